Background: an optimization exercise with open tools, aiming at small area. Do not read the settings as production practice.
RTL that was checked went through simulation tests only; none was proved equivalent to the original.
Order is by start time. A run may have started before the one above it ended, and the first run may already hold edits.
Not every run is shown, and edits may drop behaviour that the tests do not exercise.
No functional check of the RTL was part of runs 4 to 7 and 16.
Power figures rest on the tool's default switching activity, not on a simulated workload.

<file path="flow/config.mk">
export PLATFORM = sky130hd
export DESIGN_NAME = filtro_fir_eq
export DESIGN_NICKNAME = filtro_fir_eq
export VERILOG_FILES = /design/flow/design.v
export SDC_FILE = /design/flow/constraint.sdc
export NUM_CORES = 4
export LEC_CHECK = 0
export CAP_MARGIN = 20
export CORE_MARGIN = 2
export CORE_UTILIZATION = 40
export SLEW_MARGIN = 20
</file>
<file path="flow/constraint.sdc">
create_clock -name core_clock -period 10.0 [get_ports {clock}]
set_input_delay 2.0000 -clock core_clock [delete_from_list [all_inputs] [get_ports {clock}]]
set_output_delay 2.0000 -clock core_clock [all_outputs]
set_load 0.01 [all_outputs]
</file>
<file path="flow/design.v">
package eq_pkg;
  localparam int SAMPLE_W = 12;
  localparam int COEF_W   = 16;
  localparam int FRAC     = COEF_W - 1;
  localparam int TAPS_DEF = 16;
  localparam int ACC_W    = SAMPLE_W + 5;
endpackage
import eq_pkg::*;
module fir_mac (
  input  logic                       clock,
  input  logic                       i_run,    
  input  logic                       i_hold,   
  input  logic                       i_sh,     
  input  logic                       i_neg,    
  input  logic                       i_rnd,    
  input  logic                       i_cbit,   
  input  logic signed [SAMPLE_W-1:0] i_x,
  output logic        [SAMPLE_W-1:0] o_y
);
  logic signed [ACC_W-1:0] r_acc;
  logic signed [ACC_W-1:0] w_base;
  logic signed [ACC_W-1:0] w_add;
  logic                    w_cin;
  logic                    w_shift;
  logic                    w_ovf;
  logic        [SAMPLE_W-1:0] w_y;
  assign w_shift = i_run ? i_sh : !i_hold;
  assign w_base  = w_shift ? {r_acc[ACC_W-1] & i_run, r_acc[ACC_W-1:1]} : r_acc;
  logic        [SAMPLE_W-1:0] w_xs;
  assign w_xs    = (i_neg ? ~i_x : i_x) & {SAMPLE_W{i_run && i_cbit}};
  assign w_add   = {{(ACC_W-SAMPLE_W){w_xs[SAMPLE_W-1]}}, w_xs};
  assign w_cin   = i_run && ((i_cbit && i_neg) || i_rnd);
  always_ff @(posedge clock)
    r_acc <= w_base + w_add + ACC_W'(w_cin);
  assign w_ovf = (r_acc[ACC_W-1:SAMPLE_W-1] != '0) && (r_acc[ACC_W-1:SAMPLE_W-1] != '1);
  assign w_y = w_ovf ? {r_acc[ACC_W-1], {(SAMPLE_W-1){!r_acc[ACC_W-1]}}}
                     : r_acc[SAMPLE_W-1:0];
  assign o_y = {~w_y[SAMPLE_W-1], w_y[SAMPLE_W-2:0]};
endmodule
import eq_pkg::*;
module filtro_fir_eq #(
  parameter int TAPS = TAPS_DEF
) (
  input  logic                       clock,
  input  logic                       reset,
  input  logic signed [SAMPLE_W-1:0] sample_in,
  input  logic                       sample_valid,
  input  logic                       coef_we,
  input  logic [$clog2(TAPS)-1:0]    coef_addr,
  input  logic signed [COEF_W-1:0]   coef_data,
  output logic [SAMPLE_W-1:0]        dac_out_data,
  output logic                       dac_out_valid,
  input  logic                       dac_out_ready,
  output logic                       busy,
  output logic                       overrun,
  output logic                       coef_err
);
  localparam int NC = TAPS * COEF_W;     
  localparam int NS = TAPS * SAMPLE_W;   
  logic [NC-1:0]       r_cr;       
  logic [NS-1:0]       r_sr;       
  logic [COEF_W-1:0]   r_wb;       
  logic [3:0]          r_wa;       
  logic [7:0]          r_p;        
  logic [3:0]          r_m;        
  logic                r_scrub, r_comp, r_valid, r_clr, r_pend, r_wact;
  logic                r_overrun, r_coef_err;
  logic                w_idle, w_win, w_open, w_take, w_write, w_end;
  logic [7:0]          w_q;
  logic                w_ins;
  logic                w_cin_bit;
  logic                w_dflt;
  logic [SAMPLE_W-1:0] w_x, w_new;
  logic [15:0]         w_tail;
  assign w_idle  = !(r_scrub || r_comp || r_valid || r_clr || r_pend);
  assign w_win   = (r_p == {4'hF, ~r_m});
  assign w_open  = w_idle && w_win;
  assign w_take  = w_open && sample_valid;
  assign w_write = w_open && coef_we;
  assign w_end   = r_comp && w_win;
  assign w_q     = r_p + {4'h0, r_m};
  assign w_tail    = r_cr[NC-1 -: 16];
  assign w_cin_bit = w_tail[4'd15 - r_m];
  assign w_dflt    = (r_p[3:0] == 4'hF) && (r_p[7:4] != 4'hF);
  assign w_ins     = r_wact && (r_p[3:0] == ~r_wa);
  assign w_x   = r_sr[NS-1 -: SAMPLE_W];
  assign w_new = w_take ? sample_in : (r_scrub ? '0 : w_x);
  always_ff @(posedge clock) begin
    r_cr <= {r_cr[NC-2:0], r_scrub ? w_dflt : (w_ins ? r_wb[0] : r_cr[NC-1])};
    r_sr <= {r_sr[NS-SAMPLE_W-1:0], w_new};
    if (!r_pend) begin
      r_wb <= coef_data;
      r_wa <= coef_addr;
    end else if (r_wact && r_p[3:0] == 4'hF) begin
      r_wb <= {1'b0, r_wb[COEF_W-1:1]};
    end
  end
  always_ff @(posedge clock or posedge reset) begin
    if (reset) begin
      r_p        <= '0;
      r_m        <= 4'hF;
      r_scrub    <= 1'b1;
      r_comp     <= 1'b0;
      r_valid    <= 1'b0;
      r_clr      <= 1'b0;
      r_pend     <= 1'b0;
      r_wact     <= 1'b0;
      r_overrun  <= 1'b0;
      r_coef_err <= 1'b0;
    end else begin
      r_p        <= r_p + 8'd1;
      r_overrun  <= sample_valid && !w_open;
      r_coef_err <= coef_we && !w_open;
      if (r_p == 8'hFF) r_scrub <= 1'b0;
      if (w_take) r_comp <= 1'b1;
      if (w_end) begin
        r_comp  <= 1'b0;
        r_valid <= 1'b1;
        r_m     <= r_m - 4'd1;
      end
      if (r_valid && dac_out_ready) begin
        r_valid <= 1'b0;
        r_clr   <= 1'b1;
      end
      if (r_clr && r_p[7:4] == 4'h0) r_clr <= 1'b0;
      if (w_write) r_pend <= 1'b1;
      if (r_p == 8'hFF) begin
        if (r_wact) begin
          r_wact <= 1'b0;
          r_pend <= 1'b0;
        end else if (r_pend || w_write) begin
          r_wact <= 1'b1;
        end
      end
    end
  end
  fir_mac u_mac (
    .clock  (clock),
    .i_run  (r_comp),
    .i_hold (r_valid),
    .i_sh   (w_q[3:0] == 4'h0),
    .i_neg  (w_q[7:4] == 4'hF),
    .i_rnd  (w_q == 8'd224),
    .i_cbit (w_cin_bit),
    .i_x    (w_x),
    .o_y    (dac_out_data)
  );
  assign dac_out_valid = r_valid;
  assign busy          = !w_open && !reset;
  assign overrun       = r_overrun;
  assign coef_err      = r_coef_err;
endmodule
</file>
<file path="flow/run.sh">
#!/bin/bash
# synth_recipe.tcl (not shown) runs the flow's synth.tcl, then flattens the netlist and writes it again
# the make line also repeats each setting of config.mk as NAME=value (left out here)
make -C /OpenROAD-flow-scripts/flow DESIGN_CONFIG=/design/flow/config.mk WORK_HOME=/design/flow/orfs CLKGATE_MAP_FILE= SYNTH_SCRIPT=/design/flow/synth_recipe.tcl finish
</file>
==> impl_metrics.tcl, run 1 <==
set metrics [dict create \
    register_area_um2 10400 \
    place_hpwl_um 11100 \
    totalWireLength_um 18200 \
    drtIter0Drc 275 \
    num_rows 66 \
    cts_root_buffer "clkbuf_16" \
    dr.pass1.iters 4 \
    vias_per_cell 4.26 \
    finalSetupTns_ns 0 \
    dieHeight_um 185 \
    fin_crit_ns 5.08 \
    die-area_um2 34100 \
    cts_made_buffers 47 \
    finalSetupViolations 0 \
    overflow 0 \
    critPathKind "input port to output pin" \
    cts-hold-fix-buffers 0 \
    synth_cells 871 \
    met3_usage_pct 2.75 \
    grt_util_met2_pct 17.7 \
    synth.area.top_cells "dfxtp_1, edfxtp_1, dfrtp_1" \
    cts_tree "built" \
    outcome "complete, no violations" \
    slew_headroom_pct 38.0 \
    cts_resized 0 \
    num-nets-final 1014 \
    clockBufferDepth 3 \
    hold_viol_final 0 \
    ys_dominant_reg_cell "dfxtp_1" \
    postCtsSetupRepairBufs 0 \
    grt_max_degree 21 \
    fill_cells 2791 \
    dpl.cell_count 1346 \
    clkSinkCount 505 \
    clkLatencyLatePin_ns 0.55 \
    grt_use_met1_pct 15.1 \
    drv_slew 0 \
    wl_per_cell_um 12.7 \
    drv_cap 0 \
    synth_edf_count 20 \
    worstMarginPinSlew_ns 0.929 \
    pin_count 53 \
    grt_pass1_wl_um 30600 \
    detailroute.via_count 6100 \
    synth_top_cell_area_share_pct 71.4 \
    arrival_ns 3.08 \
    yosysSeqAreaShare_pct 79.8 \
    synthArstFlopShare_pct 3.96 \
    die_x_um 185 \
    fmax_mhz 197 \
    multi_input_area_um2 2490 \
    synth_nets 932 \
    start_util_pct 40.4 \
    hp-class "register to register" \
    grt_usage_pct 11.2 \
    grt_antenna_before_repair 0 \
    antenna_cells 0 \
    port_buffers 52 \
    drc_errors 0 \
    finClkSkew_ns 0.0244 \
    endpoint_kind "output pin" \
    drive_above_1_share_pct 12.0 \
    htreeDepth 2 \
    ys_types 57 \
    syn_avg_cell_area_um2 15.0 \
    synth_seq_cells 505 \
    synth_common_cells "dfxtp_1, nand2_1, a21oi_1" \
    rsz0062_at_grt "false" \
    worstPathRequired_ns 8.00 \
    critPathLaunchType "input port" \
    first_global_vias 6209 \
    core_area_um2 32300 \
    busiest_layer "met2" \
    timing.final.crit_share_pct 50.8 \
    syn-cell-area_um2 13000 \
    gp_congestion 0.798 \
    syn_to_final_growth_pct 20.0 \
    ant_nets 0 \
    synthMostInstantiatedCell "dfxtp_1" \
    ys_warn_count 2 \
    synth_area_leader_cell "dfxtp_1" \
    clkTransAtPathRegs_ns 0.06 \
    crit_fanout 2 \
    stdcell_count 1431 \
]
-- final cells by class --
class	count	share of cell area (%)
Clock inverter	20	1.63
Clock buffer	65	8.85
Timing Repair Buffer	52	3.32
Multi-Input combinational cell	337	15.9
Inverter	10	0.240
Sequential cell	505	66.5
Tap cell	442	3.53
-- metal layers --
layer	up-vias	share of wire, %
met3	26	3.8
met2	83	44
met4	0	2.0
met5	-	0
li1	3105	-
met1	2886	50
-- cells in the final DEF, fill, tap and decap left out, drive strengths merged, types with 19 or more instances in the layout --
cell           Yosys  final
xnor2             19     19
clkdlybuf4s50      0     52
o21ai             25     25
mux2              32     32
nand2             46     46
edfxtp            20     20
ha                21     21
clkbuf             9     65
a21oi             29     29
a21o              20     20
dfxtp            465    465
-- worst paths after layout --
path	slack (ns)	end	cells after the start	from
worst max-delay path	4.92	busy	3	reset
worst min-delay path	0.30	r_sr[76]	0	r_sr[64]
worst max register to register	5.18	u_mac.r_acc[16]	14	r_m[0]
worst min register to register	0.30	r_sr[76]	0	r_sr[64]
max in group asynchronous	7.55	r_p[6]	2	reset
min in group asynchronous	1.94	r_coef_err	2	reset
-- through the flow --
stage | area, µm² | setup WS [ns] | utilization, % | hold slack, ns
6_report | 15700 | 4.92 | 48.5 | 0.304
2_1_floorplan | 13000 | 5.73 | - | 0.310
3_3_place_gp | 14000 | 4.93 | 43.4 | 0.311
4_1_cts | 15700 | 4.82 | 48.5 | 0.315
3_5_place_dp | 14000 | 4.93 | 43.4 | 0.312
5_1_grt | 15700 | 4.79 | 48.5 | 0.315
-- sequential cells by signal, summed over array words and instances (netlist names) --
register     count
r_cr           256
r_sr           192
u_mac.r_acc     17
r_wb            16
r_p              8
r_m              4
r_wa             4
r_clr            1
r_coef_err       1
r_comp           1
r_overrun        1
r_pend           1
r_scrub          1
r_valid          1
r_wact           1
-- worst max-delay path, cell delays in order --
cell and delay [ns]:
clkdlybuf4s50_1 0.42, nor2_1 0.12, clkdlybuf4s50_1 0.54
-- cells by family (layout without fill, tap and decap cells) --
logic type | after synthesis | after routing | share of synthesized area [%]
mux | 42 | 42 | 3.91
simple gates | 135 | 135 | 5.38
fa+ha+maj | 24 | 24 | 2.47
xor+xnor | 30 | 30 | 2.01
compound gates | 106 | 106 | 5.30
buf+inv | 29 | 147 | 1.06
flops | 505 | 505 | 79.8
Power of run 1 is not shown: the default activity estimate is doubtful for this run.
==> inputs of run 2 (changes only) <==
--- a/flow/config.mk
+++ b/flow/config.mk
@@ -10,2 +10,3 @@
 export CORE_UTILIZATION = 40
+export CTS_BUF_LIST = sky130_fd_sc_hd__clkbuf_4
 export SLEW_MARGIN = 20
==> run 2 against run 1 <==
Still clean on timing, DRC and antenna. Sequential share of layout area grew 0.87 points. Global-route usage is 0.26 points higher. Core utilization fell by 0.62 points. Clock skew increased by 0.0076 ns. Die area is the same. Cell count up 8.0%. Critical path type unchanged.
==> impl_metrics.tcl, run 2 <==
set metrics [dict create \
    synthArstFlopShare_pct 3.96 \
    rsz0062_at_grt "false" \
    fmax_mhz 197 \
    core_area_um2 32300 \
    finalSetupTns_ns 0 \
    cts_resized 0 \
    pin_count 53 \
    vias_per_cell 4.23 \
    synth_top_cell_area_share_pct 71.4 \
    postCtsSetupRepairBufs 0 \
    synthMostInstantiatedCell "dfxtp_1" \
    fin_crit_ns 5.08 \
    start_util_pct 40.4 \
    grt_usage_pct 11.5 \
    first_global_vias 6746 \
    clockBufferDepth 3 \
    syn-cell-area_um2 13000 \
    grt_antenna_before_repair 1 \
    totalWireLength_um 18400 \
    synth.area.top_cells "dfxtp_1, edfxtp_1, dfrtp_1" \
    die-area_um2 34100 \
    synth_area_leader_cell "dfxtp_1" \
    detailroute.via_count 6536 \
    largestRegisters "r_cr x256, r_sr x192, u_mac.r_acc x17" \
    ys_dominant_reg_cell "dfxtp_1" \
    hold_viol_final 0 \
    ys_types 57 \
    num_rows 66 \
    ys_warn_count 2 \
    drc_errors 0 \
    drtIter0Drc 219 \
    clkSinkCount 505 \
    grt_pass1_wl_um 31200 \
    finalSetupViolations 0 \
    overflow 0 \
    synth_edf_count 20 \
    outcome "complete, no violations" \
    critPathKind "input port to output pin" \
    drv_cap 0 \
    synth_seq_cells 505 \
    yosysSeqAreaShare_pct 79.8 \
    drv_slew 0 \
    cts-hold-fix-buffers 0 \
    htreeDepth 3 \
    fill_cells 2886 \
    clkLatencyLatePin_ns 0.70 \
    worstPathRequired_ns 8.00 \
    endpoint_kind "output pin" \
    regMostFlops "r_cr" \
    hold_path_depth 0 \
    ant_nets 0 \
    worstRegToRegCells 14 \
    synth_common_cells "dfxtp_1, nand2_1, a21oi_1" \
    syn_avg_cell_area_um2 15.0 \
    timing.final.crit_share_pct 50.8 \
    worstMarginPinSlew_ns 0.924 \
    syn_to_final_growth_pct 18.5 \
    crit_fanout 2 \
    grt_max_degree 21 \
    die_x_um 185 \
    layout_common_cells "dfxtp_1, clkbuf_4, clkdlybuf4s50_1, nand2_1, a21oi_1" \
    register_area_um2 10400 \
    wl_per_cell_um 11.9 \
    gp_congestion 0.798 \
    critPathLaunchType "input port" \
    largest_reg_flops 256 \
    synth_cells 871 \
    port_buffers 52 \
    hp-class "register to register" \
    final_common_cell "dfxtp_1" \
    arrival_ns 3.08 \
    dieHeight_um 185 \
    multi_input_area_um2 2490 \
    cts_tree "built" \
    cts_root_buffer "clkbuf_4" \
    clkTransAtPathRegs_ns 0.06 \
    cts_made_buffers 117 \
    num-nets-final 1084 \
    synth_nets 932 \
    dr.pass1.iters 4 \
    finClkSkew_ns 0.0321 \
    slew_headroom_pct 38.3 \
    drive_above_1_share_pct 20.0 \
    place_hpwl_um 11100 \
]
## run 2: through the flow
stage	hold WS, ns	worst slack (ns)	utilization, %	area (µm²)	std cells
after floorplan	0.310	5.73	-	13000	871
after global placement	0.311	4.93	43.4	14000	1346
after detailed placement	0.312	4.93	43.4	14000	1346
after CTS	0.290	4.63	47.9	15500	1545
after global routing	0.295	4.77	47.9	15500	1546
final	0.303	4.92	47.9	15500	1546
## run 2: final timing paths
path / startpoint / endpoint / slack, ns
max: reset / busy / 4.92
min: r_sr[169] / r_sr[181] / 0.30
max reg2reg: r_m[0] / u_mac.r_acc[16] / 5.16
min reg2reg: r_sr[169] / r_sr[181] / 0.30
max in group asynchronous: reset / r_p[6] / 7.69
min in group asynchronous: reset / r_valid / 1.78
## run 2: cell families (layout without fill, tap and decap cells)
group                    count (synthesis)  count (layout)  share of synthesized area (%)
AO/OA/AOI/OAI                          106             106                           5.30
XOR/XNOR                                30              30                           2.01
adder cells (fa/ha/maj)                 24              24                           2.47
buffers and inverters                   29             261                           1.06
flip-flops                             505             505                           79.8
multiplexers                            42              42                           3.91
other                                    0               1                              0
AND/OR/NAND/NOR                        135             135                           5.38
## run 2: layout make-up
type                       count  share of cell area [%]
timing repair buffer          52                    3.37
antenna                        1                  0.0162
inverter                      10                   0.243
sequential                   505                    67.4
tap                          442                    3.58
clock inverter                28                   0.996
multi-input combinational    337                    16.1
clock buffer                 171                    8.31
## run 2: per-layer routing
layer / share of wire [%] / global-route usage, % / vias to the layer above
li1: - / - / 3324
met4: 1.7 / 5.79 / 0
met2: 45 / 17.6 / 114
met3: 4.9 / 4.15 / 31
met5: 0 / 0 / -
met1: 49 / 14.3 / 3067
## run 2: critical path: stages
cell	delay, ns
clkdlybuf4s50_1	0.42
nor2_1	0.12
clkdlybuf4s50_1	0.54
Power of run 2 is not shown: the default activity estimate is doubtful for this run.
==> inputs of run 3 (changes only) <==
--- a/flow/config.mk
+++ b/flow/config.mk
@@ -9,4 +9,5 @@
 export CORE_MARGIN = 2
-export CORE_UTILIZATION = 40
-export CTS_BUF_LIST = sky130_fd_sc_hd__clkbuf_4
+export CORE_UTILIZATION = 60
+export CTS_BUF_LIST = sky130_fd_sc_hd__clkbuf_2
+export CTS_CLUSTER_SIZE = 20
 export SLEW_MARGIN = 20
==> run 3 against run 2 <==
Still clean on timing, DRC and antenna. Cell count down 11%. Core utilization grew 22 points. Fmax fell by 3.1%. Via count decreased by 0.17%. Wire length increased by 1.8%. Area after synthesis is the same. Sequential share of layout area rose by 2.9 points. Largest cell class unchanged. Highest routed layer unchanged.
==> impl_metrics.tcl, run 3 <==
set metrics [dict create \
    overflow 0 \
    drtIter0Drc 201 \
    grt_max_degree 21 \
    finalSetupViolations 0 \
    synth_common_cells "dfxtp_1, nand2_1, a21oi_1" \
    place_hpwl_um 11500 \
    cts_root_buffer "clkbuf_2" \
    die_x_um 151 \
    hold_start "r_sr[120]" \
    synth_top_cell_area_share_pct 71.4 \
    cts_tree "built" \
    largest_reg_flops 256 \
    timing.final.crit_share_pct 52.4 \
    grt_antenna_before_repair 1 \
    synth_seq_cells 505 \
    drv_cap 0 \
    slowest_delay_ns 0.58 \
    drive_above_1_share_pct 20.4 \
    core_area_um2 21200 \
    endpoint_kind "output pin" \
    grt_pass1_wl_um 31500 \
    dr.pass1.iters 4 \
    rsz0062_at_grt "false" \
    wl_per_cell_um 13.6 \
    hold_path_depth 0 \
    die-area_um2 22900 \
    met3_usage_pct 5.33 \
    synth_nets 932 \
    ant_nets 0 \
    slew_headroom_pct 40.8 \
    synth.area.top_cells "dfxtp_1, edfxtp_1, dfrtp_1" \
    clkLatencyLatePin_ns 0.89 \
    synth_area_leader_cell "dfxtp_1" \
    synthAdderAreaFrac_pct 2.47 \
    totalWireLength_um 18700 \
    clkTransAtPathRegs_ns 0.11 \
    cts-hold-fix-buffers 0 \
    synth_cells 871 \
    crit_top_cell "clkdlybuf4s50_1" \
    synthArstFlopShare_pct 3.96 \
    worstMarginPinSlew_ns 0.887 \
    finalSetupTns_ns 0 \
    yosysSeqAreaShare_pct 79.8 \
    synth_xor_area_share_pct 2.01 \
    arrival_ns 3.24 \
    vias_per_cell 4.77 \
    synth_edf_count 20 \
    regMostFlops "r_cr" \
    htreeDepth 3 \
    first_global_vias 6834 \
    critPathLaunchType "input port" \
    hold_viol_final 0 \
    busiest_layer "met2" \
    pin_count 53 \
    drc_errors 0 \
    cts_resized 0 \
    synth_comb_area_leader "simple AND/OR/NAND/NOR gates" \
    port_buffers 52 \
    start_util_pct 61.7 \
    worstPathRequired_ns 8.00 \
    largestRegisters "r_cr x256, r_sr x192, u_mac.r_acc x17" \
    synth_compound_area_share_pct 5.30 \
    whs_endpoint "r_sr[132]" \
    grt_usage_pct 17.4 \
    worstRegToRegCells 15 \
    clkSinkCount 505 \
    syn-cell-area_um2 13000 \
    crit_chain "clkdlybuf4s50_1, nor2_1, clkdlybuf4s50_1" \
    ys_types 57 \
    finClkSkew_ns 0.0529 \
    ys_dominant_reg_cell "dfxtp_1" \
    cp_slowest_cell "clkdlybuf4s50_1" \
    r2r-end "u_mac.r_acc[16]" \
    synth-simple-area-share_pct 5.38 \
    r2r_start "r_m[1]" \
    layout_common_cells "dfxtp_1, clkbuf_2, clkdlybuf4s50_1, nand2_1, a21oi_1" \
    clockBufferDepth 3 \
    outcome "complete, no violations" \
    final_common_cell "dfxtp_1" \
    gp_congestion 0.872 \
    grt_use_met1_pct 22.8 \
    fmax_mhz 191 \
    synthMostInstantiatedCell "dfxtp_1" \
    cts_made_buffers 108 \
    ys_warn_count 2 \
    detailroute.via_count 6525 \
    rrSetupSlack_ns 5.15 \
    grt_util_met2_pct 26.5 \
    syn_avg_cell_area_um2 15.0 \
    fin_crit_ns 5.24 \
    postCtsSetupRepairBufs 0 \
    syn_to_final_growth_pct 13.6 \
    num_rows 53 \
    drv_slew 0 \
    dieHeight_um 151 \
    crit_fanout 2 \
    num-nets-final 1076 \
    synth.area.mux_share_pct 3.91 \
    critPathKind "input port to output pin" \
    hp-class "register to register" \
]
## run 3: layout make-up
cell class,count,area (µm²)
Clock buffer,170,851
Multi-Input combinational cell,337,2490
Tap cell,275,344
Antenna cell,1,2.50
Fill cell,1488,6340
Inverter,10,37.5
Clock inverter,18,144
Timing Repair Buffer,53,528
Sequential cell,505,10400
## run 3: worst max path at each step
stage / from / to / slack [ns] / cells after the start
after floorplan: r_p[0] / u_mac.r_acc[16] / 5.73 / 17
after global placement: reset / busy / 4.73 / 3
after detailed placement: reset / busy / 4.75 / 3
after CTS: reset / busy / 4.74 / 3
after global routing: r_p[4] / busy / 4.67 / 5
final: reset / busy / 4.76 / 3
## run 3: metrics by stage
step / setup slack (ns) / utilization, % / hold slack (ns) / area, µm² / std cells
2_1_floorplan: 5.73 / - / 0.310 / 13000 / 871
3_3_place_gp: 4.73 / 65.3 / 0.310 / 13800 / 1180
3_5_place_dp: 4.75 / 65.3 / 0.312 / 13800 / 1180
6_report: 4.76 / 70.0 / 0.283 / 14800 / 1369
5_1_grt: 4.67 / 70.0 / 0.275 / 14800 / 1369
4_1_cts: 4.74 / 70.0 / 0.271 / 14800 / 1368
## run 3: critical path, delay by kind of cell
kind | cells | cell delay [ns]
and+or+nand+nor | 1 | 0.20
buffers and inverters | 2 | 1.04
## run 3: cells by family (layout without fill, tap and decap cells)
group                      Yosys count  in the layout
adders and majority gates           24             24
xor gates and xnor gates            30             30
DFF                                505            505
and+or+nand+nor                    135            135
other                                0              1
AOI/OAI and AO/OA                  106            106
muxes                               42             42
buffers and inverters               29            251
## run 3: layer usage
| layer | part of all wire (%) | wire length [µm] |
|---|---|---|
| met5 | 0 | 0 |
| met4 | 2.2 | 408 |
| met2 | 45 | 8360 |
| met3 | 4.5 | 837 |
| met1 | 49 | 9080 |
Power of run 3 is not shown: the default activity estimate is doubtful for this run.
==> inputs of run 4 (changes only) <==
--- a/flow/design.v
+++ b/flow/design.v
@@ -88,3 +88,3 @@
   always_ff @(posedge clock) begin
-    r_cr <= {r_cr[NC-2:0], r_scrub ? w_dflt : (w_ins ? r_wb[0] : r_cr[NC-1])};
+    r_cr <= {r_cr[NC-2:0], r_scrub ? w_dflt : (w_ins ? r_wb[r_p[7:4]] : r_cr[NC-1])};
     r_sr <= {r_sr[NS-SAMPLE_W-1:0], w_new};
@@ -93,4 +93,2 @@
       r_wa <= coef_addr;
-    end else if (r_wact && r_p[3:0] == 4'hF) begin
-      r_wb <= {1'b0, r_wb[COEF_W-1:1]};
     end
==> flow/flow/run.sh (new file) <==
#!/bin/bash
# Standard ORFS flow (standard.sh) with smaller port buffers and a
# clock tree without dummy loads. ORFS writes each step's log under orfs/logs.
set -e
bash standard.sh BUFFER_PORTS_ARGS="-inputs -outputs -buffer_cell sky130_fd_sc_hd__buf_1" \
  CTS_ARGS="-sink_clustering_enable -repair_clock_nets -buf_list sky130_fd_sc_hd__clkbuf_8 -sink_clustering_size 20 -sink_clustering_max_diameter 50 -dont_use_dummy_load" \
  finish > standard.log 2>&1
==> flow/standard.sh (new file) <==
#!/bin/bash
# synth_recipe.tcl (not shown) runs the flow's synth.tcl, then flattens the netlist and writes it again
# the make line also repeats each setting of config.mk as NAME=value (left out here)
make -C /OpenROAD-flow-scripts/flow DESIGN_CONFIG=/design/flow/config.mk WORK_HOME=/design/flow/orfs CLKGATE_MAP_FILE= SYNTH_SCRIPT=/design/flow/synth_recipe.tcl "${@:-finish}"
--- a/flow/config.mk
+++ b/flow/config.mk
@@ -10,4 +10,2 @@
 export CORE_UTILIZATION = 60
-export CTS_BUF_LIST = sky130_fd_sc_hd__clkbuf_2
-export CTS_CLUSTER_SIZE = 20
 export SLEW_MARGIN = 20
removed: flow/run.sh
==> run 4 against run 3 <==
Still clean. Core utilization decreased by 4.6 points. Worst hold slack got worse by 0.0080 ns. Die area fell by 2.3%. Sequential share of layout area increased by 5.7 points. First-iteration DRC count is 18% higher. Sequential cell count stayed put. Critical endpoint is now u_mac.r_acc[14]. Highest routed layer unchanged.
==> impl_metrics.tcl, run 4 <==
set metrics [dict create \
    outcome "complete, no violations" \
    worstPathRequired_ns 10.43 \
    gp_congestion 0.857 \
    clkSinkCount 505 \
    hold_viol_final 0 \
    r2r_start "r_p[0]" \
    die_x_um 150 \
    ys_warn_count 2 \
    synthArstFlopShare_pct 3.96 \
    start_util_pct 60.8 \
    timing.final.crit_share_pct 48.6 \
    grt_antenna_before_repair 0 \
    rsz0062_at_grt "false" \
    vias_per_cell 4.84 \
    critPathKind "register to register" \
    htreeDepth 2 \
    worstMarginPinSlew_ns 0.823 \
    crit_start "r_p[0]" \
    wl_per_cell_um 14.5 \
    synth_seq_cells 505 \
    postCtsSetupRepairBufs 0 \
    ys_dominant_reg_cell "dfxtp_1" \
    fill_cells 1565 \
    antenna_cells 0 \
    layout_common_cells "dfxtp_1, buf_1, nand2_1, clkbuf_8, nor2_1" \
    grt_pass1_wl_um 28600 \
    synthMostInstantiatedCell "dfxtp_1" \
    drv_slew 0 \
    synth_edf_count 20 \
    endpoint_kind "register" \
    largestRegisters "r_cr x256, r_sr x192, u_mac.r_acc x17" \
    port_buffers 52 \
    num_rows 53 \
    syn-cell-area_um2 12700 \
    endpoint "u_mac.r_acc[14]" \
    grt_usage_pct 16.0 \
    synth.area.top_cells "dfxtp_1, edfxtp_1, dfrtp_1" \
    cts_resized 0 \
    synth_common_cells "dfxtp_1, nand2_1, nor2_1" \
    detailroute.via_count 5649 \
    drive_above_1_share_pct 6.84 \
    cts_tree "built" \
    regMostFlops "r_cr" \
    hp-class "register to register" \
    overflow 0 \
    critPathLaunchType "register" \
    yosysSeqAreaShare_pct 81.7 \
    rrSetupSlack_ns 5.14 \
    core_area_um2 21000 \
    clkLatencyLatePin_ns 0.55 \
    fmax_mhz 206 \
    finClkSkew_ns 0.0668 \
    first_global_vias 5876 \
    fin_crit_ns 4.86 \
    placed_cell_area_um2 13200 \
    dieHeight_um 150 \
    dr.pass1.iters 4 \
    cts_made_buffers 35 \
    ant_nets 0 \
    final_cell_area_um2 13700 \
    drv_cap 0 \
    synth_area_leader_cell "dfxtp_1" \
    largest_reg_flops 256 \
    synth_top_cell_area_share_pct 73.0 \
    slew_headroom_pct 44.7 \
    totalWireLength_um 17000 \
    cts_root_buffer "clkbuf_8" \
    final_common_cell "dfxtp_1" \
    grt_max_degree 21 \
    finalSetupTns_ns 0 \
    ys_types 51 \
    syn_to_final_growth_pct 7.55 \
    place_hpwl_um 10500 \
    synth_cells 818 \
    synth_nets 879 \
    num-nets-final 955 \
    syn_avg_cell_area_um2 15.6 \
    finalSetupViolations 0 \
    drc_errors 0 \
    r2r-end "u_mac.r_acc[14]" \
    clkTransAtPathRegs_ns 0.10 \
    crit_fanout 12 \
    arrival_ns 5.29 \
    worstRegToRegCells 17 \
    cts-hold-fix-buffers 0 \
    die-area_um2 22400 \
    drtIter0Drc 238 \
    clockBufferDepth 3 \
    pin_count 53 \
]
run 4: cells by family after synthesis:
logic type	Yosys count	share of synthesized area, %
muxes	32	3.58
AOI/OAI and AO/OA	74	3.76
DFF	505	81.7
buffers and inverters	28	0.933
adders and majority gates	24	2.53
and+or+nand+nor	112	4.50
xor gates and xnor gates	43	2.96
run 4: area by class of cell:
cell class / instances / area, µm² / area share [%]
repair buffers: 53 / 203 / 1.48
clock buffers: 35 / 482 / 3.51
well taps: 275 / 344 / 2.51
inverters: 14 / 52.6 / 0.383
flip-flops and latches: 505 / 10400 / 76.0
multi-input cells: 285 / 2210 / 16.1
run 4: critical path: stages, from the launching register on:
cell      delay, ns
dfrtp_1        0.43
ha_1           0.26
fa_1           0.41
a21o_1         0.21
a21oi_2        0.27
nor3b_1        0.11
o21ai_2        0.61
xnor2_1        0.19
nand3_1        0.12
fa_1           0.49
fa_1           0.41
nand2b_1       0.18
a21oi_1        0.24
o21ba_1        0.20
o21ai_1        0.09
and2_1         0.18
o21ai_1        0.20
xor2_1         0.18
run 4: stage by stage:
step	std cells	util [%]	setup slack (ns)	hold WS, ns
after floorplan	818	-	5.77	0.310
after global placement	1132	63.1	5.36	0.310
after detailed placement	1132	63.1	5.20	0.312
after CTS	1167	65.4	5.00	0.264
after global routing	1167	65.4	4.77	0.267
final	1167	65.4	5.14	0.275
run 4: worst min path at each step:
stage,startpoint,endpoint,slack [ns],cells past startpoint
3_3_place_gp,r_sr[168],r_sr[180],0.31,0
4_1_cts,r_cr[0],r_cr[1],0.26,0
3_5_place_dp,r_cr[119],r_cr[120],0.31,0
2_1_floorplan,r_cr[99],r_cr[100],0.31,0
6_report,r_cr[0],r_cr[1],0.28,0
5_1_grt,r_cr[0],r_cr[1],0.27,0
run 4: routing by layer:
metal  GRT usage [%]  part of all wire [%]  wire length [µm]  vias to the layer above
met5               0                     0                 0                        -
met4            5.71                   2.5               425                        0
met3            3.75                   4.2               707                       35
met2            24.2                    43              7230                       91
met1            23.0                    51              8610                     2704
li1                -                     -                 -                     2819
Power of run 4 is not shown: the default activity estimate is doubtful for this run.
==> inputs of run 5 (changes only) <==
==> flow/flow/run.sh (replaced) <==
#!/bin/bash
# Standard ORFS flow (standard.sh) with smaller port buffers and a
# clock tree without dummy loads. ORFS writes each step's log under orfs/logs.
set -e
bash standard.sh BUFFER_PORTS_ARGS="-inputs -outputs -buffer_cell sky130_fd_sc_hd__buf_1" \
  CTS_ARGS="-sink_clustering_enable -repair_clock_nets -buf_list sky130_fd_sc_hd__clkbuf_4 -sink_clustering_size 10 -sink_clustering_max_diameter 40 -dont_use_dummy_load" \
  finish > standard.log 2>&1
==> run 5 against run 4 <==
Sequential share of layout area increased by 0.24 points. Fmax shrank 0.57%. Wire length is essentially flat. Via count grew 2.1%. Die area did not move. Final area decreased by 0.32%. Critical path type unchanged. Highest routed layer unchanged.
==> impl_metrics.tcl, run 5 <==
set metrics [dict create \
    start_util_pct 60.8 \
    hold_start "r_sr[120]" \
    synth_edf_count 20 \
    fill_cells 1586 \
    synth_nets 879 \
    hold_viol_final 0 \
    postCtsSetupRepairBufs 0 \
    layout_common_cells "dfxtp_1, clkbuf_4, buf_1, nand2_1, nor2_1" \
    worstPathRequired_ns 10.56 \
    finalSetupTns_ns 0 \
    cts_made_buffers 58 \
    placed_cell_area_um2 13200 \
    synthMostInstantiatedCell "dfxtp_1" \
    htreeDepth 2 \
    ys_warn_count 2 \
    first_global_vias 6071 \
    final_common_cell "dfxtp_1" \
    grt_usage_pct 16.3 \
    critPathLaunchType "register" \
    cts_resized 0 \
    hold_path_depth 0 \
    finClkSkew_ns 0.0929 \
    synth_seq_cells 505 \
    r2r-end "u_mac.r_acc[14]" \
    path_delay_family "adder cells" \
    syn_to_final_growth_pct 7.21 \
    worstRegToRegCells 18 \
    dpl.cell_count 1132 \
    hp-class "register to register" \
    largestRegisters "r_cr x256, r_sr x192, u_mac.r_acc x17" \
    whs_endpoint "r_sr[132]" \
    multi_input_area_um2 2210 \
    cts_tree "built" \
    ant_nets 0 \
    routed.top_layer "met4" \
    ys_dominant_reg_cell "dfxtp_1" \
    dieHeight_um 150 \
    fmax_mhz 204 \
    register_area_um2 10400 \
    slowest_delay_ns 0.67 \
    synth.area.top_cells "dfxtp_1, edfxtp_1, dfrtp_1" \
    ys_types 51 \
    syn_avg_cell_area_um2 15.6 \
    fin_util_pct 65.2 \
    stdcell_count 1191 \
    dr.pass1.iters 4 \
    gp_congestion 0.857 \
    wl_met3_um 786 \
    slew_headroom_pct 44.9 \
    drive_above_1_share_pct 9.18 \
    pin_count 53 \
    clkTransAtPathRegs_ns 0.11 \
    synth_common_cells "dfxtp_1, nand2_1, nor2_1" \
    crit_top_cell "fa_1" \
    grt_pass1_wl_um 29100 \
    wl_met1_um 8550 \
    fin_crit_ns 4.89 \
    num_rows 53 \
    grt_max_degree 21 \
    yosysSeqAreaShare_pct 81.7 \
    core_area_um2 21000 \
    worstMarginPinSlew_ns 0.821 \
    final_cell_area_um2 13700 \
    die-area_um2 22400 \
    grt_antenna_before_repair 1 \
    cp_slowest_cell "dfstp_2" \
    cts_root_buffer "clkbuf_4" \
    cts-hold-fix-buffers 0 \
    synth_top_cell_area_share_pct 73.0 \
    vias_per_cell 4.84 \
    critPathKind "register to register" \
    totalWireLength_um 17000 \
    dr_wl_met2_um 7240 \
    finalSetupViolations 0 \
    crit_buf_inv 0 \
    rrSetupSlack_ns 5.11 \
    overflow 0 \
    detailroute.via_count 5765 \
    clkSinkCount 505 \
    rsz0062_at_grt "false" \
    r2r_start "r_m[0]" \
    regMostFlops "r_cr" \
    wl_per_cell_um 14.3 \
    num-nets-final 978 \
    clkLatencyLatePin_ns 0.68 \
    drc_errors 0 \
    drv_cap 0 \
    drtIter0Drc 219 \
    arrival_ns 5.45 \
    syn-cell-area_um2 12700 \
    outcome "complete, no violations" \
    crit_chain "ha_1, fa_1, a21o_1, a21oi_2, or4b_1, o211ai_2, o21ai_2, xnor2_1, nand3_1, fa_1, fa_1, nand2b_1, a21oi_1, o21ba_1, o21ai_1, and2_1, o21ai_1, xor2_1" \
    timing.final.crit_share_pct 48.9 \
    port_buffers 52 \
    largest_reg_flops 256 \
    synthArstFlopShare_pct 3.96 \
    clockBufferDepth 3 \
    endpoint_kind "register" \
    crit_fanout 12 \
    synth_area_leader_cell "dfxtp_1" \
    die_x_um 150 \
    drv_slew 0 \
    synth_cells 818 \
    place_hpwl_um 10500 \
]
==> run 5: cell types whose count changed in the layout (fill, tap and decap cells not counted) <==
cell and change:
clkbuf_4 +58, clkbuf_8 -35, diode_2 +1
==> run 5: worst max path at each step <==
stage,start,end,slack [ns],depth (start not counted)
after global routing,r_m[0],u_mac.r_acc[16],4.72,18
after detailed placement,r_p[0],u_mac.r_acc[14],5.20,17
final,r_m[0],u_mac.r_acc[14],5.11,18
after CTS,u_mac.r_acc[16],dac_out_data[7],4.85,5
after floorplan,r_p[0],u_mac.r_acc[16],5.77,19
after global placement,r_m[1],u_mac.r_acc[16],5.36,17
==> run 5: layer usage <==
layer	track usage [%]	vias to the layer above
met5	0	-
met4	6.32	0
met3	4.15	41
met2	24.3	115
met1	23.0	2725
li1	-	2884
==> run 5: area by class of cell <==
type	instances	area share, %
Sequential cell	505	76.2
Antenna cell	1	0.0183
Timing Repair Buffer	53	1.48
Multi-Input combinational cell	285	16.2
Inverter	14	0.385
Clock buffer	58	3.19
Tap cell	275	2.52
==> run 5: metrics by stage <==
stage	hold WS, ns	setup WS [ns]
2_1_floorplan	0.310	5.77
3_3_place_gp	0.310	5.36
3_5_place_dp	0.312	5.20
4_1_cts	0.297	4.85
5_1_grt	0.297	4.72
6_report	0.290	5.11
==> run 5: logic make-up (layout without fill, tap and decap cells) <==
family          after synthesis  in the layout  synth area share (%)
simple gates                112            112                  4.50
buf+inv                      28            125                 0.933
flops                       505            505                  81.7
other cells                   0              1                     0
compound gates               74             74                  3.76
xor+xnor                     43             43                  2.96
mux                          32             32                  3.58
fa+ha+maj                    24             24                  2.53
Power of run 5 is not shown: the default activity estimate is doubtful for this run.
==> inputs of run 6 (changes only) <==
==> flow/flow/run.sh (replaced) <==
#!/bin/bash
# Standard ORFS flow (standard.sh) with smaller port buffers, a
# clock tree without dummy loads and power recovery (downsizing) after
# global routing. ORFS writes each step's log under orfs/logs.
set -e
bash standard.sh BUFFER_PORTS_ARGS="-inputs -outputs -buffer_cell sky130_fd_sc_hd__buf_1" \
  CTS_ARGS="-sink_clustering_enable -repair_clock_nets -buf_list sky130_fd_sc_hd__clkbuf_4 -sink_clustering_size 10 -sink_clustering_max_diameter 40 -dont_use_dummy_load" \
  RECOVER_POWER=100 finish > standard.log 2>&1
==> run 6 against run 5 <==
Register-to-register slack lost 1.2 ns. Worst hold slack gained 0.0041 ns. Cell count is the same. Fmax shrank 20%. Synthesized cell count is the same. Count of clock-buffer cells in the layout is the same. Global-route usage is the same. Critical endpoint unchanged. Wire length shrank 0.11%. Setup slack lost 1.2 ns. Highest routed layer unchanged. Area after synthesis is the same. First-iteration DRC count grew 3.7%. Critical path depth shrank 1. Now fails the layout checks on max-capacitance violations, max-slew violations.
==> impl_metrics.tcl, run 6 <==
set metrics [dict create \
    outcome "complete, but fails checks" \
    violatedChecks "max-capacitance violations, max-slew violations" \
    rrSetupSlack_ns 3.91 \
    gp_congestion 0.857 \
    clockBufferDepth 3 \
    finalSetupTns_ns 0 \
    syn_to_final_growth_pct 7.03 \
    grt_usage_pct 16.3 \
    worstMarginPinSlew_ns 1.98 \
    final_common_cell "dfxtp_1" \
    grt_antenna_before_repair 1 \
    critPathLaunchType "register" \
    register_area_um2 10400 \
    endpoint "u_mac.r_acc[14]" \
    ys_dominant_reg_cell "dfxtp_1" \
    crit_fanout 12 \
    synth_nets 879 \
    synth_cells 818 \
    dieHeight_um 150 \
    cts_made_buffers 58 \
    finClkSkew_ns 0.0881 \
    synth.area.top_cells "dfxtp_1, edfxtp_1, dfrtp_1" \
    cts_root_buffer "clkbuf_4" \
    yosysSeqAreaShare_pct 81.7 \
    synth_seq_cells 505 \
    syn-cell-area_um2 12700 \
    hp-class "register to register" \
    drc_errors 0 \
    die-area_um2 22400 \
    detailroute.via_count 5739 \
    synth.area.mux_share_pct 3.58 \
    synthArstFlopShare_pct 3.96 \
    final_cell_area_um2 13600 \
    fin_crit_ns 6.09 \
    htreeDepth 2 \
    dp_slack_ns 5.20 \
    fill_cells 1591 \
    drv_slew 13 \
    rsz0062_at_grt "false" \
    synthAdderAreaFrac_pct 2.53 \
    crit_start "r_p[0]" \
    worstRegToRegCells 17 \
    largest_reg_flops 256 \
    largestRegisters "r_cr x256, r_sr x192, u_mac.r_acc x17" \
    cts_resized 0 \
    cts_tree "built" \
    cts-hold-fix-buffers 0 \
    clkTransAtPathRegs_ns 0.11 \
    drtIter0Drc 227 \
    synth_compound_area_share_pct 3.76 \
    core_area_um2 21000 \
    synth_edf_count 20 \
    die_x_um 150 \
    regMostFlops "r_cr" \
    clkSinkCount 505 \
    grt_pass1_wl_um 29100 \
    layout_common_cells "dfxtp_1, clkbuf_4, buf_1, nand2_1, nor2_1" \
    pin_count 53 \
    totalWireLength_um 17000 \
    overflow 0 \
    arrival_ns 6.64 \
    vias_per_cell 4.82 \
    ant_nets 0 \
    worst_slack_ns 3.91 \
    drive_above_1_share_pct 8.85 \
    hold_viol_final 0 \
    worstPathRequired_ns 10.56 \
    ys_warn_count 2 \
    synth_area_leader_cell "dfxtp_1" \
    synth_comb_area_leader "simple AND/OR/NAND/NOR gates" \
    endpoint_kind "register" \
    clkLatencyLatePin_ns 0.68 \
    synth_xor_area_share_pct 2.96 \
    drv_cap 1 \
    num_rows 53 \
    multi_input_area_um2 2190 \
    timing.final.crit_share_pct 60.9 \
    first_global_vias 6071 \
    r2r_start "r_p[0]" \
    place_hpwl_um 10500 \
    synthMostInstantiatedCell "dfxtp_1" \
    port_buffers 52 \
    synth_common_cells "dfxtp_1, nand2_1, nor2_1" \
    finalSetupViolations 0 \
    wl_per_cell_um 14.2 \
    grt_max_degree 21 \
    dr.pass1.iters 4 \
    num-nets-final 978 \
    synth-simple-area-share_pct 4.50 \
    placed_cell_area_um2 13200 \
    critPathKind "register to register" \
    start_util_pct 60.8 \
    fmax_mhz 164 \
    synth_top_cell_area_share_pct 73.0 \
    ys_types 51 \
    postCtsSetupRepairBufs 0 \
    slew_headroom_pct -33.4 \
    syn_avg_cell_area_um2 15.6 \
    r2r-end "u_mac.r_acc[14]" \
]
run 6: cell count changes in the layout (fill, tap and decap cells not counted), moves of 2 or more:
| cell | change |
|---|---|
| o21ai_0 | +7 |
| o21ai_1 | -6 |
| and2_0 | +2 |
| and2_1 | -2 |
run 6: critical path, cell delays in order (launching register included):
cell	delay, ns
dfrtp_1	0.45
ha_1	0.26
fa_1	0.41
a21o_1	0.21
a21oi_1	0.41
nor3b_1	0.10
o21ai_0	1.51
xnor2_1	0.22
nand3_1	0.14
fa_1	0.49
fa_1	0.41
nand2b_1	0.18
a21oi_1	0.24
o21ba_1	0.19
o21ai_0	0.12
and2_0	0.20
o21ai_0	0.27
xor2_1	0.19
run 6: final cells by class:
class	instances	area share, %
sequential	505	76.4
clock buffer	58	3.19
timing repair buffer	53	1.49
antenna	1	0.0183
tap	275	2.52
multi-input combinational	285	16.0
inverter	14	0.385
run 6: worst min-delay path by stage:
stage	from	end	slack [ns]	cells past startpoint
after floorplan	r_cr[99]	r_cr[100]	0.31	0
after global placement	r_sr[168]	r_sr[180]	0.31	0
after detailed placement	r_cr[119]	r_cr[120]	0.31	0
after CTS	r_sr[49]	r_sr[61]	0.30	0
after global routing	r_sr[120]	r_sr[132]	0.30	0
final	r_sr[120]	r_sr[132]	0.29	0
run 6: cell families after synthesis:
kind of cell	Yosys count
xor+xnor	43
mux	32
simple gates	112
compound gates	74
buf+inv	28
fa+ha+maj	24
flops	505
run 6: through the flow:
stage / util [%] / instances / hold slack (ns)
floorplan: - / 818 / 0.310
global placement: 63.1 / 1132 / 0.310
detailed placement: 63.1 / 1132 / 0.312
CTS: 65.2 / 1190 / 0.297
global route: 65.1 / 1191 / 0.297
finish: 65.1 / 1191 / 0.294
run 6: layer usage:
layer	GRT usage, %	up-vias	share of wire, %	wire length (µm)
met5	0	-	0	0
met4	6.32	0	2.0	333
met3	4.15	33	4.5	765
met2	24.3	105	43	7310
met1	23.0	2715	50	8560
li1	-	2886	-	-
Power of run 6 is not shown: the default activity estimate is doubtful for this run.
==> inputs of run 7 (changes only) <==
--- a/flow/design.v
+++ b/flow/design.v
@@ -32,4 +32,11 @@
   assign w_cin   = i_run && ((i_cbit && i_neg) || i_rnd);
+  logic [ACC_W:0]   w_c;
+  logic [ACC_W-1:0] w_sum;
+  assign w_c[0] = w_cin;
+  for (genvar i = 0; i < ACC_W; i++) begin : g_fa
+    assign w_sum[i]  = w_base[i] ^ w_add[i] ^ w_c[i];
+    assign w_c[i+1]  = (w_base[i] & w_add[i]) | (w_c[i] & (w_base[i] ^ w_add[i]));
+  end
   always_ff @(posedge clock)
-    r_acc <= w_base + w_add + ACC_W'(w_cin);
+    r_acc <= w_sum;
   assign w_ovf = (r_acc[ACC_W-1:SAMPLE_W-1] != '0) && (r_acc[ACC_W-1:SAMPLE_W-1] != '1);
@@ -64,3 +71,4 @@
   logic [7:0]          r_p;        
-  logic [3:0]          r_m;        
+  logic [3:0]          r_k;        
+  logic                r_sh;       
   logic                r_scrub, r_comp, r_valid, r_clr, r_pend, r_wact;
@@ -68,3 +76,4 @@
   logic                w_idle, w_win, w_open, w_take, w_write, w_end;
-  logic [7:0]          w_q;
+  logic                w_lo, w_gt;
+  logic [3:0]          w_qh;
   logic                w_ins;
@@ -75,3 +84,4 @@
   assign w_idle  = !(r_scrub || r_comp || r_valid || r_clr || r_pend);
-  assign w_win   = (r_p == {4'hF, ~r_m});
+  assign w_lo    = (r_p[3:0] == r_k);
+  assign w_win   = w_lo && (r_p[7:4] == 4'hF);
   assign w_open  = w_idle && w_win;
@@ -80,5 +90,6 @@
   assign w_end   = r_comp && w_win;
-  assign w_q     = r_p + {4'h0, r_m};
+  assign w_gt    = (r_p[3:0] > r_k);
+  assign w_qh    = r_p[7:4] + {3'b000, w_gt};
   assign w_tail    = r_cr[NC-1 -: 16];
-  assign w_cin_bit = w_tail[4'd15 - r_m];
+  assign w_cin_bit = w_tail[r_k];
   assign w_dflt    = (r_p[3:0] == 4'hF) && (r_p[7:4] != 4'hF);
@@ -98,3 +109,4 @@
       r_p        <= '0;
-      r_m        <= 4'hF;
+      r_k        <= 4'h0;
+      r_sh       <= 1'b0;
       r_scrub    <= 1'b1;
@@ -109,2 +121,3 @@
       r_p        <= r_p + 8'd1;
+      r_sh       <= w_lo;
       r_overrun  <= sample_valid && !w_open;
@@ -116,3 +129,3 @@
         r_valid <= 1'b1;
-        r_m     <= r_m - 4'd1;
+        r_k     <= r_k + 4'd1;
       end
@@ -138,5 +151,5 @@
     .i_hold (r_valid),
-    .i_sh   (w_q[3:0] == 4'h0),
-    .i_neg  (w_q[7:4] == 4'hF),
-    .i_rnd  (w_q == 8'd224),
+    .i_sh   (r_sh),
+    .i_neg  (w_qh == 4'hF),
+    .i_rnd  (r_sh && w_qh == 4'hE),
     .i_cbit (w_cin_bit),
==> flow/flow/run.sh (replaced) <==
#!/bin/bash
# Standard ORFS flow (standard.sh) with smaller port buffers and a
# clock tree without dummy loads. ORFS writes each step's log under orfs/logs.
set -e
bash standard.sh BUFFER_PORTS_ARGS="-inputs -outputs -buffer_cell sky130_fd_sc_hd__buf_1" \
  CTS_ARGS="-sink_clustering_enable -repair_clock_nets -buf_list sky130_fd_sc_hd__clkbuf_4 -sink_clustering_size 10 -sink_clustering_max_diameter 40 -dont_use_dummy_load" \
  finish > standard.log 2>&1
==> run 7 against run 6 <==
The run now finishes clean. Sequential share of layout area rose by 1.9 points. Critical path type unchanged. Worst hold slack got worse by 0.013 ns. Critical path depth up 16. Global-route usage decreased by 1.1 points. Register-to-register slack worse by 2.1 ns. Clock skew increased by 0.0072 ns.
==> impl_metrics.tcl, run 7 <==
set metrics [dict create \
    place_hpwl_um 9430 \
    die-area_um2 21800 \
    synth_common_cells "dfxtp_1, nand2_1" \
    synth_seq_cells 506 \
    grt_usage_pct 15.1 \
    rsz0062_at_grt "false" \
    drv_cap 0 \
    outcome "complete, no violations" \
    crit_fanout 11 \
    arrival_ns 8.67 \
    final_common_cell "dfxtp_1" \
    finalSetupViolations 0 \
    crit_buf_inv 4 \
    synth.area.top_cells "dfxtp_1, edfxtp_1, dfrtp_1" \
    grt_pass1_wl_um 26400 \
    ant_nets 0 \
    hp-class "register to register" \
    ys_types 46 \
    finalSetupTns_ns 0 \
    worstPathRequired_ns 10.47 \
    synth_edf_count 20 \
    cts_tree "built" \
    drtIter0Drc 183 \
    finClkSkew_ns 0.0953 \
    slew_headroom_pct 45.4 \
    fmax_mhz 122 \
    cts_made_buffers 59 \
    synth_top_cell_area_share_pct 75.0 \
    register_area_um2 10400 \
    detailroute.via_count 5214 \
    synthArstFlopShare_pct 4.15 \
    syn-cell-area_um2 12400 \
    regMostFlops "r_cr" \
    clockBufferDepth 3 \
    start_util_pct 61.3 \
    synthMostInstantiatedCell "dfxtp_1" \
    cp_slowest_cell "dfrtp_1" \
    critPathLaunchType "register" \
    synth_area_leader_cell "dfxtp_1" \
    grt_antenna_before_repair 1 \
    dr.pass1.iters 4 \
    totalWireLength_um 15400 \
    clkLatencyLatePin_ns 0.71 \
    die_x_um 148 \
    clkTransAtPathRegs_ns 0.09 \
    largestRegisters "r_cr x256, r_sr x192, u_mac.r_acc x17" \
    syn_to_final_growth_pct 7.43 \
    ys_dominant_reg_cell "dfxtp_1" \
    gp_congestion 0.736 \
    path_delay_family "adder cells" \
    fin_crit_ns 8.20 \
    core_area_um2 20200 \
    overflow 0 \
    clkSinkCount 506 \
    num_rows 52 \
    wl_per_cell_um 13.7 \
    layout_common_cells "dfxtp_1, clkbuf_4, buf_1, nand2_1" \
    drive_above_1_share_pct 10.7 \
    num-nets-final 913 \
    drc_errors 0 \
    first_global_vias 5380 \
    postCtsSetupRepairBufs 0 \
    cts-hold-fix-buffers 0 \
    yosysSeqAreaShare_pct 84.1 \
    ys_warn_count 2 \
    largest_reg_flops 256 \
    critPathKind "register to register" \
    syn_avg_cell_area_um2 16.6 \
    synth_nets 810 \
    crit_top_cell "fa_1" \
    fill_cells 1463 \
    dieHeight_um 148 \
    port_buffers 52 \
    pin_count 53 \
    slowest_delay_ns 0.48 \
    endpoint_kind "register" \
    multi_input_area_um2 1840 \
    grt_max_degree 22 \
    vias_per_cell 4.65 \
    cts_resized 0 \
    worstMarginPinSlew_ns 0.818 \
    cts_root_buffer "clkbuf_4" \
    drv_slew 0 \
    timing.final.crit_share_pct 82.0 \
    htreeDepth 2 \
    hold_viol_final 0 \
    synth_cells 749 \
]
==> run 7: path summary, 6_finish.rpt <==
kind                          start               to  slack, ns  cells after the start
setup / recovery             r_k[2]  u_mac.r_acc[16]       1.80                     33
hold / removal             r_sr[20]         r_sr[32]       0.28                      0
setup reg to reg             r_k[2]  u_mac.r_acc[16]       1.80                     33
hold reg to reg            r_sr[20]         r_sr[32]       0.28                      0
max in group asynchronous     reset        r_overrun       7.97                      2
min in group asynchronous     reset       r_coef_err       1.49                      2
==> run 7: layer usage <==
layer  GRT usage [%]  part of all wire (%)  vias to the layer above
met1            21.1                    49                     2461
met2            22.3                    43                      102
met4            5.53                   2.0                        0
li1                -                     -                     2625
met5               0                     0                        -
met3            5.06                   5.7                       26
==> run 7: worst reg2reg max path, delay by kind of cell (launching register included) <==
family          cells  cell delay (ns)
fa+ha+maj          19             5.79
compound gates      5             0.73
flops               1             0.48
buf+inv             4             0.43
xor+xnor            3             0.34
simple gates        2             0.24
==> run 7: per-stage QoR <==
| step | hold slack (ns) | std cells | area [µm²] | util [%] | worst slack (ns) |
|---|---|---|---|---|---|
| after floorplan | 0.310 | 749 | 12400 | - | 2.50 |
| after global placement | 0.310 | 1061 | 12900 | 63.7 | 2.08 |
| after detailed placement | 0.312 | 1061 | 12900 | 63.7 | 1.90 |
| after CTS | 0.275 | 1120 | 13300 | 65.8 | 1.82 |
| after global routing | 0.279 | 1122 | 13300 | 65.9 | 1.26 |
| final | 0.281 | 1122 | 13300 | 65.9 | 1.80 |
==> run 7: cell families (layout without fill, tap and decap cells) <==
family          after synthesis  count (layout)  share of synthesized area (%)
mux                          34              34                           3.60
compound gates               35              35                           1.95
flops                       506             506                           84.1
buf+inv                      28             129                           1.08
fa+ha+maj                    24              24                           3.39
other cells                   0               2                              0
xor+xnor                     26              26                           1.84
simple gates                 96              96                           4.02
==> run 7: cell type report <==
| cell class | instances | area share [%] |
|---|---|---|
| sequential | 506 | 78.3 |
| multi-input combinational | 215 | 13.8 |
| clock buffer | 59 | 3.32 |
| tap | 270 | 2.53 |
| timing repair buffer | 54 | 1.58 |
| inverter | 16 | 0.451 |
| antenna | 2 | 0.0376 |
Power of run 7 is not shown: the default activity estimate is doubtful for this run.
==> inputs of run 8 (changes only) <==
--- a/flow/design.v
+++ b/flow/design.v
@@ -71,4 +71,3 @@
   logic [7:0]          r_p;        
-  logic [3:0]          r_k;        
-  logic                r_sh;       
+  logic [3:0]          r_m;        
   logic                r_scrub, r_comp, r_valid, r_clr, r_pend, r_wact;
@@ -76,4 +75,3 @@
   logic                w_idle, w_win, w_open, w_take, w_write, w_end;
-  logic                w_lo, w_gt;
-  logic [3:0]          w_qh;
+  logic [7:0]          w_q;
   logic                w_ins;
@@ -84,4 +82,3 @@
   assign w_idle  = !(r_scrub || r_comp || r_valid || r_clr || r_pend);
-  assign w_lo    = (r_p[3:0] == r_k);
-  assign w_win   = w_lo && (r_p[7:4] == 4'hF);
+  assign w_win   = (r_p == {4'hF, ~r_m});
   assign w_open  = w_idle && w_win;
@@ -90,6 +87,5 @@
   assign w_end   = r_comp && w_win;
-  assign w_gt    = (r_p[3:0] > r_k);
-  assign w_qh    = r_p[7:4] + {3'b000, w_gt};
+  assign w_q     = r_p + {4'h0, r_m};
   assign w_tail    = r_cr[NC-1 -: 16];
-  assign w_cin_bit = w_tail[r_k];
+  assign w_cin_bit = w_tail[4'd15 - r_m];
   assign w_dflt    = (r_p[3:0] == 4'hF) && (r_p[7:4] != 4'hF);
@@ -109,4 +105,3 @@
       r_p        <= '0;
-      r_k        <= 4'h0;
-      r_sh       <= 1'b0;
+      r_m        <= 4'hF;
       r_scrub    <= 1'b1;
@@ -121,3 +116,2 @@
       r_p        <= r_p + 8'd1;
-      r_sh       <= w_lo;
       r_overrun  <= sample_valid && !w_open;
@@ -129,3 +123,3 @@
         r_valid <= 1'b1;
-        r_k     <= r_k + 4'd1;
+        r_m     <= r_m - 4'd1;
       end
@@ -151,5 +145,5 @@
     .i_hold (r_valid),
-    .i_sh   (r_sh),
-    .i_neg  (w_qh == 4'hF),
-    .i_rnd  (r_sh && w_qh == 4'hE),
+    .i_sh   (w_q[3:0] == 4'h0),
+    .i_neg  (w_q[7:4] == 4'hF),
+    .i_rnd  (w_q == 8'd224),
     .i_cbit (w_cin_bit),
==> run 8 against run 7 <==
Cell count hardly changed. Global-route usage is 0.88 points higher. Area after synthesis is 0.28% lower.
==> impl_metrics.tcl, run 8 <==
set metrics [dict create \
    outcome "complete, no violations" \
    finalSetupViolations 0 \
    clkLatencyLatePin_ns 0.70 \
    synth.area.top_cells "dfxtp_1, edfxtp_1, dfrtp_1" \
    syn_avg_cell_area_um2 16.4 \
    syn-cell-area_um2 12400 \
    arrival_ns 9.10 \
    drv_slew 0 \
    worstMarginPinSlew_ns 0.818 \
    slowest_delay_ns 0.67 \
    dr.pass1.iters 4 \
    ys_types 41 \
    timing.final.crit_share_pct 86.0 \
    clockBufferDepth 3 \
    hold_viol_final 0 \
    slew_headroom_pct 45.4 \
    synth_nets 814 \
    yosysSeqAreaShare_pct 84.2 \
    overflow 0 \
    worst_slack_ns 1.40 \
    detailroute.via_count 5271 \
    start_util_pct 61.1 \
    fin_crit_ns 8.60 \
    rsz0062_at_grt "false" \
    cp_slowest_cell "a311o_1" \
    cts_tree "built" \
    synth_cells 754 \
    crit_fanout 12 \
    ys_dominant_reg_cell "dfxtp_1" \
    largestRegisters "r_cr x256, r_sr x192, u_mac.r_acc x17" \
    endpoint_kind "register" \
    drive_above_1_share_pct 10.7 \
    syn_to_final_growth_pct 7.43 \
    layout_common_cells "dfxtp_1, clkbuf_4, buf_1, nand2_1, nor2_1" \
    postCtsSetupRepairBufs 0 \
    cts_root_buffer "clkbuf_4" \
    dieHeight_um 148 \
    htreeDepth 2 \
    num_rows 52 \
    drtIter0Drc 188 \
    synth_seq_cells 505 \
    ys_warn_count 2 \
    synthMostInstantiatedCell "dfxtp_1" \
    rrSetupSlack_ns 1.40 \
    grt_usage_pct 16.0 \
    grt_max_degree 21 \
    cts-hold-fix-buffers 0 \
    fill_cells 1480 \
    fin_util_pct 65.7 \
    grt_use_met1_pct 23.0 \
    worstPathRequired_ns 10.50 \
    place_hpwl_um 9910 \
    drv_cap 0 \
    core_area_um2 20200 \
    synthArstFlopShare_pct 3.96 \
    synth_common_cells "dfxtp_1, nand2_1, nor2_1" \
    clkSinkCount 505 \
    synth_area_leader_cell "dfxtp_1" \
    final_common_cell "dfxtp_1" \
    dp_slack_ns 1.38 \
    gp_congestion 0.793 \
    first_global_vias 5666 \
    multi_input_area_um2 1840 \
    finClkSkew_ns 0.100 \
    totalWireLength_um 16000 \
    grt_util_met2_pct 23.5 \
    hp-class "register to register" \
    cts_resized 0 \
    fmax_mhz 116 \
    largest_reg_flops 256 \
    cts_made_buffers 58 \
    finalSetupTns_ns 0 \
    synth_top_cell_area_share_pct 75.3 \
    critPathKind "register to register" \
    num-nets-final 914 \
    crit_top_cell "fa_1" \
    die_x_um 148 \
    grt_antenna_before_repair 1 \
    regMostFlops "r_cr" \
    grt_pass1_wl_um 27900 \
    critPathLaunchType "register" \
    busiest_layer "met2" \
    die-area_um2 21800 \
    holdWs_ns 0.275 \
    port_buffers 52 \
    register_area_um2 10400 \
    drc_errors 0 \
    vias_per_cell 4.69 \
    wl_per_cell_um 14.3 \
    synth_edf_count 20 \
    pin_count 53 \
    met3_usage_pct 4.23 \
    ant_nets 0 \
    clkTransAtPathRegs_ns 0.10 \
]
==> run 8: kinds of logic (layout without fill, tap and decap cells) <==
group	count (synthesis)	count (layout)	synth area share (%)
AOI/OAI and AO/OA	35	35	1.93
xor gates and xnor gates	32	32	2.27
adders and majority gates	23	23	3.36
buffers and inverters	28	126	0.961
DFF	505	505	84.2
muxes	28	28	3.33
other	0	1	0
and+or+nand+nor	103	103	3.95
==> run 8: area by class of cell <==
| class | instances | area share [%] |
|---|---|---|
| timing repair buffer | 54 | 1.58 |
| multi-input combinational | 221 | 13.8 |
| inverter | 14 | 0.395 |
| tap | 270 | 2.54 |
| antenna | 1 | 0.0188 |
| sequential | 505 | 78.4 |
| clock buffer | 58 | 3.28 |
==> run 8: per-layer routing <==
metal,vias up,share of wire [%],wire [µm]
met5,-,0,0
met4,0,2.3,361
met3,31,5.6,892
met2,114,43,6950
met1,2501,49,7820
li1,2625,-,-
==> run 8: final timing paths <==
| kind | startpoint | endpoint | cells past startpoint |
|---|---|---|---|
| setup / recovery | r_m[0] | u_mac.r_acc[16] | 28 |
| setup reg to reg | r_m[0] | u_mac.r_acc[16] | 28 |
| max in group asynchronous | reset | r_p[0] | 2 |
| hold / removal | r_sr[108] | r_sr[120] | 0 |
| hold reg to reg | r_sr[108] | r_sr[120] | 0 |
| min in group asynchronous | reset | r_p[1] | 2 |
==> run 8: per-stage QoR <==
| stage | instances | area [µm²] |
|---|---|---|
| finish | 1123 | 13300 |
| global route | 1123 | 13300 |
| floorplan | 754 | 12400 |
| detailed placement | 1064 | 12900 |
| CTS | 1122 | 13300 |
| global placement | 1064 | 12900 |
==> run 8: worst max-delay path, delay by kind of cell, from the launching register on <==
kind,cells,cell delay [ns]
adders and majority gates,18,5.80
AOI/OAI and AO/OA,2,0.76
DFF,1,0.66
xor gates and xnor gates,4,0.66
and+or+nand+nor,3,0.51
buffers and inverters,1,0.08
Power of run 8 is not shown: the default activity estimate is doubtful for this run.
==> inputs of run 9 (changes only) <==
==> flow/flow/run.sh (replaced) <==
#!/bin/bash
# Standard ORFS flow (standard.sh) with smaller port buffers and a
# clock tree without dummy loads. ORFS writes each step's log under orfs/logs.
set -e
bash standard.sh BUFFER_PORTS_ARGS="-inputs -outputs -buffer_cell sky130_fd_sc_hd__buf_1" \
  CTS_ARGS="-sink_clustering_enable -repair_clock_nets -buf_list {sky130_fd_sc_hd__clkbuf_2 sky130_fd_sc_hd__clkbuf_4 sky130_fd_sc_hd__clkbuf_8} -sink_clustering_size 12 -sink_clustering_max_diameter 35 -dont_use_dummy_load" \
  finish > standard.log 2>&1
==> run 9 against run 8 <==
First-iteration DRC count down 18%. Worst hold slack got worse by 0.013 ns. Final area grew 2.1%. Count of clock-buffer cells in the layout down 6. Fmax hardly changed. Global-route usage is 0.15 points lower. Sequential share of layout area decreased by 1.6 points. Via count is 0.65% lower. Setup slack better by 0.0032 ns. Critical path type unchanged. Critical endpoint unchanged.
==> impl_metrics.tcl, run 9 <==
set metrics [dict create \
    outcome "complete, no violations" \
    synthArstFlopShare_pct 3.96 \
    grt_antenna_before_repair 0 \
    finalSetupViolations 0 \
    worstMarginPinSlew_ns 0.834 \
    start_util_pct 61.1 \
    worstPathRequired_ns 10.40 \
    layout_common_cells "dfxtp_1, clkbuf_8, buf_1, nand2_1, nor2_1" \
    crit_buf_inv 1 \
    grt_pass1_wl_um 27700 \
    synthMostInstantiatedCell "dfxtp_1" \
    port_buffers 52 \
    clockBufferDepth 3 \
    detailroute.via_count 5237 \
    postCtsSetupRepairBufs 0 \
    largest_reg_flops 256 \
    drv_cap 0 \
    synth_cells 754 \
    cp_slowest_cell "a311o_1" \
    synth_nets 814 \
    final_common_cell "dfxtp_1" \
    slowest_delay_ns 0.69 \
    syn_to_final_growth_pct 9.68 \
    num-nets-final 908 \
    fin_crit_ns 8.59 \
    stdcell_count 1116 \
    synth_area_leader_cell "dfxtp_1" \
    cts_made_buffers 52 \
    worstRegToRegCells 28 \
    syn-cell-area_um2 12400 \
    hold_viol_final 0 \
    gp_congestion 0.793 \
    antenna_cells 0 \
    yosysSeqAreaShare_pct 84.2 \
    vias_per_cell 4.69 \
    core_area_um2 20200 \
    finalSetupTns_ns 0 \
    first_global_vias 5571 \
    arrival_ns 8.99 \
    regMostFlops "r_cr" \
    drv_slew 0 \
    totalWireLength_um 16000 \
    drc_errors 0 \
    cts_tree "built" \
    ant_nets 0 \
    clkTransAtPathRegs_ns 0.07 \
    die_x_um 148 \
    pin_count 53 \
    rsz0062_at_grt "false" \
    cp.depth 28 \
    grt_max_degree 21 \
    endpoint_kind "register" \
    ys_warn_count 2 \
    dr.pass1.iters 4 \
    htreeDepth 2 \
    overflow 0 \
    cts_root_buffer "clkbuf_8" \
    ys_types 41 \
    dpl.cell_count 1064 \
    drtIter0Drc 155 \
    synth_top_cell_area_share_pct 75.3 \
    place_hpwl_um 9910 \
    hold_path_depth 0 \
    crit_fanout 12 \
    synth.area.top_cells "dfxtp_1, edfxtp_1, dfrtp_1" \
    critPathLaunchType "register" \
    drive_above_1_share_pct 10.0 \
    grt_usage_pct 15.8 \
    clkSinkCount 505 \
    cts_resized 0 \
    die-area_um2 21800 \
    finClkSkew_ns 0.0736 \
    slew_headroom_pct 44.4 \
    crit_top_cell "fa_1" \
    synth_seq_cells 505 \
    largestRegisters "r_cr x256, r_sr x192, u_mac.r_acc x17" \
    path_delay_family "adder cells" \
    ys_dominant_reg_cell "dfxtp_1" \
    critPathKind "register to register" \
    hp-class "register to register" \
    wl_per_cell_um 14.4 \
    fmax_mhz 116 \
    synth_edf_count 20 \
    synth_common_cells "dfxtp_1, nand2_1, nor2_1" \
    cts-hold-fix-buffers 0 \
    syn_avg_cell_area_um2 16.4 \
    clkLatencyLatePin_ns 0.57 \
    num_rows 52 \
    timing.final.crit_share_pct 85.9 \
    dieHeight_um 148 \
]
-- run 9: worst paths after layout --
check,from,to,slack [ns]
min in group asynchronous,reset,r_p[1],1.60
worst max-delay path,r_m[0],u_mac.r_acc[16],1.41
worst min register to register,r_sr[130],r_sr[142],0.26
worst max register to register,r_m[0],u_mac.r_acc[16],1.41
max in group asynchronous,reset,r_p[0],7.86
worst min-delay path,r_sr[130],r_sr[142],0.26
-- run 9: kinds of logic (layout without fill, tap and decap cells) --
group	after synthesis	in the layout	synth area share (%)
mux	28	28	3.33
simple gates	103	103	3.95
flops	505	505	84.2
xor+xnor	32	32	2.27
buf+inv	28	120	0.961
fa+ha+maj	23	23	3.36
compound gates	35	35	1.93
-- run 9: area by class of cell --
class	instances	area, µm²
multi-input cells	221	1840
inverters	14	52.6
well taps	270	338
fillers	1424	6670
clock buffers	52	716
flip-flops and latches	505	10400
repair buffers	54	210
-- run 9: per-layer routing --
| metal | vias to the layer above | wire [µm] | global-route usage (%) |
|---|---|---|---|
| li1 | 2594 | - | - |
| met5 | - | 0 | 0 |
| met3 | 29 | 801 | 4.23 |
| met4 | 0 | 327 | 6.25 |
| met2 | 99 | 6940 | 23.0 |
| met1 | 2515 | 7960 | 23.0 |
-- run 9: per-stage QoR --
stage                     utilization [%]  hold slack (ns)  area [µm²]  worst slack [ns]
after floorplan                         -            0.310       12400              2.22
final                                67.1            0.263       13600              1.41
after global routing                 67.1            0.252       13600             0.836
after detailed placement             63.5            0.312       12900              1.38
after global placement               63.5            0.310       12900              1.65
after CTS                            67.1            0.256       13600              1.37
Power of run 9 is not shown: the default activity estimate is doubtful for this run.
==> inputs of run 10 (changes only) <==
==> flow/flow/run.sh (replaced) <==
#!/bin/bash
# Standard ORFS flow (standard.sh) with smaller port buffers and a
# clock tree without dummy loads. ORFS writes each step's log under orfs/logs.
set -e
bash standard.sh BUFFER_PORTS_ARGS="-inputs -outputs -buffer_cell sky130_fd_sc_hd__buf_1" \
  CTS_ARGS="-sink_clustering_enable -repair_clock_nets -buf_list sky130_fd_sc_hd__clkbuf_2 -sink_clustering_size 7 -sink_clustering_max_diameter 30 -dont_use_dummy_load" \
  finish > standard.log 2>&1
==> run 10 against run 9 <==
Cell count increased by 3.1%. Worst hold slack got worse by 0.024 ns. Clock skew grew 0.079 ns. Fmax is 1.5% lower. Synthesized cell count did not move. Global-route usage increased by 0.60 points. Sequential cell count is the same. Register-to-register slack worse by 0.13 ns. Wire length is 2.4% higher. Area after synthesis stayed put. Die area unchanged.
==> impl_metrics.tcl, run 10 <==
set metrics [dict create \
    drtIter0Drc 160 \
    cts_tree "built" \
    critPathLaunchType "register" \
    dieHeight_um 148 \
    hold_start "r_cr[241]" \
    wl_per_cell_um 14.3 \
    detailroute.via_count 5367 \
    ant_nets 0 \
    overflow 0 \
    htreeDepth 3 \
    port_buffers 52 \
    regMostFlops "r_cr" \
    grt_antenna_before_repair 1 \
    placed_cell_area_um2 12900 \
    die_x_um 148 \
    cp_slowest_cell "a311o_1" \
    synth_nets 814 \
    synth_seq_cells 505 \
    synth_area_leader_cell "dfxtp_1" \
    path_delay_family "adder cells" \
    die-area_um2 21800 \
    num-nets-final 942 \
    cts_made_buffers 86 \
    clkSinkCount 505 \
    worstPathRequired_ns 10.57 \
    syn-cell-area_um2 12400 \
    yosysSeqAreaShare_pct 84.2 \
    drive_above_1_share_pct 13.5 \
    core_area_um2 20200 \
    cts-hold-fix-buffers 0 \
    r2r-end "u_mac.r_acc[16]" \
    fmax_mhz 115 \
    totalWireLength_um 16400 \
    synth_common_cells "dfxtp_1, nand2_1, nor2_1" \
    drc_errors 0 \
    r2r_start "r_m[0]" \
    timing.final.crit_share_pct 87.2 \
    hold_viol_final 0 \
    hp-class "register to register" \
    endpoint_kind "register" \
    drv_cap 0 \
    clkTransAtPathRegs_ns 0.12 \
    grt_max_degree 21 \
    dr.pass1.iters 4 \
    largest_reg_flops 256 \
    pin_count 53 \
    whs_endpoint "r_cr[242]" \
    ys_warn_count 2 \
    synthMostInstantiatedCell "dfxtp_1" \
    synth_cells 754 \
    critPathKind "register to register" \
    gp_congestion 0.793 \
    grt_pass1_wl_um 28400 \
    worstMarginPinSlew_ns 0.833 \
    worstRegToRegCells 28 \
    synthArstFlopShare_pct 3.96 \
    rsz0062_at_grt "false" \
    clockBufferDepth 3 \
    finalSetupViolations 0 \
    finalSetupTns_ns 0 \
    postCtsSetupRepairBufs 0 \
    fin_crit_ns 8.72 \
    slew_headroom_pct 44.4 \
    slowest_delay_ns 0.68 \
    syn_avg_cell_area_um2 16.4 \
    synth.area.top_cells "dfxtp_1, edfxtp_1, dfrtp_1" \
    num_rows 52 \
    clkLatencyLatePin_ns 0.83 \
    ys_types 41 \
    cts_resized 0 \
    synth_top_cell_area_share_pct 75.3 \
    crit_fanout 12 \
    cts_root_buffer "clkbuf_2" \
    vias_per_cell 4.66 \
    finClkSkew_ns 0.153 \
    grt_usage_pct 16.4 \
    arrival_ns 9.29 \
    syn_to_final_growth_pct 7.39 \
    synth_edf_count 20 \
    drv_slew 0 \
    ys_dominant_reg_cell "dfxtp_1" \
    start_util_pct 61.1 \
    place_hpwl_um 9910 \
    hold_path_depth 0 \
    final_cell_area_um2 13300 \
    first_global_vias 5897 \
    crit_top_cell "fa_1" \
    layout_common_cells "dfxtp_1, clkbuf_2, buf_1, nand2_1, nor2_1" \
    largestRegisters "r_cr x256, r_sr x192, u_mac.r_acc x17" \
    final_common_cell "dfxtp_1" \
    rrSetupSlack_ns 1.28 \
    crit_buf_inv 1 \
    outcome "complete, no violations" \
]
-- run 10: cell counts after synthesis --
No cell type changed its count.
-- run 10: cells by family after synthesis --
logic type | synth area share [%]
xor gates and xnor gates | 2.27
DFF | 84.2
adders and majority gates | 3.36
and+or+nand+nor | 3.95
muxes | 3.33
buffers and inverters | 0.961
AOI/OAI and AO/OA | 1.93
-- run 10: area by class of cell --
class,instances,area (µm²)
flip-flops and latches,505,10400
repair buffers,54,210
well taps,270,338
clock buffers,86,430
inverters,14,52.6
multi-input cells,221,1840
diodes,1,2.50
fillers,1471,6950
-- run 10: metrics by stage --
stage,hold slack (ns),setup WS [ns],std cells,util [%]
floorplan,0.310,2.22,754,-
global route,0.197,0.736,1151,65.7
CTS,0.237,1.26,1150,65.6
global placement,0.310,1.65,1064,63.5
finish,0.239,1.28,1151,65.7
detailed placement,0.312,1.38,1064,63.5
-- run 10: worst max path at each step --
stage / start / end / slack, ns / cells after the start
2_1_floorplan: r_p[0] / u_mac.r_acc[16] / 2.22 / 27
3_5_place_dp: r_m[0] / u_mac.r_acc[16] / 1.38 / 28
6_report: r_m[0] / u_mac.r_acc[16] / 1.28 / 28
4_1_cts: r_m[0] / u_mac.r_acc[16] / 1.26 / 28
3_3_place_gp: r_p[0] / u_mac.r_acc[16] / 1.65 / 27
5_1_grt: r_m[0] / u_mac.r_acc[16] / 0.74 / 28
-- run 10: metal layers --
layer,up-vias,track usage [%],routed length [µm]
li1,2685,-,-
met1,2549,22.8,8080
met2,111,23.7,7240
met3,22,5.71,848
met4,0,7.26,243
met5,-,0,0
Power of run 10 is not shown: the default activity estimate is doubtful for this run.
==> inputs of run 11 (changes only) <==
==> flow/flow/run.sh (replaced) <==
#!/bin/bash
# Standard ORFS flow (standard.sh) with smaller port buffers and a
# clock tree without dummy loads. ORFS writes each step's log under orfs/logs.
set -e
bash standard.sh BUFFER_PORTS_ARGS="-inputs -outputs -buffer_cell sky130_fd_sc_hd__buf_1" \
  CTS_ARGS="-sink_clustering_enable -repair_clock_nets -buf_list sky130_fd_sc_hd__clkbuf_4 -sink_clustering_size 12 -sink_clustering_max_diameter 30 -dont_use_dummy_load" \
  finish > standard.log 2>&1
==> run 11 against run 10 <==
Cell count fell by 2.3%. Via count shrank 1.2%. First-iteration DRC count grew 6.9%. Area after synthesis did not move. Critical path type unchanged. Register-to-register slack gained 0.12 ns. Die area stayed put. Highest routed layer unchanged. Count of clock-buffer cells in the layout shrank 26. Critical path depth stayed put. Global-route usage shrank 0.58 points. Sequential share of layout area shrank 0.12 points. Synthesized cell count did not move.
==> impl_metrics.tcl, run 11 <==
set metrics [dict create \
    outcome "complete, no violations" \
    final_common_cell "dfxtp_1" \
    syn_to_final_growth_pct 7.56 \
    worstMarginPinSlew_ns 0.830 \
    num-nets-final 916 \
    finClkSkew_ns 0.108 \
    synth_top_cell_area_share_pct 75.3 \
    cts_root_buffer "clkbuf_4" \
    core_area_um2 20200 \
    finalSetupTns_ns 0 \
    grt_max_degree 21 \
    port_buffers 52 \
    detailroute.via_count 5305 \
    hold_start "r_sr[47]" \
    finalSetupViolations 0 \
    regMostFlops "r_cr" \
    grt_antenna_before_repair 1 \
    slowest_delay_ns 0.69 \
    endpoint_kind "register" \
    synthArstFlopShare_pct 3.96 \
    hp-class "register to register" \
    synth-simple-area-share_pct 3.95 \
    ys_warn_count 2 \
    cts_made_buffers 60 \
    ys_types 41 \
    start_util_pct 61.1 \
    synthMostInstantiatedCell "dfxtp_1" \
    wl_per_cell_um 14.3 \
    r2r-end "u_mac.r_acc[16]" \
    synth.area.mux_share_pct 3.33 \
    die-area_um2 21800 \
    largestRegisters "r_cr x256, r_sr x192, u_mac.r_acc x17" \
    clkLatencyLatePin_ns 0.69 \
    synth_compound_area_share_pct 1.93 \
    rsz0062_at_grt "false" \
    synth_area_leader_cell "dfxtp_1" \
    die_x_um 148 \
    synth.area.top_cells "dfxtp_1, edfxtp_1, dfrtp_1" \
    whs_endpoint "r_sr[59]" \
    gp_congestion 0.793 \
    rrSetupSlack_ns 1.40 \
    ys_dominant_reg_cell "dfxtp_1" \
    synth_seq_cells 505 \
    timing.final.crit_share_pct 86.0 \
    drive_above_1_share_pct 10.9 \
    htreeDepth 2 \
    crit_top_cell "fa_1" \
    clockBufferDepth 3 \
    num_rows 52 \
    critPathLaunchType "register" \
    synth_comb_area_leader "simple AND/OR/NAND/NOR gates" \
    fin_util_pct 65.8 \
    totalWireLength_um 16100 \
    place_hpwl_um 9910 \
    drtIter0Drc 171 \
    synth_nets 814 \
    syn-cell-area_um2 12400 \
    worstPathRequired_ns 10.51 \
    vias_per_cell 4.72 \
    fin_crit_ns 8.60 \
    overflow 0 \
    grt_pass1_wl_um 27700 \
    drc_errors 0 \
    cts_resized 0 \
    drv_slew 0 \
    synth_xor_area_share_pct 2.27 \
    clkSinkCount 505 \
    synthAdderAreaFrac_pct 3.36 \
    hold_viol_final 0 \
    syn_avg_cell_area_um2 16.4 \
    layout_common_cells "dfxtp_1, clkbuf_4, buf_1, nand2_1, nor2_1" \
    r2r_start "r_m[0]" \
    grt_usage_pct 15.9 \
    cts_tree "built" \
    postCtsSetupRepairBufs 0 \
    crit_fanout 12 \
    critPathKind "register to register" \
    yosysSeqAreaShare_pct 84.2 \
    synth_edf_count 20 \
    fmax_mhz 116 \
    worstRegToRegCells 28 \
    pin_count 53 \
    clkTransAtPathRegs_ns 0.11 \
    cts-hold-fix-buffers 0 \
    ant_nets 0 \
    dr.pass1.iters 5 \
    drv_cap 0 \
    dieHeight_um 148 \
    first_global_vias 5611 \
    hold_path_depth 0 \
    synth_cells 754 \
    largest_reg_flops 256 \
    synth_common_cells "dfxtp_1, nand2_1, nor2_1" \
    slew_headroom_pct 44.6 \
    arrival_ns 9.11 \
    cp_slowest_cell "a311o_1" \
]
-- run 11: stage by stage --
step | cells | instance area [µm²] | setup WS [ns] | hold WS (ns)
after floorplan | 754 | 12400 | 2.22 | 0.310
after global placement | 1064 | 12900 | 1.65 | 0.310
after detailed placement | 1064 | 12900 | 1.38 | 0.312
after CTS | 1124 | 13300 | 1.37 | 0.266
after global routing | 1125 | 13300 | 0.843 | 0.258
final | 1125 | 13300 | 1.40 | 0.265
-- run 11: critical path: cells and delay by family, from the launching register on --
kind	cells	cell delay, ns
fa+ha+maj	18	5.80
compound gates	2	0.79
xor+xnor	4	0.66
flops	1	0.65
simple gates	3	0.51
buf+inv	1	0.08
-- run 11: cells by family after synthesis --
family / Yosys count
flip-flops: 505
AND/OR/NAND/NOR: 103
AO/OA/AOI/OAI: 35
multiplexers: 28
XOR/XNOR: 32
adder cells (fa/ha/maj): 23
buffers and inverters: 28
-- run 11: worst max-delay path by stage --
stage / startpoint / endpoint / cells after the start
after floorplan: r_p[0] / u_mac.r_acc[16] / 27
final: r_m[0] / u_mac.r_acc[16] / 28
after CTS: r_m[0] / u_mac.r_acc[16] / 28
after detailed placement: r_m[0] / u_mac.r_acc[16] / 28
after global routing: r_m[0] / u_mac.r_acc[16] / 28
after global placement: r_p[0] / u_mac.r_acc[16] / 27
-- run 11: area by class of cell --
type | instances | area, µm²
clock buffers | 60 | 450
flip-flops and latches | 505 | 10400
repair buffers | 54 | 210
fillers | 1477 | 6930
diodes | 1 | 2.50
inverters | 14 | 52.6
well taps | 270 | 338
multi-input cells | 221 | 1840
-- run 11: layer usage --
metal	up-vias	track usage, %	share of wire, %
met5	-	0	0
met4	0	6.54	2.8
met3	52	3.92	5.6
met2	129	23.0	43
met1	2489	23.2	49
li1	2635	-	-
Power of run 11 is not shown: the default activity estimate is doubtful for this run.
==> inputs of run 12 (changes only) <==
==> flow/flow/run.sh (replaced) <==
#!/bin/bash
# Standard ORFS flow (standard.sh) with smaller port buffers and a
# clock tree without dummy loads. ORFS writes each step's log under orfs/logs.
set -e
bash standard.sh BUFFER_PORTS_ARGS="-inputs -outputs -buffer_cell sky130_fd_sc_hd__buf_1" \
  CTS_ARGS="-sink_clustering_enable -repair_clock_nets -buf_list sky130_fd_sc_hd__clkbuf_16 -sink_clustering_size 32 -sink_clustering_max_diameter 45 -dont_use_dummy_load" \
  finish > standard.log 2>&1
==> run 12 against run 11 <==
Sequential cell count unchanged. Still clean. Non-clock buffer count unchanged. Critical endpoint unchanged. Fmax decreased by 1.3%. Clock skew decreased by 0.058 ns. Critical path depth decreased by 1.
==> impl_metrics.tcl, run 12 <==
set metrics [dict create \
    outcome "complete, no violations" \
    drive_above_1_share_pct 8.42 \
    cp.depth 27 \
    path_delay_family "adder cells" \
    synth.area.top_cells "dfxtp_1, edfxtp_1, dfrtp_1" \
    core_area_um2 20200 \
    grt_max_degree 31 \
    crit_start "r_p[0]" \
    drv_cap 0 \
    postCtsSetupRepairBufs 0 \
    hp-class "register to register" \
    die-area_um2 21800 \
    die_x_um 148 \
    finalSetupViolations 0 \
    slew_headroom_pct 44.4 \
    cts_made_buffers 37 \
    slowest_delay_ns 0.64 \
    cts_tree "built" \
    syn_avg_cell_area_um2 16.4 \
    cp_slowest_cell "a311o_1" \
    regMostFlops "r_cr" \
    r2r_start "r_p[0]" \
    largestRegisters "r_cr x256, r_sr x192, u_mac.r_acc x17" \
    timing.final.crit_share_pct 87.2 \
    gp_congestion 0.793 \
    grt_usage_pct 16.0 \
    syn_to_final_growth_pct 11.4 \
    synthMostInstantiatedCell "dfxtp_1" \
    grt_pass1_wl_um 27700 \
    port_buffers 52 \
    crit_top_cell "fa_1" \
    clockBufferDepth 3 \
    totalWireLength_um 16100 \
    ys_types 41 \
    drv_slew 0 \
    finalSetupTns_ns 0 \
    placed_cell_area_um2 12900 \
    synth_nets 814 \
    crit_fanout 12 \
    wl_per_cell_um 14.7 \
    clkSinkCount 505 \
    critPathLaunchType "register" \
    worstMarginPinSlew_ns 0.834 \
    synth_edf_count 20 \
    fin_crit_ns 8.72 \
    antenna_cells 0 \
    syn-cell-area_um2 12400 \
    worstRegToRegCells 27 \
    cts-hold-fix-buffers 0 \
    synthArstFlopShare_pct 3.96 \
    yosysSeqAreaShare_pct 84.2 \
    endpoint_kind "register" \
    final_common_cell "dfxtp_1" \
    start_util_pct 61.1 \
    dp_slack_ns 1.38 \
    dr.pass1.iters 4 \
    final_cell_area_um2 13800 \
    rsz0062_at_grt "false" \
    cts_resized 0 \
    cts_root_buffer "clkbuf_16" \
    endpoint "u_mac.r_acc[16]" \
    drc_errors 0 \
    clkLatencyLatePin_ns 0.52 \
    grt_antenna_before_repair 0 \
    worst_slack_ns 1.28 \
    first_global_vias 5531 \
    ys_warn_count 2 \
    rrSetupSlack_ns 1.28 \
    ant_nets 0 \
    worstPathRequired_ns 10.35 \
    detailroute.via_count 5185 \
    htreeDepth 2 \
    ys_dominant_reg_cell "dfxtp_1" \
    pin_count 53 \
    r2r-end "u_mac.r_acc[16]" \
    arrival_ns 9.07 \
    dieHeight_um 148 \
    num-nets-final 893 \
    synth_top_cell_area_share_pct 75.3 \
    synth_common_cells "dfxtp_1, nand2_1, nor2_1" \
    layout_common_cells "dfxtp_1, buf_1, nand2_1, clkbuf_16, nor2_1" \
    finClkSkew_ns 0.0504 \
    synth_cells 754 \
    crit_buf_inv 1 \
    drtIter0Drc 165 \
    place_hpwl_um 9910 \
    synth_area_leader_cell "dfxtp_1" \
    critPathKind "register to register" \
    hold_viol_final 0 \
    clkTransAtPathRegs_ns 0.07 \
    stdcell_count 1101 \
    dpl.cell_count 1064 \
    vias_per_cell 4.71 \
    synth_seq_cells 505 \
    largest_reg_flops 256 \
    overflow 0 \
    num_rows 52 \
    fmax_mhz 115 \
    fill_cells 1395 \
]
==> run 12: cell count changes in the layout (fill, tap and decap cells not counted), sizes merged <==
cell / before / now
clkbuf: 60 / 37
diode: 1 / 0
==> run 12: final cells by class <==
cell class                      count  area (µm²)  area share, %
Sequential cell                   505       10400           75.6
Multi-Input combinational cell    221        1840           13.3
Clock buffer                       37         926           6.72
Tap cell                          270         338           2.45
Timing Repair Buffer               54         210           1.53
Inverter                           14        52.6          0.381
==> run 12: through the flow <==
step / util, % / hold slack [ns]
final: 68.1 / 0.289
after global routing: 68.1 / 0.296
after CTS: 68.1 / 0.296
after detailed placement: 63.5 / 0.312
after global placement: 63.5 / 0.310
after floorplan: - / 0.310
==> run 12: logic make-up (layout without fill, tap and decap cells) <==
logic type,after synthesis,in the layout,synth area share (%)
xor gates and xnor gates,32,32,2.27
DFF,505,505,84.2
buffers and inverters,28,105,0.961
and+or+nand+nor,103,103,3.95
adders and majority gates,23,23,3.36
AOI/OAI and AO/OA,35,35,1.93
muxes,28,28,3.33
==> run 12: worst min-delay path by stage <==
stage / slack [ns] / depth (start not counted) / startpoint / to
final: 0.29 / 0 / r_sr[167] / r_sr[179]
after global routing: 0.30 / 0 / r_cr[13] / r_cr[14]
after CTS: 0.30 / 0 / r_sr[2] / r_sr[14]
after detailed placement: 0.31 / 0 / r_cr[173] / r_cr[174]
after global placement: 0.31 / 0 / r_cr[187] / r_cr[188]
after floorplan: 0.31 / 0 / r_cr[99] / r_cr[100]
==> run 12: routing by layer <==
layer | vias up | GRT usage [%] | part of all wire, %
li1 | 2570 | - | -
met1 | 2457 | 23.1 | 48
met2 | 109 | 23.3 | 43
met3 | 49 | 4.01 | 5.4
met4 | 0 | 6.78 | 2.9
met5 | - | 0 | 0
Power of run 12 is not shown: the default activity estimate is doubtful for this run.
==> inputs of run 13 (changes only) <==
==> flow/flow/run.sh (replaced) <==
#!/bin/bash
# Standard ORFS flow (standard.sh) with smaller port buffers and a
# clock tree without dummy loads. ORFS writes each step's log under orfs/logs.
set -e
bash standard.sh BUFFER_PORTS_ARGS="-inputs -outputs -buffer_cell sky130_fd_sc_hd__buf_1" \
  CTS_ARGS="-sink_clustering_enable -repair_clock_nets -buf_list sky130_fd_sc_hd__clkbuf_4 -sink_clustering_size 11 -sink_clustering_max_diameter 40 -dont_use_dummy_load" \
  finish > standard.log 2>&1
--- a/flow/config.mk
+++ b/flow/config.mk
@@ -9,3 +9,3 @@
 export CORE_MARGIN = 2
-export CORE_UTILIZATION = 60
+export CORE_UTILIZATION = 75
 export SLEW_MARGIN = 20
==> run 13 against run 12 <==
First-iteration DRC count up 78%. Wire length grew 13%. Fmax increased by 0.40%. Count of clock-buffer cells in the layout up 15. Via count up 3.6%. Largest cell class unchanged. Highest routed layer unchanged.
==> impl_metrics.tcl, run 13 <==
set metrics [dict create \
    final_common_cell "dfxtp_1" \
    synth_edf_count 20 \
    cts_made_buffers 52 \
    cts_resized 0 \
    cts_root_buffer "clkbuf_4" \
    clkSinkCount 505 \
    fin_util_pct 82.3 \
    die_x_um 132 \
    ys_warn_count 2 \
    worstPathRequired_ns 10.54 \
    grt_antenna_before_repair 1 \
    die-area_um2 17500 \
    critPathLaunchType "register" \
    slowest_delay_ns 0.67 \
    clkTransAtPathRegs_ns 0.11 \
    dp_slack_ns 1.39 \
    finClkSkew_ns 0.0855 \
    place_hpwl_um 12000 \
    cts_tree "built" \
    synth_common_cells "dfxtp_1, nand2_1, nor2_1" \
    dr.pass1.iters 6 \
    yosysSeqAreaShare_pct 84.2 \
    clkLatencyLatePin_ns 0.70 \
    grt_usage_pct 22.0 \
    postCtsSetupRepairBufs 0 \
    clockBufferDepth 3 \
    slew_headroom_pct 44.2 \
    endpoint_kind "register" \
    drtIter0Drc 293 \
    hp-class "register to register" \
    synthArstFlopShare_pct 3.96 \
    synth.area.mux_share_pct 3.33 \
    finalSetupTns_ns 0 \
    synth-simple-area-share_pct 3.95 \
    regMostFlops "r_cr" \
    final_cell_area_um2 13200 \
    core_area_um2 16000 \
    dieHeight_um 132 \
    num-nets-final 906 \
    wl_per_cell_um 17.2 \
    detailroute.via_count 5372 \
    crit_top_cell "fa_1" \
    drv_slew 0 \
    drive_above_1_share_pct 9.83 \
    num_rows 46 \
    timing.final.crit_share_pct 86.8 \
    layout_common_cells "dfxtp_1, clkbuf_4, buf_1, nand2_1, nor2_1" \
    pin_count 53 \
    syn-cell-area_um2 12400 \
    largestRegisters "r_cr x256, r_sr x192, u_mac.r_acc x17" \
    synth_cells 754 \
    finalSetupViolations 0 \
    worstMarginPinSlew_ns 0.837 \
    worst_slack_ns 1.32 \
    synthAdderAreaFrac_pct 3.36 \
    synth_top_cell_area_share_pct 75.3 \
    drv_cap 0 \
    ys_dominant_reg_cell "dfxtp_1" \
    synthMostInstantiatedCell "dfxtp_1" \
    synth_xor_area_share_pct 2.27 \
    totalWireLength_um 18200 \
    ant_nets 0 \
    synth_seq_cells 505 \
    vias_per_cell 5.06 \
    syn_avg_cell_area_um2 16.4 \
    synth_comb_area_leader "simple AND/OR/NAND/NOR gates" \
    arrival_ns 9.23 \
    port_buffers 52 \
    fmax_mhz 115 \
    synth_area_leader_cell "dfxtp_1" \
    largest_reg_flops 256 \
    hold_viol_final 0 \
    crit_fanout 12 \
    gp_congestion 0.832 \
    outcome "complete, no violations" \
    first_global_vias 5755 \
    synth_nets 814 \
    grt_pass1_wl_um 29900 \
    overflow 0 \
    rsz0062_at_grt "false" \
    htreeDepth 2 \
    critPathKind "register to register" \
    fin_crit_ns 8.68 \
    grt_max_degree 21 \
    cp_slowest_cell "dfstp_2" \
    syn_to_final_growth_pct 6.47 \
    start_util_pct 77.3 \
    synth.area.top_cells "dfxtp_1, edfxtp_1, dfrtp_1" \
    synth_compound_area_share_pct 1.93 \
    placed_cell_area_um2 12800 \
    drc_errors 0 \
    ys_types 41 \
    cts-hold-fix-buffers 0 \
]
[run 13: stage by stage]
stage               hold slack, ns  std cells
floorplan                    0.310        754
global placement             0.310       1008
detailed placement           0.312       1008
CTS                          0.258       1060
global route                 0.280       1061
finish                       0.277       1061
[run 13: logic make-up after synthesis]
kind of cell,Yosys count
compound gates,35
xor+xnor,32
fa+ha+maj,23
buf+inv,28
flops,505
mux,28
simple gates,103
[run 13: critical path: cells and delay by family, from the launching register on]
family | cells | cell delay, ns
XOR/XNOR | 4 | 0.70
flip-flops | 1 | 0.67
buffers and inverters | 1 | 0.08
AO/OA/AOI/OAI | 2 | 0.72
AND/OR/NAND/NOR | 3 | 0.53
adder cells (fa/ha/maj) | 18 | 5.84
[run 13: worst paths after layout]
| check | start | to | slack (ns) | cells past startpoint |
|---|---|---|---|---|
| worst min register to register | r_sr[106] | r_sr[118] | 0.28 | 0 |
| worst min-delay path | r_sr[106] | r_sr[118] | 0.28 | 0 |
| worst max register to register | r_m[0] | u_mac.r_acc[16] | 1.32 | 28 |
| max in group asynchronous | reset | r_pend | 8.05 | 2 |
| min in group asynchronous | reset | r_p[1] | 1.45 | 2 |
| worst max-delay path | r_m[0] | u_mac.r_acc[16] | 1.32 | 28 |
[run 13: layer usage]
layer / wire length, µm / track usage [%] / vias up
li1: - / - / 2602
met1: 8050 / 30.1 / 2565
met2: 8610 / 34.6 / 147
met3: 984 / 4.90 / 58
met4: 596 / 9.62 / 0
met5: 0 / 0 / -
[run 13: area by class of cell]
cell class | count | area, µm²
clock buffers | 52 | 390
inverters | 14 | 52.6
well taps | 216 | 270
multi-input cells | 221 | 1840
fillers | 800 | 2830
diodes | 1 | 2.50
flip-flops and latches | 505 | 10400
repair buffers | 52 | 195
Power of run 13 is not shown: the default activity estimate is doubtful for this run.
==> inputs of run 14 (changes only) <==
==> flow/flow/run.sh (replaced) <==
#!/bin/bash
# Standard ORFS flow (standard.sh) with smaller port buffers and a
# clock tree without dummy loads. ORFS writes each step's log under orfs/logs.
set -e
bash standard.sh BUFFER_PORTS_ARGS="-inputs -outputs -buffer_cell sky130_fd_sc_hd__buf_1" \
  CTS_ARGS="-sink_clustering_enable -repair_clock_nets -buf_list sky130_fd_sc_hd__clkbuf_4 -sink_clustering_size 12 -sink_clustering_max_diameter 40 -dont_use_dummy_load" \
  finish > standard.log 2>&1
--- a/flow/config.mk
+++ b/flow/config.mk
@@ -9,3 +9,3 @@
 export CORE_MARGIN = 2
-export CORE_UTILIZATION = 75
+export CORE_UTILIZATION = 85
 export SLEW_MARGIN = 20
==> run 14 against run 13 <==
The run now fails in 4_1_cts. Synthesized cell count did not move. Area after synthesis did not move.
==> impl_metrics.tcl, run 14 <==
set metrics [dict create \
    postCtsSetupRepairBufs 0 \
    synthMostInstantiatedCell "dfxtp_1" \
    htreeDepth 2 \
    outcome "did not finish" \
    yosysSeqAreaShare_pct 84.2 \
    synth_cells 754 \
    place_hpwl_um 14600 \
    synthArstFlopShare_pct 3.96 \
    clockBufferDepth 3 \
    synth_top_cell_area_share_pct 75.3 \
    cts-hold-fix-buffers 0 \
    cts_resized 0 \
    num_rows 44 \
    synth_common_cells "dfxtp_1, nand2_1, nor2_1" \
    ys_dominant_reg_cell "dfxtp_1" \
    failing_step "4_1_cts" \
    syn-cell-area_um2 12400 \
    cts_root_buffer "clkbuf_4" \
    toolErrorMsg "[ERROR DPL-0033] detailed placement checks failed during check placement." \
    synth.area.top_cells "dfxtp_1, edfxtp_1, dfrtp_1" \
    syn_avg_cell_area_um2 16.4 \
    die_x_um 125 \
    pin_count 53 \
    synth_nets 814 \
    synth_seq_cells 505 \
    gp_congestion 0.811 \
    synth_edf_count 20 \
    ys_types 41 \
    port_buffers 52 \
    cts_made_buffers 48 \
    start_util_pct 86.1 \
    synth_area_leader_cell "dfxtp_1" \
    ys_warn_count 2 \
    clkSinkCount 505 \
    dieHeight_um 125 \
]
-- run 14: worst max-delay path by stage --
stage	end	slack, ns	cells after the start
floorplan	u_mac.r_acc[16]	2.22	27
global placement	u_mac.r_acc[16]	1.71	27
detailed placement	u_mac.r_acc[16]	1.01	28
-- run 14: stage by stage --
stage / setup slack [ns] / area [µm²] / std cells
3_3_place_gp: 1.71 / 12700 / 976
3_5_place_dp: 1.01 / 12700 / 976
2_1_floorplan: 2.22 / 12400 / 754
-- run 14: cells by family after synthesis --
logic type,Yosys count,synth area share [%]
AOI/OAI and AO/OA,35,1.93
buffers and inverters,28,0.961
and+or+nand+nor,103,3.95
muxes,28,3.33
adders and majority gates,23,3.36
xor gates and xnor gates,32,2.27
DFF,505,84.2
-- run 14: power groups by stage --
stage / Sequential [mW] / Combinational (mW) / Clock (mW)
after global placement: 2.08 / 0.0113 / 0
after floorplan: 2.08 / 0.00436 / 0
after detailed placement: 2.08 / 0.0127 / 0
==> inputs of run 15 (changes only) <==
--- a/flow/config.mk
+++ b/flow/config.mk
@@ -9,3 +9,3 @@
 export CORE_MARGIN = 2
-export CORE_UTILIZATION = 85
+export CORE_UTILIZATION = 75
 export SLEW_MARGIN = 20
==> run 15 against run 14 <==
Now clean on timing, DRC and antenna. Synthesized cell count stayed put. Area after synthesis stayed put.
==> impl_metrics.tcl, run 15 <==
set metrics [dict create \
    synth_top_cell_area_share_pct 75.3 \
    drc_errors 0 \
    ys_types 41 \
    final_common_cell "dfxtp_1" \
    synth_edf_count 20 \
    ys_dominant_reg_cell "dfxtp_1" \
    synthArstFlopShare_pct 3.96 \
    pin_count 53 \
    cts_made_buffers 49 \
    critPathLaunchType "register" \
    slew_headroom_pct 44.2 \
    register_area_um2 10400 \
    finalSetupTns_ns 0 \
    worstRegToRegCells 28 \
    ys_warn_count 2 \
    largestRegisters "r_cr x256, r_sr x192, u_mac.r_acc x17" \
    whs_endpoint "r_sr[120]" \
    synth.area.top_cells "dfxtp_1, edfxtp_1, dfrtp_1" \
    r2r-end "u_mac.r_acc[16]" \
    syn-cell-area_um2 12400 \
    crit_fanout 12 \
    dr.pass1.iters 4 \
    layout_common_cells "dfxtp_1, buf_1, clkbuf_4, nand2_1, nor2_1" \
    die_x_um 132 \
    cts-hold-fix-buffers 0 \
    totalWireLength_um 18100 \
    arrival_ns 9.20 \
    vias_per_cell 5.05 \
    cts_root_buffer "clkbuf_4" \
    clockBufferDepth 3 \
    fill_cells 793 \
    hp-class "register to register" \
    synth_seq_cells 505 \
    grt_usage_pct 22.1 \
    drtIter0Drc 251 \
    r2r_start "r_m[0]" \
    drv_slew 0 \
    num_rows 46 \
    fmax_mhz 115 \
    synth_area_leader_cell "dfxtp_1" \
    grt_antenna_before_repair 1 \
    die-area_um2 17500 \
    regMostFlops "r_cr" \
    clkLatencyLatePin_ns 0.67 \
    ant_nets 0 \
    core_area_um2 16000 \
    largest_reg_flops 256 \
    dieHeight_um 132 \
    finClkSkew_ns 0.0578 \
    worstMarginPinSlew_ns 0.832 \
    timing.final.crit_share_pct 86.9 \
    grt_pass1_wl_um 29900 \
    grt_max_degree 21 \
    htreeDepth 2 \
    port_buffers 52 \
    worstPathRequired_ns 10.51 \
    clkTransAtPathRegs_ns 0.11 \
    hold_path_depth 0 \
    crit_top_cell "fa_1" \
    endpoint_kind "register" \
    critPathKind "register to register" \
    slowest_delay_ns 0.67 \
    gp_congestion 0.832 \
    place_hpwl_um 12000 \
    cp_slowest_cell "dfstp_2" \
    fin_crit_ns 8.69 \
    detailroute.via_count 5344 \
    hold_start "r_sr[108]" \
    rrSetupSlack_ns 1.31 \
    num-nets-final 903 \
    cts_tree "built" \
    synth_cells 754 \
    overflow 0 \
    hold_viol_final 0 \
    yosysSeqAreaShare_pct 84.2 \
    rsz0062_at_grt "false" \
    finalSetupViolations 0 \
    first_global_vias 5748 \
    wl_per_cell_um 17.2 \
    synth_nets 814 \
    start_util_pct 77.3 \
    drive_above_1_share_pct 9.51 \
    outcome "complete, no violations" \
    syn_to_final_growth_pct 6.29 \
    syn_avg_cell_area_um2 16.4 \
    clkSinkCount 505 \
    placed_cell_area_um2 12800 \
    postCtsSetupRepairBufs 0 \
    cts_resized 0 \
    synth_common_cells "dfxtp_1, nand2_1, nor2_1" \
    synthMostInstantiatedCell "dfxtp_1" \
    drv_cap 0 \
    multi_input_area_um2 1840 \
    final_cell_area_um2 13100 \
]
run 15: cell counts after synthesis:
No cell type changed its count.
run 15: per-stage QoR:
stage / hold slack [ns] / setup WS (ns) / util [%] / cells
finish: 0.291 / 1.31 / 82.2 / 1058
detailed placement: 0.312 / 1.39 / 79.8 / 1008
global route: 0.271 / 0.828 / 82.2 / 1058
floorplan: 0.310 / 2.22 / - / 754
global placement: 0.310 / 1.69 / 79.8 / 1008
CTS: 0.265 / 1.36 / 82.1 / 1057
run 15: layout make-up:
class	count	share of cell area [%]
tap	216	2.06
multi-input combinational	221	14.0
inverter	14	0.400
antenna	1	0.0190
sequential	505	79.2
timing repair buffer	52	1.48
clock buffer	49	2.80
run 15: worst max-delay path: cells and delay by family, from the launching register on:
kind,cells,cell delay [ns]
AND/OR/NAND/NOR,3,0.52
adder cells (fa/ha/maj),18,5.86
XOR/XNOR,4,0.71
AO/OA/AOI/OAI,2,0.71
buffers and inverters,1,0.08
flip-flops,1,0.67
run 15: cell families after synthesis:
logic type               count (synthesis)  synth area share [%]
AO/OA/AOI/OAI                           35                  1.93
AND/OR/NAND/NOR                        103                  3.95
flip-flops                             505                  84.2
adder cells (fa/ha/maj)                 23                  3.36
XOR/XNOR                                32                  2.27
buffers and inverters                   28                 0.961
multiplexers                            28                  3.33
run 15: worst max-delay path by stage:
stage / slack [ns] / start / end / cells after the start
detailed placement: 1.39 / r_m[0] / u_mac.r_acc[16] / 28
CTS: 1.36 / r_m[0] / u_mac.r_acc[16] / 28
global route: 0.83 / r_m[0] / u_mac.r_acc[16] / 28
global placement: 1.69 / r_p[0] / u_mac.r_acc[16] / 27
finish: 1.31 / r_m[0] / u_mac.r_acc[16] / 28
floorplan: 2.22 / r_p[0] / u_mac.r_acc[16] / 27
run 15: routing by layer:
metal | vias up | share of wire, % | track usage [%]
met3 | 50 | 5.6 | 5.25
met2 | 140 | 47 | 34.8
li1 | 2606 | - | -
met1 | 2548 | 44 | 30.0
met4 | 0 | 2.9 | 9.26
met5 | - | 0 | 0
Power of run 15 is not shown: the default activity estimate is doubtful for this run.
==> inputs of run 16 (changes only) <==
--- a/flow/design.v
+++ b/flow/design.v
@@ -71,3 +71,4 @@
   logic [7:0]          r_p;        
-  logic [3:0]          r_m;        
+  logic [3:0]          r_k;        
+  logic                r_sh;       
   logic                r_scrub, r_comp, r_valid, r_clr, r_pend, r_wact;
@@ -75,3 +76,4 @@
   logic                w_idle, w_win, w_open, w_take, w_write, w_end;
-  logic [7:0]          w_q;
+  logic                w_lo, w_gt;
+  logic [3:0]          w_qh;
   logic                w_ins;
@@ -82,3 +84,4 @@
   assign w_idle  = !(r_scrub || r_comp || r_valid || r_clr || r_pend);
-  assign w_win   = (r_p == {4'hF, ~r_m});
+  assign w_lo    = (r_p[3:0] == r_k);
+  assign w_win   = w_lo && (r_p[7:4] == 4'hF);
   assign w_open  = w_idle && w_win;
@@ -87,5 +90,6 @@
   assign w_end   = r_comp && w_win;
-  assign w_q     = r_p + {4'h0, r_m};
+  assign w_gt    = (r_p[3:0] > r_k);
+  assign w_qh    = r_p[7:4] + {3'b000, w_gt};
   assign w_tail    = r_cr[NC-1 -: 16];
-  assign w_cin_bit = w_tail[4'd15 - r_m];
+  assign w_cin_bit = w_tail[r_k];
   assign w_dflt    = (r_p[3:0] == 4'hF) && (r_p[7:4] != 4'hF);
@@ -105,3 +109,4 @@
       r_p        <= '0;
-      r_m        <= 4'hF;
+      r_k        <= 4'h0;
+      r_sh       <= 1'b0;
       r_scrub    <= 1'b1;
@@ -116,2 +121,3 @@
       r_p        <= r_p + 8'd1;
+      r_sh       <= w_lo;
       r_overrun  <= sample_valid && !w_open;
@@ -123,3 +129,3 @@
         r_valid <= 1'b1;
-        r_m     <= r_m - 4'd1;
+        r_k     <= r_k + 4'd1;
       end
@@ -145,5 +151,5 @@
     .i_hold (r_valid),
-    .i_sh   (w_q[3:0] == 4'h0),
-    .i_neg  (w_q[7:4] == 4'hF),
-    .i_rnd  (w_q == 8'd224),
+    .i_sh   (r_sh),
+    .i_neg  (w_qh == 4'hF),
+    .i_rnd  (r_sh && w_qh == 4'hE),
     .i_cbit (w_cin_bit),
==> run 16 against run 15 <==
Still clean. Core utilization decreased by 1.5 points. Die area grew 0.27%. Area after synthesis grew 0.28%. First-iteration DRC count is 23% lower. Register-to-register slack gained 0.55 ns. Setup slack improved by 0.55 ns. Global-route usage fell by 1.4 points. Fmax increased by 6.8%. Sequential cell count is 1 higher. Critical endpoint unchanged. Largest cell class unchanged. Highest routed layer unchanged.
==> impl_metrics.tcl, run 16 <==
set metrics [dict create \
    outcome "complete, no violations" \
    grt_pass1_wl_um 28400 \
    num-nets-final 903 \
    ys_dominant_reg_cell "dfxtp_1" \
    synthMostInstantiatedCell "dfxtp_1" \
    grt_antenna_before_repair 1 \
    synth_cells 749 \
    syn_avg_cell_area_um2 16.6 \
    hold_start "r_sr[59]" \
    drv_slew 0 \
    rrSetupSlack_ns 1.86 \
    worstMarginPinSlew_ns 0.807 \
    synth_top_cell_area_share_pct 75.0 \
    drive_above_1_share_pct 9.64 \
    synth_compound_area_share_pct 1.95 \
    grt_usage_pct 20.7 \
    vias_per_cell 4.89 \
    gp_congestion 0.791 \
    cp.depth 33 \
    first_global_vias 5695 \
    arrival_ns 8.64 \
    path_delay_family "adder cells" \
    detailroute.via_count 5189 \
    grt_max_degree 22 \
    drtIter0Drc 194 \
    fin_crit_ns 8.14 \
    crit_buf_inv 4 \
    dieHeight_um 133 \
    crit_fanout 11 \
    die-area_um2 17600 \
    final_common_cell "dfxtp_1" \
    multi_input_area_um2 1840 \
    yosysSeqAreaShare_pct 84.1 \
    finalSetupTns_ns 0 \
    worstPathRequired_ns 10.50 \
    cts_root_buffer "clkbuf_4" \
    r2r-end "u_mac.r_acc[16]" \
    drv_cap 0 \
    syn_to_final_growth_pct 6.30 \
    start_util_pct 75.9 \
    clkTransAtPathRegs_ns 0.11 \
    hold_viol_final 0 \
    place_hpwl_um 10900 \
    ys_types 46 \
    largestRegisters "r_cr x256, r_sr x192, u_mac.r_acc x17" \
    layout_common_cells "dfxtp_1, buf_1, clkbuf_4, nand2_1" \
    finalSetupViolations 0 \
    fmax_mhz 123 \
    cts_made_buffers 49 \
    fill_cells 859 \
    port_buffers 52 \
    cts-hold-fix-buffers 0 \
    cts_tree "built" \
    syn-cell-area_um2 12400 \
    cts_resized 0 \
    overflow 0 \
    synth_comb_area_leader "simple AND/OR/NAND/NOR gates" \
    synthAdderAreaFrac_pct 3.39 \
    synth_area_leader_cell "dfxtp_1" \
    num_rows 47 \
    drc_errors 0 \
    totalWireLength_um 16800 \
    wl_per_cell_um 15.9 \
    worstRegToRegCells 33 \
    htreeDepth 2 \
    clkSinkCount 506 \
    ant_nets 0 \
    synthArstFlopShare_pct 4.15 \
    synth.area.mux_share_pct 3.60 \
    clkLatencyLatePin_ns 0.68 \
    hp-class "register to register" \
    synth_edf_count 20 \
    synth_nets 810 \
    clockBufferDepth 3 \
    synth_xor_area_share_pct 1.84 \
    critPathLaunchType "register" \
    synth.area.top_cells "dfxtp_1, edfxtp_1, dfrtp_1" \
    dr.pass1.iters 4 \
    whs_endpoint "r_sr[71]" \
    ys_warn_count 2 \
    regMostFlops "r_cr" \
    register_area_um2 10400 \
    rsz0062_at_grt "false" \
    slew_headroom_pct 46.1 \
    synth_seq_cells 506 \
    core_area_um2 16300 \
    crit_top_cell "fa_1" \
    hold_path_depth 0 \
    die_x_um 133 \
    endpoint_kind "register" \
    timing.final.crit_share_pct 81.4 \
    postCtsSetupRepairBufs 0 \
    synth_common_cells "dfxtp_1, nand2_1" \
    slowest_delay_ns 0.47 \
    cp_slowest_cell "dfrtp_1" \
    largest_reg_flops 256 \
    finClkSkew_ns 0.0724 \
    synth-simple-area-share_pct 4.02 \
    pin_count 53 \
    r2r_start "r_k[2]" \
    critPathKind "register to register" \
]
run 16: cells by family (layout without fill, tap and decap cells):
kind of cell | after synthesis | count (layout)
AOI/OAI and AO/OA | 35 | 35
xor gates and xnor gates | 26 | 26
adders and majority gates | 24 | 24
buffers and inverters | 28 | 119
DFF | 506 | 506
muxes | 34 | 34
other | 0 | 1
and+or+nand+nor | 96 | 96
run 16: worst max-delay path by stage:
stage                            to  slack, ns  startpoint
floorplan           u_mac.r_acc[16]       2.50      r_k[2]
global placement    u_mac.r_acc[16]       2.11      r_k[2]
detailed placement  u_mac.r_acc[16]       1.90      r_k[0]
CTS                 u_mac.r_acc[16]       1.87      r_k[0]
global route        u_mac.r_acc[16]       1.42      r_k[0]
finish              u_mac.r_acc[16]       1.86      r_k[2]
run 16: layout make-up:
class	instances	share of cell area, %
multi-input cells	215	13.9
flip-flops and latches	506	79.1
diodes	1	0.0190
clock buffers	49	2.79
repair buffers	54	1.59
well taps	220	2.09
inverters	16	0.455
run 16: worst reg2reg max path, delay by kind of cell (launching register included):
family | cells | cell delay (ns)
and+or+nand+nor | 2 | 0.21
adders and majority gates | 19 | 5.77
xor gates and xnor gates | 3 | 0.34
buffers and inverters | 4 | 0.41
AOI/OAI and AO/OA | 5 | 0.76
DFF | 1 | 0.47
run 16: stage by stage:
step           cell area (µm²)  setup WS [ns]  utilization, %  std cells  hold WS, ns
6_report                 13200           1.86            80.7       1061        0.308
5_1_grt                  13200           1.42            80.7       1061        0.279
4_1_cts                  13200           1.87            80.7       1060        0.299
3_5_place_dp             12800           1.90            78.4       1011        0.312
3_3_place_gp             12800           2.11            78.4       1011        0.310
2_1_floorplan            12400           2.50               -        749        0.310
run 16: per-layer routing:
metal	up-vias	global-route usage [%]	wire, µm
li1	2599	-	-
met5	-	0	0
met4	0	8.60	466
met2	119	32.8	7910
met1	2429	28.0	7670
met3	42	4.98	770
Power of run 16 is not shown: the default activity estimate is doubtful for this run.
==> inputs of run 17 (changes only) <==
--- a/flow/design.v
+++ b/flow/design.v
@@ -71,4 +71,3 @@
   logic [7:0]          r_p;        
-  logic [3:0]          r_k;        
-  logic                r_sh;       
+  logic [3:0]          r_m;        
   logic                r_scrub, r_comp, r_valid, r_clr, r_pend, r_wact;
@@ -76,4 +75,3 @@
   logic                w_idle, w_win, w_open, w_take, w_write, w_end;
-  logic                w_lo, w_gt;
-  logic [3:0]          w_qh;
+  logic [7:0]          w_q;
   logic                w_ins;
@@ -84,4 +82,3 @@
   assign w_idle  = !(r_scrub || r_comp || r_valid || r_clr || r_pend);
-  assign w_lo    = (r_p[3:0] == r_k);
-  assign w_win   = w_lo && (r_p[7:4] == 4'hF);
+  assign w_win   = (r_p == {4'hF, ~r_m});
   assign w_open  = w_idle && w_win;
@@ -90,6 +87,5 @@
   assign w_end   = r_comp && w_win;
-  assign w_gt    = (r_p[3:0] > r_k);
-  assign w_qh    = r_p[7:4] + {3'b000, w_gt};
+  assign w_q     = r_p + {4'h0, r_m};
   assign w_tail    = r_cr[NC-1 -: 16];
-  assign w_cin_bit = w_tail[r_k];
+  assign w_cin_bit = w_tail[4'd15 - r_m];
   assign w_dflt    = (r_p[3:0] == 4'hF) && (r_p[7:4] != 4'hF);
@@ -109,4 +105,3 @@
       r_p        <= '0;
-      r_k        <= 4'h0;
-      r_sh       <= 1'b0;
+      r_m        <= 4'hF;
       r_scrub    <= 1'b1;
@@ -121,3 +116,2 @@
       r_p        <= r_p + 8'd1;
-      r_sh       <= w_lo;
       r_overrun  <= sample_valid && !w_open;
@@ -129,3 +123,3 @@
         r_valid <= 1'b1;
-        r_k     <= r_k + 4'd1;
+        r_m     <= r_m - 4'd1;
       end
@@ -151,5 +145,5 @@
     .i_hold (r_valid),
-    .i_sh   (r_sh),
-    .i_neg  (w_qh == 4'hF),
-    .i_rnd  (r_sh && w_qh == 4'hE),
+    .i_sh   (w_q[3:0] == 4'h0),
+    .i_neg  (w_q[7:4] == 4'hF),
+    .i_rnd  (w_q == 8'd224),
     .i_cbit (w_cin_bit),
==> flow/run.sh (new file) <==
#!/bin/bash
# synth_recipe.tcl (not shown) runs the flow's synth.tcl, then flattens the netlist and writes it again
# the make line also repeats each setting of config.mk as NAME=value (left out here)
make -C /OpenROAD-flow-scripts/flow DESIGN_CONFIG=/design/flow/config.mk WORK_HOME=/design/flow/orfs CLKGATE_MAP_FILE= SYNTH_SCRIPT=/design/flow/synth_recipe.tcl finish
--- a/flow/config.mk
+++ b/flow/config.mk
@@ -9,3 +9,6 @@
 export CORE_MARGIN = 2
-export CORE_UTILIZATION = 75
+export CORE_UTILIZATION = 60
+export CTS_BUF_LIST = sky130_fd_sc_hd__clkbuf_4
+export CTS_CLUSTER_DIAMETER = 30
+export CTS_CLUSTER_SIZE = 8
 export SLEW_MARGIN = 20
removed: flow/flow/run.sh
removed: flow/standard.sh
==> run 17 against run 16 <==
Setup slack lost 0.41 ns. Register-to-register slack lost 0.41 ns. Area after synthesis is 0.28% lower. First-iteration DRC count rose by 26%. Cell count increased by 11%. Final area grew 6.7%. Critical endpoint unchanged. Highest routed layer unchanged.
==> impl_metrics.tcl, run 17 <==
set metrics [dict create \
    outcome "complete, no violations" \
    cts_resized 0 \
    grt_pass1_wl_um 28200 \
    num-nets-final 935 \
    overflow 0 \
    finalSetupTns_ns 0 \
    ys_dominant_reg_cell "dfxtp_1" \
    gp_congestion 0.781 \
    timing.final.crit_share_pct 85.5 \
    arrival_ns 9.08 \
    hold_viol_final 0 \
    detailroute.via_count 5426 \
    final_cell_area_um2 14100 \
    regMostFlops "r_cr" \
    critPathKind "register to register" \
    worstRegToRegCells 27 \
    synth_common_cells "dfxtp_1, nand2_1, nor2_1" \
    port_buffers 52 \
    dpl.cell_count 1064 \
    placed_cell_area_um2 13200 \
    clkSinkCount 505 \
    yosysSeqAreaShare_pct 84.2 \
    critPathLaunchType "register" \
    largestRegisters "r_cr x256, r_sr x192, u_mac.r_acc x17" \
    hp-class "register to register" \
    r2r_start "r_p[0]" \
    first_global_vias 5802 \
    finalSetupViolations 0 \
    synth_edf_count 20 \
    final_common_cell "dfxtp_1" \
    wl_per_cell_um 14.0 \
    core_area_um2 20200 \
    fin_crit_ns 8.55 \
    crit_fanout 12 \
    syn-cell-area_um2 12400 \
    grt_antenna_before_repair 1 \
    ant_nets 0 \
    endpoint_kind "register" \
    synth_seq_cells 505 \
    slew_headroom_pct 44.9 \
    clkTransAtPathRegs_ns 0.09 \
    fill_cells 1382 \
    die-area_um2 21800 \
    clkLatencyLatePin_ns 0.69 \
    whs_endpoint "r_cr[163]" \
    vias_per_cell 4.60 \
    dr.pass1.iters 4 \
    largest_reg_flops 256 \
    clockBufferDepth 3 \
    cts-hold-fix-buffers 0 \
    synth_nets 814 \
    r2r-end "u_mac.r_acc[16]" \
    cts_made_buffers 79 \
    rsz0062_at_grt "false" \
    syn_to_final_growth_pct 13.8 \
    register_area_um2 10400 \
    synthArstFlopShare_pct 3.96 \
    cts_tree "built" \
    drv_slew 0 \
    cts_root_buffer "clkbuf_4" \
    htreeDepth 3 \
    rrSetupSlack_ns 1.45 \
    worstPathRequired_ns 10.53 \
    drc_errors 0 \
    hold_path_depth 0 \
    drive_above_1_share_pct 15.5 \
    synth.area.top_cells "dfxtp_1, edfxtp_1, dfrtp_1" \
    layout_common_cells "dfxtp_1, clkbuf_4, clkdlybuf4s50_1, nand2_1, nor2_1" \
    fmax_mhz 117 \
    totalWireLength_um 16500 \
    synth_area_leader_cell "dfxtp_1" \
    grt_usage_pct 16.4 \
    multi_input_area_um2 1840 \
    ys_types 41 \
    ys_warn_count 2 \
    drtIter0Drc 244 \
    syn_avg_cell_area_um2 16.4 \
    synth_cells 754 \
    postCtsSetupRepairBufs 0 \
    synth_top_cell_area_share_pct 75.3 \
    hold_start "r_cr[162]" \
    place_hpwl_um 9900 \
    drv_cap 0 \
    die_x_um 148 \
    synthMostInstantiatedCell "dfxtp_1" \
    worstMarginPinSlew_ns 0.825 \
    num_rows 52 \
    finClkSkew_ns 0.0325 \
    grt_max_degree 21 \
    stdcell_count 1180 \
    pin_count 53 \
    holdWs_ns 0.315 \
    dieHeight_um 148 \
    start_util_pct 61.1 \
]
[run 17: cell types whose count changed after synthesis, sizes merged, moves of 4 or more]
| cell | before | now |
|---|---|---|
| nor2 | 20 | 27 |
| xnor2 | 20 | 8 |
| clkbuf | 2 | 6 |
| dfstp | 1 | 5 |
| xor2 | 6 | 24 |
| mux2 | 19 | 12 |
| dfrtp | 20 | 15 |
[run 17: layer usage]
metal	global-route usage (%)	share of wire [%]	up-vias
met3	4.66	4.4	31
met1	22.6	49	2573
met5	0	0	-
met2	24.0	44	116
li1	-	-	2706
met4	8.41	2.2	0
[run 17: layout make-up]
class | count | area share (%)
diodes | 1 | 0.0178
clock buffers | 93 | 4.96
clock inverters | 22 | 1.39
inverters | 14 | 0.373
multi-input cells | 221 | 13.0
flip-flops and latches | 505 | 74.0
well taps | 270 | 2.40
repair buffers | 54 | 3.81
[run 17: logic make-up (layout without fill, tap and decap cells)]
group	Yosys count	in the layout	share of synthesized area (%)
other	0	1	0
buffers and inverters	28	183	0.961
adder cells (fa/ha/maj)	23	23	3.36
flip-flops	505	505	84.2
AND/OR/NAND/NOR	103	103	3.95
XOR/XNOR	32	32	2.27
AO/OA/AOI/OAI	35	35	1.93
multiplexers	28	28	3.33
[run 17: how the worst max path moves through the flow]
stage,depth (start not counted),slack (ns),endpoint,from
2_1_floorplan,27,2.22,u_mac.r_acc[16],r_p[0]
3_3_place_gp,27,1.67,u_mac.r_acc[16],r_p[0]
3_5_place_dp,28,1.42,u_mac.r_acc[16],r_m[0]
4_1_cts,28,1.39,u_mac.r_acc[16],r_m[0]
5_1_grt,28,0.94,u_mac.r_acc[16],r_m[0]
6_report,27,1.45,u_mac.r_acc[16],r_p[0]
[run 17: stage by stage]
stage	utilization [%]	worst slack (ns)
after global routing	69.6	0.938
after floorplan	-	2.22
after CTS	69.5	1.39
after global placement	65.1	1.67
final	69.6	1.45
after detailed placement	65.1	1.42
[run 17: worst max-delay path, stage by stage, from the launching register on]
cell and delay [ns]:
dfrtp_1 0.45, ha_1 0.27, fa_1 0.42, a211oi_1 0.23, nor2_1 0.15, or3_1 0.36, a311o_1 0.63, xor2_1 0.23
nor2_1 0.07, fa_1 0.44, fa_1 0.40, fa_1 0.40, fa_1 0.39, fa_1 0.39, fa_1 0.39, fa_1 0.38
fa_1 0.38, fa_1 0.39, fa_1 0.39, fa_1 0.37, inv_1 0.08, fa_1 0.18, fa_1 0.18, fa_1 0.18
fa_1 0.19, fa_1 0.18, xor2_1 0.16, xnor2_1 0.08
Power of run 17 is not shown: the default activity estimate is doubtful for this run.

what the ideal ports hide:
In the flow no input, the clock included, has a driving cell. The finished layouts below were timed again as built, in two steps. Step 1 sets driving cells, clkbuf_16 on the clock port and buf_2 on the other inputs (assumed; they add their load-dependent delay and slew). Step 2 adds t to the input delays and takes it off the output delays; t is the mean of the earliest and latest rising clock arrival at the registers after step 1. Input paths then give back, and output paths get back, about the clock's delay inside the block. a / b / c = ideal / step 1 / step 2; a / b = the first two.
run	t, ns	setup WS [ns]	worst setup path at the end	clock arrival spread, ns
run 1	0.579	4.922 / 4.900 / 4.900	input to output	0.031 / 0.031
run 2	0.726	4.922 / 4.899 / 4.899	input to output	0.041 / 0.040
run 3	0.905	4.758 / 4.729 / 4.729	input to output	0.069 / 0.069
run 4	0.556	5.138 / 5.138 / 5.138	register to register	0.079 / 0.079
run 5	0.675	5.110 / 5.110 / 5.110	register to register	0.093 / 0.093
run 6	0.674	3.915 / 3.915 / 3.915	register to register	0.088 / 0.088
run 7	0.694	1.801 / 1.801 / 1.801	register to register	0.104 / 0.103
run 8	0.684	1.403 / 1.403 / 1.403	register to register	0.100 / 0.100
run 9	0.569	1.407 / 1.407 / 1.407	register to register	0.086 / 0.087
run 10	0.796	1.276 / 1.276 / 1.276	register to register	0.153 / 0.153
run 11	0.679	1.398 / 1.398 / 1.398	register to register	0.109 / 0.109
run 12	0.539	1.282 / 1.282 / 1.282	register to register	0.055 / 0.055
run 13	0.688	1.317 / 1.317 / 1.317	register to register	0.104 / 0.104
run 15	0.683	1.312 / 1.312 / 1.312	register to register	0.061 / 0.061
run 16	0.681	1.865 / 1.865 / 1.865	register to register	0.079 / 0.078
run 17	0.710	1.455 / 1.455 / 1.455	register to register	0.033 / 0.033
For run 3, which loses most, drivers alone change the setup slack by -0.029 ns; drivers and shift together by -0.029 ns.
